What follows belongs to an exercise in optimizing a design on an open flow for small area and a short achievable clock period; a production flow would make more cautious choices.
In this exercise RTL edits were held to simulation tests only and were not proved equivalent to the original.
Runs are listed by start time; runs that overlapped did not see each other's results, and the first one shown may already differ from the original design.
The series may have gaps, and a smaller design here may also do less where the tests do not look.
Power is estimated from default activity; no workload was simulated.

$ cat flow/config.mk
export PLATFORM = sky130hd
export DESIGN_NAME = regfile_sb
export DESIGN_NICKNAME = regfile_sb
export VERILOG_FILES = /design/flow/design.v
export SDC_FILE = /design/flow/constraint.sdc
export NUM_CORES = 4
export LEC_CHECK = 0
export CAP_MARGIN = 20
export CORE_MARGIN = 2
export CORE_UTILIZATION = 40
export SLEW_MARGIN = 20
$ cat flow/constraint.sdc
create_clock -name core_clock -period 6.5 [get_ports {clk}]
set_input_delay 1.3000 -clock core_clock [delete_from_list [all_inputs] [get_ports {clk}]]
set_output_delay 1.3000 -clock core_clock [all_outputs]
set_load 0.01 [all_outputs]
$ cat flow/design.v
module regfile_sb_entry #(
  parameter int DATA_W = 32
) (
  input  logic              clk,
  input  logic              reset,
  input  logic              wr_hit,
  input  logic              set_hit,
  input  logic [DATA_W-1:0] wr_data,
  output logic [DATA_W-1:0] data_q,
  output logic              busy_q,
  output logic              busy_d
);
  logic [DATA_W-1:0] data_d;
  always_comb begin
    data_d = data_q;
    busy_d = busy_q;
    if (reset) begin
      data_d = '0;
      busy_d = 1'b0;
    end else begin
      if (wr_hit) begin
        data_d = wr_data;
        busy_d = 1'b0;
      end
      if (set_hit) busy_d = 1'b1;
    end
  end
  always_ff @(posedge clk) begin
    data_q <= data_d;
    busy_q <= busy_d;
  end
endmodule
module regfile_sb #(
  parameter int DATA_W = 32,
  parameter int ADDR_W = 5
) (
  input  logic              clk,
  input  logic              reset,
  input  logic              rg_wrt_en,
  input  logic [ADDR_W-1:0] rg_wrt_addr,
  input  logic [DATA_W-1:0] rg_wrt_data,
  input  logic [ADDR_W-1:0] rg_rd_addr1,
  input  logic [ADDR_W-1:0] rg_rd_addr2,
  output logic [DATA_W-1:0] rg_rd_data1,
  output logic [DATA_W-1:0] rg_rd_data2,
  input  logic              sb_set_en,
  input  logic [ADDR_W-1:0] sb_set_addr,
  output logic              rd_busy1,
  output logic              rd_busy2,
  output logic              stall,
  output logic [ADDR_W:0]   pend_cnt
);
  localparam int DEPTH = 2**ADDR_W;
  localparam bit BYPASS = 1'b0;
  logic [DEPTH-1:0][DATA_W-1:0] mem;
  logic [DEPTH-1:0]             busy_q;
  logic [DEPTH-1:0]             busy_d;
  logic [ADDR_W:0]              pend_cnt_q;
  logic [ADDR_W:0]              pend_cnt_d;
  assign mem[0]    = '0;
  assign busy_q[0] = 1'b0;
  assign busy_d[0] = 1'b0;
  for (genvar i = 1; i < DEPTH; i++) begin : g_ent
    regfile_sb_entry #(.DATA_W(DATA_W)) u_ent (
      .clk     (clk),
      .reset   (reset),
      .wr_hit  (rg_wrt_en && (rg_wrt_addr == ADDR_W'(i))),
      .set_hit (sb_set_en && (sb_set_addr == ADDR_W'(i))),
      .wr_data (rg_wrt_data),
      .data_q  (mem[i]),
      .busy_q  (busy_q[i]),
      .busy_d  (busy_d[i])
    );
  end
  always_comb begin
    pend_cnt_d = '0;
    for (int k = 0; k < DEPTH; k++)
      pend_cnt_d = pend_cnt_d + {{ADDR_W{1'b0}}, busy_d[k]};
  end
  always_ff @(posedge clk) begin
    pend_cnt_q <= pend_cnt_d;
  end
  logic wr_fwd, byp1, byp2;
  assign wr_fwd = BYPASS && rg_wrt_en && !reset && (rg_wrt_addr != '0);
  assign byp1   = wr_fwd && (rg_rd_addr1 == rg_wrt_addr);
  assign byp2   = wr_fwd && (rg_rd_addr2 == rg_wrt_addr);
  assign rg_rd_data1 = byp1 ? rg_wrt_data : mem[rg_rd_addr1];
  assign rg_rd_data2 = byp2 ? rg_wrt_data : mem[rg_rd_addr2];
  assign rd_busy1    = byp1 ? 1'b0 : busy_q[rg_rd_addr1];
  assign rd_busy2    = byp2 ? 1'b0 : busy_q[rg_rd_addr2];
  assign stall       = rd_busy1 | rd_busy2;
  assign pend_cnt    = pend_cnt_q;
endmodule
$ cat flow/run.sh
#!/bin/bash
# synth_recipe.tcl (not shown) runs the flow's synth.tcl, then flattens the netlist and writes it again
# the make line also repeats each setting of config.mk as NAME=value (left out here)
make -C /OpenROAD-flow-scripts/flow DESIGN_CONFIG=/design/flow/config.mk WORK_HOME=/design/flow/orfs CLKGATE_MAP_FILE= SYNTH_SCRIPT=/design/flow/synth_recipe.tcl finish
==> flow_results.org, run 1 <==
** Status
- The flow ran to the end and the layout has no timing, DRC or antenna violations.

** Setup path
- Data required time of the critical path :: 7.09 ns
- The worst setup path is captured at a flop.
- Along the worst path, the maximum fanout reaches 4.
- Data arrival time of the worst path :: 6.83 ns
- The setup path with the least slack is of type primary input to flop.
- Kind of start point of the critical path :: primary input

** Pwr
- Dividing total power by cell area gives a power density of 242 mW/mm².
- Static leakage :: 0.0197 µW
- IR analysis of the VDD net gives a maximum drop of 0.000224 V.
- Total Power :: 14600 µW

** Synth
- Syn_nets :: 5898
- Post-synth ARST share :: 0%
- Most instantiated cells after synthesis :: nand2_1 (2058), dfxtp_1 (1029), a21oi_1 (1012), mux4_2 (525), clkbuf_1 (469)
- Sequential cells were found to cover 39.0% of the synthesized design area.
- Distinct cell type count of the synthesized netlist :: 41
- Post-Syn Area :: 0.0528 mm²
- The synthesized design contains 1029 register bits.
- Instance count of the mapped netlist :: 5812
- Counting flops with a built-in enable in the synthesized netlist gives 0.
- Most used flip-flop cell after synthesis :: dfxtp_1
- The Yosys step of the flow raised 2 warnings.
- Ranking of synthesized cells by area :: dfxtp_1 (39%), mux4_2 (22%), nand2_1 (15%)
- Share of the synthesized area in the top cell type :: 39.0%
- Of all cell types, the one taking the most synthesized area is dfxtp_1.
- Most common cell in the netlist :: nand2_1
- Post-Synthesis Mean Instance Area :: 9.08 µm²

** Timing
- Setup slack closes at 0.264 ns.
- Hold violation total from the final report :: 0
- Final number of setup-violating endpoints :: 0
- Worst rel slew slack :: 11.9%
- Crit share post-route :: 95.9%
- On the final layout, the worst clock skew is 0.0181 ns.
- Unrepaired setup endpoints after global routing :: no
- For the pin with the worst max-slew slack, the measured transition is 1.32 ns.
- For the finished layout, the period the worst path requires is 6.24 ns.
- The max-slew violation count came to 0.
- Fmax :: 0.160 GHz

** Job
- Max-cap violations in this run came to 0.

** Final layout
- Number of fillers in the final layout :: 12286
- Net count of the finished layout :: 5783
- The area growth from synthesis to layout is 14.1%.
- The multi-input combinational cells in the finished layout cover a total of 0.0300 mm².
- Share of layout cells above drive strength 1 :: 19.3%
- Area taken by flip-flops and latches :: 0.0206 mm²

** Global route
- Wire length of the first global-routing pass :: 304 mm
- Global routing consumed, over all layers together, 30.5% of the routing resources.
- Initial antenna violation count :: 20
- Number of global-route vias before repair :: 43761
- Pin count of the biggest net entering global routing :: 223
- Summed over all layers, the global routing overflow is 0.

** Drt
- Dividing the detail-routed wire length by the instance count gives 28.0 µm.
- In this run, the number of DRC markers left after iteration 0 of detailed routing was 6797.
- For this run, the detailed router's first-pass iteration total came to 6.
- Via density per instance :: 6.16
- Across all layers, the routed design uses 46467 vias.
- The routed design has 212 mm of wire.
- For this run, design rule violations remaining after detail routing come to 0.
- The count of nets left with antenna violations once routing finished came out at 0.

** CTS
- For this design, the sink count on the clock tree is 1029.
- Clock-pin slew was measured on the worst setup and hold paths at 0.06 ns.
- The H-tree generated during clock tree synthesis spans 3 levels.
- The number of clock buffers added by TritonCTS is 110.
- The tree is rooted in a clkbuf_16.
- No sink is reached through more buffers than the 3 on the longest clock path.
- Number of hold-repair buffers added at the cts stage :: 0
- TritonCTS built the clock tree.
- At the later pin of the worst-skew pair, clock insertion delay measures 0.72 ns.

** Die
- For this configuration, the core starts out at a cell density of 40.2%.
- Placement row count :: 133
- Die extent in y :: 367 µm
- 129 I/O pins were placed.
- The die covers 0.135 mm².
- The core region is 0.131 mm².
- The die is 367 µm wide.

** Place
- Routability-driven placement finished with a final weighted congestion of 0.915.
- The count of buffers added on input and output ports is 128.
- Prior to clock tree synthesis, the placed netlist has a worst setup slack of -0.675 ns.
- HPWL after detailed placement :: 121 mm

** Min path
- Worst hold path class :: flop to flop
-- worst paths after layout --
path                                                start                        end  slack (ns)  cells after the start
worst max-delay path                       rg_wrt_addr[3]              pend_cnt_q[4]        0.26                     21
worst min-delay path            g_ent[14].u_ent.data_q[8]  g_ent[14].u_ent.data_q[8]        0.46                      2
worst max register to register     g_ent[13].u_ent.busy_q              pend_cnt_q[4]        1.38                     16
worst min register to register  g_ent[14].u_ent.data_q[8]  g_ent[14].u_ent.data_q[8]        0.46                      2
-- per-layer routing --
layer / vias to the layer above / part of all wire, % / track usage [%]
met3: 596 / 14 / 9.37
met2: 3048 / 42 / 44.0
met4: 20 / 5.0 / 13.0
met5: - / 0.065 / 0
met1: 22758 / 38 / 42.1
li1: 20045 / - / -
-- flip-flops by register name, summed over array words and instances, names as in the netlist --
| signal | flops |
|---|---|
| g_ent.u_ent.data_q | 992 |
| g_ent.u_ent.busy_q | 31 |
| pend_cnt_q | 6 |
-- worst max-delay path, stage by stage --
cell,delay [ns]
clkdlybuf4s50_1,0.48
buf_4,0.20
nor3_4,0.24
nand2_2,0.09
a22oi_1,0.14
nor2_1,0.10
fa_1,0.56
inv_1,0.05
fa_1,0.50
inv_1,0.06
fa_1,0.48
fa_1,0.50
fa_1,0.50
inv_1,0.05
fa_1,0.45
fa_2,0.38
fa_2,0.40
inv_1,0.06
a21o_1,0.10
a21oi_1,0.07
xnor2_1,0.13
-- cell type report --
type                    count  area share, %
diodes                      7         0.0291
clock buffers             151           5.34
clock inverters            48           1.15
inverters                  27          0.168
multi-input cells        4163           49.8
flip-flops and latches   1029           34.2
well taps                1755           3.64
repair buffers            366           5.70
-- power breakdown --
group	switching [µW]	leakage [µW]	internal (µW)
sequential	35.3	0.00830	6360
clock	2810	0.00193	4050
combinational	868	0.00951	445
total	3710	0.0197	10900
-- kinds of logic after synthesis --
group | after synthesis | share of synthesized area (%)
AOI/OAI and AO/OA | 1244 | 13.0
xor gates and xnor gates | 3 | 0.0498
adders and majority gates | 30 | 1.04
buffers and inverters | 620 | 4.87
DFF | 1029 | 39.0
muxes | 724 | 26.3
and+or+nand+nor | 2162 | 15.7
-- timing repair --
item                                    CTS  global route
resized for setup                         0             8
endpoints found under the setup margin    0             5
setup buffers                             0             1
-- layout by cell type, fill, tap and decap left out, drive strengths merged, types with 4 or more instances in the layout --
master,count
clkinv,26
bufinv,15
clkbuf,151
fa,23
a21o,19
and2,5
nand2b,10
clkdlybuf4s50,107
a22o,64
clkinvlp,4
o21a,64
dfxtp,1029
mux2i,130
buf,257
a21oi,1012
or2,4
nor4,9
diode,7
mux2,69
nand2,2058
nor2b,14
nor3,14
nor2,40
ha,7
mux4,525
inv,30
a22oi,78
-- per-stage QoR --
stage | std cells | instance area, µm² | TNS, ns | hold WS [ns] | utilization [%]
floorplan | 5812 | 52900 | 0 | 0.442 | -
global placement | 7338 | 56300 | -2.60 | 0.448 | 42.9
detailed placement | 7339 | 56300 | -2.84 | 0.456 | 42.9
CTS | 7538 | 60200 | 0 | 0.464 | 45.9
global route | 7539 | 60200 | 0 | 0.478 | 45.9
finish | 7546 | 60200 | 0 | 0.464 | 45.9
==> run 2, diff against run 1 <==
==> flow/design.v (replaced) <==
module regfile_sb #(
  parameter int DATA_W = 32,
  parameter int ADDR_W = 5
) (
  input  logic              clk,
  input  logic              reset,
  input  logic              rg_wrt_en,
  input  logic [ADDR_W-1:0] rg_wrt_addr,
  input  logic [DATA_W-1:0] rg_wrt_data,
  input  logic [ADDR_W-1:0] rg_rd_addr1,
  input  logic [ADDR_W-1:0] rg_rd_addr2,
  output logic [DATA_W-1:0] rg_rd_data1,
  output logic [DATA_W-1:0] rg_rd_data2,
  input  logic              sb_set_en,
  input  logic [ADDR_W-1:0] sb_set_addr,
  output logic              rd_busy1,
  output logic              rd_busy2,
  output logic              stall,
  output logic [ADDR_W:0]   pend_cnt
);
  localparam int DEPTH = 2**ADDR_W;
  logic [DEPTH-1:0][DATA_W-1:0] mem;
  logic [DEPTH-1:0]             busy_q;
  logic [DEPTH-1:0]             wr_hit, set_hit, ld, sel1, sel2;
  logic [DATA_W-1:0]            wr_data_g;
  logic [ADDR_W:0]              pend_cnt_q;
  assign wr_data_g = rg_wrt_data & {DATA_W{~reset}};
  assign mem[0]     = '0;
  assign busy_q[0]  = 1'b0;
  assign wr_hit[0]  = 1'b0;
  assign set_hit[0] = 1'b0;
  assign ld[0]      = 1'b0;
  assign sel1[0]    = 1'b0;
  assign sel2[0]    = 1'b0;
  for (genvar i = 1; i < DEPTH; i++) begin : g_ent
    assign wr_hit[i]  = rg_wrt_en && (rg_wrt_addr == ADDR_W'(i));
    assign set_hit[i] = sb_set_en && (sb_set_addr == ADDR_W'(i));
    assign ld[i]      = reset || wr_hit[i];
    assign sel1[i]    = (rg_rd_addr1 == ADDR_W'(i));
    assign sel2[i]    = (rg_rd_addr2 == ADDR_W'(i));
    logic [DATA_W-1:0] data_q;
    logic              bsy_q;
    always_ff @(posedge clk) begin
      if (ld[i]) data_q <= wr_data_g;
    end
    always_ff @(posedge clk) begin
      if (reset)           bsy_q <= 1'b0;
      else if (set_hit[i]) bsy_q <= 1'b1;
      else if (wr_hit[i])  bsy_q <= 1'b0;
    end
    assign mem[i]    = data_q;
    assign busy_q[i] = bsy_q;
  end
  always_comb begin
    rg_rd_data1 = '0;
    rg_rd_data2 = '0;
    rd_busy1    = 1'b0;
    rd_busy2    = 1'b0;
    for (int k = 1; k < DEPTH; k++) begin
      rg_rd_data1 = rg_rd_data1 | (mem[k] & {DATA_W{sel1[k]}});
      rg_rd_data2 = rg_rd_data2 | (mem[k] & {DATA_W{sel2[k]}});
      rd_busy1    = rd_busy1 | (busy_q[k] & sel1[k]);
      rd_busy2    = rd_busy2 | (busy_q[k] & sel2[k]);
    end
  end
  assign stall = rd_busy1 | rd_busy2;
  logic inc, dec;
  assign inc = |(set_hit & ~busy_q);
  assign dec = |(wr_hit & busy_q & ~set_hit);
  always_ff @(posedge clk) begin
    if (reset)            pend_cnt_q <= '0;
    else if (inc && !dec) pend_cnt_q <= pend_cnt_q + 1'b1;
    else if (dec && !inc) pend_cnt_q <= pend_cnt_q - 1'b1;
  end
  assign pend_cnt = pend_cnt_q;
endmodule
==> run 2 against run 1 <==
Effect of this change: total power rose by 11%; combinational power rose by 18%; sequential share of layout area rose by 23 points; die area fell by 15%; highest routed layer unchanged; global-route usage rose by 6.6 points; worst hold slack improved by 0.064 ns; largest cell class is now sequential cells; clock power fell by 8.3%; cell area fell by 12%; sequential power rose by about 30%; routed wire length rose by 3.6%; now fails the layout checks on negative setup slack; critical path type is now primary input to primary output; flip-flop and latch count did not move.
==> flow_results.org, run 2 <==
** Final layout
- The area of the multi-input gates is 0.0138 mm² (-54%).
- The library cells used most frequently in the layout, excluding fill and tap cells, are edfxtp_1 (992), a22oi_1 (884), nand2_1 (372).
- Net count of the finished layout :: 3599 (-38%)
- The storage element area was 0.0305 mm² (+48%).
- Leaving out fill and tap cells, the most frequent cell in the layout is edfxtp_1.
- Max FFs per register :: 992 (unchanged)
- The largest registers in the layout are g_ent.data_q: 992 flops, g_ent.bsy_q: 31 flops, pend_cnt_q: 6 flops.
- Compared with the post-synthesis result, the final layout area differs by 18.9%.
- The fraction of layout cells with a size suffix above 1 was 13.8% (-5.6 points).
- The filler cell count is 9747 (-21%).
- The core occupancy in the finished layout was 48.0% (+2.1 points).
- Counting flops per register, the top entry is g_ent.data_q.

** Drt
- The number of search-and-repair iterations in the first detailed-routing pass came to 9 (+3).
- Wire length on met3 :: 38.6 mm (+27%)
- Top Layer Used :: met5
- DRC violation count after routing :: 0 (unchanged)
- The routed metal-1 wirelength was 73.6 mm (-9.4%).
- WL final :: 219 mm (+3.6%)
- Number of DRC violations after detailed-routing iteration 0 :: 9084 (+34%)
- The count of vias placed by the detailed router came to 37824 (-19%).
- The post-detailed-route count of antenna-violating nets is 0 (unchanged).
- Routed length on met2 :: 88.4 mm (-0.97%)
- Wire length per cell :: 42.8 µm (+53%)
- The mean number of vias per cell is 7.39 (+20%).

** Timing
- Unrepaired setup endpoints after global routing :: no
- Crit share post-route :: 100% (+4.2 points)
- Max Transition Viols Final :: 0 (unchanged)
- Fmax :: 0.154 GHz (-4.2%)
- Slew @ Worst Pin :: 1.24 ns (-0.0788 ns)
- Fin crit period :: 6.51 ns (+0.270 ns)
- The number of endpoints with negative hold slack in the final report came to 0 (unchanged).
- Final Skew :: 0.00767 ns (-0.0105 ns)
- Final-layout setup total negative slack :: -0.00602 ns (-0.00602 ns)
- The number of setup violations in the final report was 1 (+1).
- Hold_ws :: 0.528 ns (+0.0640 ns)
- The worst setup slack after layout is -0.00602 ns (-0.270 ns).
- The remaining max-slew budget at the tightest pin came to 17.1% (+5.3 points).

** Global route
- The number of global-route vias before repair came to 35735 (-18%).
- The first-pass GRT wire length is 294 mm (-3.2%).
- Pin count of the biggest net entering global routing :: 65 (-71%)
- The overall fraction of global-route tracks in use is 37.0% (+6.6 points).
- Initial antenna violation count :: 5 (-75%)
- The total grt overflow was 0 (unchanged).

** Synth
- Post-Synthesis Mean Instance Area :: 13.4 µm² (+48%)
- The portion of synthesized cell area occupied by the leading cell type came to 66.6% (+28 points).
- Most used flip-flop cell after synthesis :: edfxtp_1
- By area the synthesized netlist is led by edfxtp_1 (67%), a22oi_1 (15%), nand2_1 (3.1%).
- Count of flip-flops with a built-in enable after synthesis :: 992 (+992)
- The synthesized netlist cell count is 3331 (-43%).
- By instance count, the leading cell after synthesis is edfxtp_1.
- Of all cell types, the one taking the most synthesized area is edfxtp_1.
- Post-Syn Area :: 0.0447 mm² (-15%)
- Yosys warnings :: 1 (-1)
- Post-synth ARST share :: 0% (unchanged)
- Sequential share of the synthesized area :: 68.3% (+29 points)
- Distinct cell type count of the synthesized netlist :: 60 (+46%)
- After synthesis, the most frequently instantiated cells are edfxtp_1 (992), a22oi_1 (884), nand2_1 (372), nor2_1 (123), clkbuf_1 (112).
- The flip-flop and latch count after synthesis is 1029 (unchanged).
- Syn_nets :: 3393 (-42%)

** CTS
- Clock tree root buffer cell :: clkbuf_16
- The number of buffers inserted during clock tree synthesis came to 107 (-2.7%).
- The clock-pin slew on the worst setup and hold paths came to 0.06 ns (about the same).
- Number of H-tree branching levels :: 3 (unchanged)
- CTS tree :: built
- The quantity of hold-fixing buffers added after cts was 0 (unchanged).
- The clock network latency to the later pin of the worst-skew pair was 0.71 ns (about the same).
- Gates resized, CTS repair :: 0 (unchanged)
- Clock buffer depth :: 3 (unchanged)
- Clock sink count :: 1029 (unchanged)
- The setup fix buffers added after clock tree synthesis was 0 (unchanged).

** Die
- The starting utilization of the core area was 40.4% (+0.14 points).
- Chip Width :: 338 µm (-7.9%)
- The number of cell rows was 122 (-8.3%).
- The total die area was 0.114 mm² (-15%).
- The number of placed I/O pins came to 129 (unchanged).
- Die extent in y :: 338 µm (-7.9%)
- Total core area :: 0.111 mm² (-16%)

** Min path
- The path with the worst hold slack has its endpoint at pend_cnt_q[5].
- The min-delay analysis places its worst path in the category flop to flop.
- Launch point of the worst hold path :: pend_cnt_q[5]
- The hold-critical path depth came to 2 (unchanged).

** Job
- The max-cap violation count was 0 (unchanged).

** Place
- Worst Setup Slack post-DPL :: 0.203 ns (+0.878 ns)
- HPWL after detailed placement :: 121 mm (+0.35%)
- The routability congestion estimate came to 0.953 (+4.2%).
- The number of port buffers came to 128 (unchanged).

** Setup path
- The biggest fanout along the worst timing path was 16 (+12).
- By startpoint and endpoint, the worst setup path is classified as primary input to primary output.
- Data arrival time of the worst path :: 5.21 ns (-1.62 ns)
- The setup slack on the worst flop-to-flop path came to 3.09 ns (+1.71 ns).
- The worst register-to-register path ends at pend_cnt_q[5].
- Kind of start point of the critical path :: primary input
- In this run the critical register-to-register path is launched from g_ent[17].bsy_q.
- Data required time of the critical path :: 5.20 ns (-1.89 ns)
- The depth of the worst register-to-register path came to 13 (-3).
- STA classifies the critical path endpoint as a primary output.

** Pwr
- The leakage power figure was 0.0182 µW (-7.7%).
- Pwr/cell area :: 303 mW/mm² (+25%)
- Max rail drop VDD :: 0.000230 V (+3.0%)

** Status
- Fail Reasons :: negative setup slack
- Outcome :: finished with violations
==> run 2: cell types whose count changed after synthesis, sizes merged, moves of 65 or more <==
cell,before,now
nand2,2058,372
dfxtp,1029,37
edfxtp,0,992
a21oi,1012,41
a22oi,78,884
mux4,525,0
clkbuf,469,112
mux2i,130,16
nand4,1,94
nor2,40,123
nand3,1,76
mux2,69,4
==> run 2: where the power goes <==
group	leakage, µW	internal (µW)	switching, µW
sequential	0.00989	7920	360
combinational	0.00660	478	1060
clock	0.00173	3590	2700
==> run 2: per-stage QoR <==
| stage | instances | area (µm²) | power, µW |
|---|---|---|---|
| finish | 5115 | 53200 | 16100 |
| global route | 5114 | 53200 | 16400 |
| CTS | 5114 | 53100 | 16000 |
| detailed placement | 4916 | 49600 | 9850 |
| global placement | 4915 | 49600 | 9850 |
| floorplan | 3331 | 44700 | 8890 |
==> run 2: logic make-up after synthesis <==
family	Yosys count	synth area share, %
AO/OA/AOI/OAI	1073	18.1
XOR/XNOR	5	0.0979
adder cells (fa/ha/maj)	6	0.185
buffers and inverters	257	2.53
flip-flops	1029	68.3
multiplexers	20	0.459
AND/OR/NAND/NOR	941	10.4
==> run 2: layout make-up <==
class | count | area share [%]
Multi-Input combinational cell | 2045 | 25.9
Tap cell | 1488 | 3.50
Clock inverter | 72 | 1.36
Timing Repair Buffer | 344 | 6.50
Inverter | 10 | 0.0706
Sequential cell | 1029 | 57.4
Antenna cell | 1 | 0.00470
Clock buffer | 126 | 5.27
==> run 2: how the worst max path moves through the flow <==
stage,cells after the start,from,slack [ns],to
after floorplan,8,rg_rd_addr2[3],2.20,stall
after global placement,12,rg_rd_addr1[4],0.25,rg_rd_data1[1]
after detailed placement,12,rg_rd_addr1[4],0.20,rg_rd_data1[1]
after CTS,12,rg_rd_addr1[4],0.19,rg_rd_data1[1]
after global routing,12,rg_rd_addr1[4],0.04,rg_rd_data1[1]
final,12,rg_rd_addr1[4],-0.006,rg_rd_data1[1]
==> run 2: metal layers <==
layer / vias up / global-route usage, %
met5: - / 0
met4: 6 / 24.1
met3: 1150 / 13.7
met2: 4341 / 52.4
met1: 18217 / 47.7
li1: 14110 / -
==> run 2: critical path, cell delays in order <==
cell             delay (ns)
clkdlybuf4s50_1        0.99
buf_4                  0.28
nand3_1                0.15
buf_4                  0.24
nor2_4                 0.60
buf_4                  0.36
buf_4                  0.23
a22oi_1                0.09
nand4_1                0.10
nor2_1                 0.05
nand2_1                0.18
clkdlybuf4s50_1        0.59
==> run 3, diff against run 2 <==
--- a/flow/design.v
+++ b/flow/design.v
@@ -1,3 +1,36 @@
+module rf_aoi222 (
+  input  logic a0, b0, a1, b1, a2, b2,
+  output logic y
+);
+  assign y = ~((a0 & b0) | (a1 & b1) | (a2 & b2));
+endmodule
+module rf_nand2 (
+  input  logic a, b,
+  output logic y
+);
+  assign y = ~(a & b);
+endmodule
+module rf_rdport #(
+  parameter int W = 33
+) (
+  input  logic [31:1]        sel,
+  input  logic [31:1][W-1:0] ent,
+  output logic [W-1:0]       dout
+);
+  for (genvar b = 0; b < W; b++) begin : g_bit
+    logic [10:0] yn;
+    for (genvar g = 0; g < 10; g++) begin : g_grp
+      rf_aoi222 u_aoi (
+        .a0 (sel[3*g+1]), .b0 (ent[3*g+1][b]),
+        .a1 (sel[3*g+2]), .b1 (ent[3*g+2][b]),
+        .a2 (sel[3*g+3]), .b2 (ent[3*g+3][b]),
+        .y  (yn[g])
+      );
+    end
+    rf_nand2 u_nd (.a (sel[31]), .b (ent[31][b]), .y (yn[10]));
+    assign dout[b] = ~&yn;
+  end
+endmodule
 module regfile_sb #(
   parameter int DATA_W = 32,
   parameter int ADDR_W = 5
@@ -24,6 +57,7 @@
   logic [DEPTH-1:0]             wr_hit, set_hit, ld, sel1, sel2;
   logic [DATA_W-1:0]            wr_data_g;
   logic [ADDR_W:0]              pend_cnt_q;
+  logic [DEPTH-1:1][DATA_W:0]   ent_rd;
   assign wr_data_g = rg_wrt_data & {DATA_W{~reset}};
   assign mem[0]     = '0;
   assign busy_q[0]  = 1'b0;
@@ -50,19 +84,18 @@
     end
     assign mem[i]    = data_q;
     assign busy_q[i] = bsy_q;
+    assign ent_rd[i] = {bsy_q, data_q};
   end
-  always_comb begin
-    rg_rd_data1 = '0;
-    rg_rd_data2 = '0;
-    rd_busy1    = 1'b0;
-    rd_busy2    = 1'b0;
-    for (int k = 1; k < DEPTH; k++) begin
-      rg_rd_data1 = rg_rd_data1 | (mem[k] & {DATA_W{sel1[k]}});
-      rg_rd_data2 = rg_rd_data2 | (mem[k] & {DATA_W{sel2[k]}});
-      rd_busy1    = rd_busy1 | (busy_q[k] & sel1[k]);
-      rd_busy2    = rd_busy2 | (busy_q[k] & sel2[k]);
-    end
-  end
+  rf_rdport #(.W(DATA_W + 1)) u_rd1 (
+    .sel  (sel1[DEPTH-1:1]),
+    .ent  (ent_rd),
+    .dout ({rd_busy1, rg_rd_data1})
+  );
+  rf_rdport #(.W(DATA_W + 1)) u_rd2 (
+    .sel  (sel2[DEPTH-1:1]),
+    .ent  (ent_rd),
+    .dout ({rd_busy2, rg_rd_data2})
+  );
   assign stall = rd_busy1 | rd_busy2;
   logic inc, dec;
   assign inc = |(set_hit & ~busy_q);
--- a/flow/config.mk
+++ b/flow/config.mk
@@ -8,4 +8,6 @@
 export CAP_MARGIN = 20
 export CORE_MARGIN = 2
 export CORE_UTILIZATION = 40
+export SETUP_SLACK_MARGIN = 3.0
 export SLEW_MARGIN = 20
+export SYNTH_HIERARCHICAL = 1
==> run 3 against run 2 <==
Effect of this change: now clean on timing, DRC and antenna; utilization is 5.4 points higher; non-clock buffer count is 224 higher; sequential power decreased by 0.7%; first-iteration DRC count rose by 7.2%; fmax increased by 35%; total power shrank 0.50%; routed wire length down 12%; combinational power rose by 15%; area after synthesis fell by 6.9%; flip-flop and latch count unchanged; critical path depth shrank 2; cell count decreased by 10%; critical endpoint is now stall; highest routed layer unchanged.
==> flow_results.org, run 3 <==
** Status
- The flow ran to the end and the layout has no timing, DRC or antenna violations.

** Global route
- The met1 track demand over resource is 44.1% (-3.6 points).
- Grt met2 use :: 49.6% (-2.8 points)
- Gr ovfl total :: 0 (unchanged)
- Global router's overall resource usage :: 34.4% (-2.7 points)
- Number of global-route vias before repair :: 34147 (-4.4%)
- The global routing usage on met3 was 12.4% (-1.3 points).
- Pin count of the biggest net entering global routing :: 73 (+12%)
- The first-pass GRT wire length came to 259 mm (-12%).
- Most heavily used metal layer in global routing :: met2
- The number of antenna violations at the first check in global routing came to 4 (-1).

** Setup path
- Crit-path cells :: buf_12 > nand2b_4 > buf_4 > nor3_4 > buf_6 > a222oi_1 > nand4_1 > or3_4 > or2_4 > buf_6
- Among all stages on the critical path, the largest delay is contributed by or3_4.
- The startpoint identified for the worst register-to-register timing path is g_ent[30].bsy_q.
- The required time of the critical path was 5.20 ns (about the same).
- Kind of start point of the critical path :: primary input
- Buffering stage count on the worst path with inverters included :: 4 (-2)
- The setup slack on the worst flop-to-flop path is 3.25 ns (+0.16 ns).
- Launching element of the worst setup path :: rg_rd_addr1[3]
- Cell type group with the largest total delay on the critical path :: simple AND/OR/NAND/NOR gates
- Crit path largest cell delay :: 0.48 ns (-0.51 ns)
- The biggest fanout along the worst timing path is 5 (-11).
- Worst Setup Path Type :: primary input to primary output
- Most Frequent Cell on Critical Path :: buf_6
- Crit end category :: primary output
- Depth of the worst register-to-register path :: 12 (-1)
- The critical path data arrival time was 3.53 ns (-1.68 ns).
- In this run the critical register-to-register path is captured at pend_cnt_q[5].

** Timing
- The post-route minimum period came to 4.83 ns (-1.68 ns).
- The fmax is 0.207 GHz (+35%).
- Final Skew :: 0.0163 ns (+0.00858 ns)
- Final number of setup-violating endpoints :: 0 (-1)
- The remaining max-slew budget at the tightest pin was 18.7% (+1.5 points).
- The slew at the pin closest to its max-slew limit is 1.22 ns (-0.0232 ns).
- The part of the cycle the worst path needs was 74.3% (-26 points).
- Hold violation total from the final report :: 0 (unchanged)
- The setup TNS was 0 ns (+0.00602 ns).
- Setup repair after global routing could not meet its margin everywhere.
- The max-slew violation count came to 0 (unchanged).

** Synth
- Among all cell types in the netlist, the one instantiated most often is edfxtp_1.
- The number of warning messages in the yosys log was 7 (+6).
- The synthesized area divided by synthesized cell count was 16.8 µm² (+25%).
- Count of flip-flops with a built-in enable after synthesis :: 992 (unchanged)
- The post-synth net total was 2547 (-25%).
- The sequential element share of the synthesized area was 73.3% (+5.1 points).
- The synthesized netlist cell count came to 2485 (-25%).
- The largest total area in the synthesized netlist belongs to edfxtp_1.
- Most used flip-flop cell after synthesis :: edfxtp_1
- Sorting the synthesized cells by area gives the leading types as edfxtp_1 (72%), a222oi_1 (16%), nand4_1 (2.2%).
- Counting instances in the post-synthesis netlist gives the leading cell types as edfxtp_1 (992), a222oi_1 (660), nand4_1 (146), nand2_1 (117), nor2_1 (99).
- The portion of synthesized cell area occupied by the leading cell type came to 71.5% (+4.9 points).
- Yosys reg bits :: 1029 (unchanged)
- The netlist area before placement is 0.0416 mm² (-6.9%).
- The distinct cell type count after synthesis is 56 (-6.7%).
- Post-synth ARST share :: 0% (unchanged)

** Pwr
- Pwr/cell area :: 290 mW/mm² (-4.1%)
- The peak ir drop on the vdd network was 0.000240 V (+4.3%).
- Total Power :: 16000 µW (-0.50%)
- Static leakage :: 0.0187 µW (+2.6%)

** Min path
- The tightest min-delay check is of the flop to flop type.
- End point of the most critical hold path :: pend_cnt_q[5]
- Hold depth :: 2 (unchanged)
- Launch point of the worst hold path :: pend_cnt_q[5]

** Place
- The placed cell area was 0.0467 mm² (-5.8%).
- Routability Congestion :: 0.925 (-3.0%)
- Input/output buffers :: 128 (unchanged)
- The cell count after placement was 4080 (-17%).
- The placed wire-length estimate after detailed placement was 105 mm (-13%).

** Drt
- Vias post-DR :: 35667 (-5.7%)
- DRC violation count after routing :: 0 (unchanged)
- First drt pass iteration count :: 14 (+5)
- Wire length per cell :: 41.9 µm (-2.1%)
- The initial detailed-routing violation count was 9737 (+7.2%).
- The final wirelength was 193 mm (-12%).
- Via density per instance :: 7.75 (+4.9%)
- The post-detailed-route count of antenna-violating nets came to 0 (unchanged).

** Final layout
- Final cell count without fillers :: 4600 (-10%)
- The area growth from synthesis to layout is 32.6%.
- Largest registers :: g_ent.data_q: 992 flops, g_ent.bsy_q: 31 flops, pend_cnt_q: 6 flops
- The number of flip-flops in the largest register came to 992 (unchanged).
- Net count of the finished layout :: 3192 (-11%)
- The fraction of layout cells with a size suffix above 1 is 29.6% (+16 points).
- Finished Cell Area :: 0.0552 mm² (+3.8%)
- Most frequent cells in the layout :: edfxtp_1 (992), a222oi_1 (660), buf_4 (217)
- The library cell used most frequently in the layout, excluding fill and tap cells, is edfxtp_1.
- g_ent.data_q holds more flip-flops than any other register.

** CTS
- CTS tree :: built
- Number of hold-repair buffers added at the cts stage :: 0 (unchanged)
- The clock network latency to the later pin of the worst-skew pair is 0.68 ns (-0.03 ns).
- The maximum number of buffers from clock root to sink was 3 (unchanged).
- Clock tree root buffer cell :: clkbuf_16
- The number of clock sinks was 1029 (unchanged).
- Number of H-tree branching levels :: 3 (unchanged)
- Number of buffers created by CTS :: 105 (-1.9%)
- The clock-pin slew on the worst setup and hold paths came to 0.06 ns (about the same).

** Die
- Placement row count :: 118 (-3.3%)
- Die Footprint :: 0.107 mm² (-6.8%)
- Total core area :: 0.103 mm² (-6.7%)
- The die outline width was 327 µm (-3.5%).
- The starting utilization of the core area came to 40.3% (-0.068 points).
- Die extent in y :: 327 µm (-3.5%)
- I/O pin count :: 129 (unchanged)

** Job
- Maximum Capacitance Violations :: 0 (unchanged)
==> run 3: Yosys stat by module (local to each module, per instance), a selection <==
module	times used	flip-flops and latches	cell area, µm²	cells
regfile_sb	1	1029	33200	1495
rf_aoi222	660	0	10.0	1
rf_nand2	66	0	3.75	1
==> run 3: how the worst max path moves through the flow <==
stage	endpoint	slack [ns]	cells past startpoint
after floorplan	pend_cnt_q[5]	2.07	14
after global placement	rg_rd_data2[19]	0.36	9
after detailed placement	rg_rd_data2[19]	0.34	9
after CTS	rg_rd_data1[26]	1.86	10
after global routing	stall	1.70	10
final	stall	1.67	10
==> run 3: final cells by class <==
type	instances	area, µm²
fillers	8180	48100
flip-flops and latches	1029	30500
multi-input cells	1424	12700
repair buffers	568	6870
clock buffers	125	2750
well taps	1380	1730
clock inverters	69	631
inverters	2	15.0
diodes	3	7.51
==> run 3: timing repair <==
action | 4_1_cts | 5_1_grt
resized for setup | 743 | 75
setup buffers | 226 | 48
pin swaps | 436 | 255
gates cloned | 40 | 8
setup endpoints to repair | 154 | 72
==> run 3: metrics by stage <==
| stage | hold slack [ns] | worst slack, ns | util [%] |
|---|---|---|---|
| after floorplan | 0.469 | 2.07 | - |
| after global placement | 0.501 | 0.360 | 45.2 |
| after detailed placement | 0.496 | 0.344 | 45.2 |
| after CTS | 0.525 | 1.86 | 52.5 |
| after global routing | 0.540 | 1.70 | 53.4 |
| final | 0.518 | 1.67 | 53.4 |
==> run 3: per-layer routing <==
layer  vias to the layer above  part of all wire (%)
li1                      13254                     -
met1                     17446                    33
met2                      4069                    42
met3                       888                    18
met4                        10                   8.0
met5                         -                 0.073
==> run 3: cell families (layout without fill, tap and decap cells) <==
kind of cell | after synthesis | in the layout | share of synthesized area (%)
buf+inv | 48 | 764 | 0.487
simple gates | 649 | 665 | 8.52
flops | 1029 | 1029 | 73.3
mux | 7 | 7 | 0.168
other cells | 0 | 3 | 0
fa+ha+maj | 6 | 6 | 0.198
compound gates | 741 | 741 | 17.2
xor+xnor | 5 | 5 | 0.105
==> run 3: report_power, final <==
part	internal (µW)	total (µW)	switching, µW	leakage [µW]
Combinational	704	1770	1060	0.00715
Clock	3400	6030	2630	0.00165
Sequential	7910	8220	308	0.00989
==> run 3: worst register-to-register path, cell delays in order, from the launching register on <==
cell       delay [ns]
dfxtp_1          0.39
o2111ai_1        0.13
nand4_1          0.15
or4_4            0.46
nor4_4           0.47
ha_4             0.24
inv_8            0.05
ha_4             0.16
or4_1            0.50
a311o_1          0.30
o311ai_2         0.08
xnor2_1          0.15
nor2_1           0.05
==> run 4, diff against run 3 <==
==> flow/design.v (replaced) <==
module rf_oai22 (
  input  logic a0, b0, a1, b1,
  output logic y
);
  assign y = ~((a0 | b0) & (a1 | b1));
endmodule
module rf_nor2 (
  input  logic a, b,
  output logic y
);
  assign y = ~(a | b);
endmodule
module rf_nand4 (
  input  logic a, b, c, d,
  output logic y
);
  assign y = ~(a & b & c & d);
endmodule
module rf_rdport #(
  parameter int W = 33
) (
  input  logic [31:1]        sel_n,
  input  logic [31:1][W-1:0] ent_n,
  output logic [W-1:0]       dout
);
  for (genvar b = 0; b < W; b++) begin : g_bit
    logic [15:0] y;
    logic [7:0]  z;
    logic [1:0]  w;
    for (genvar g = 0; g < 15; g++) begin : g_grp
      rf_oai22 u_oai (
        .a0 (sel_n[2*g+1]), .b0 (ent_n[2*g+1][b]),
        .a1 (sel_n[2*g+2]), .b1 (ent_n[2*g+2][b]),
        .y  (y[g])
      );
    end
    rf_nor2 u_nor15 (.a (sel_n[31]), .b (ent_n[31][b]), .y (y[15]));
    for (genvar j = 0; j < 8; j++) begin : g_z
      rf_nor2 u_z (.a (y[2*j]), .b (y[2*j+1]), .y (z[j]));
    end
    for (genvar j = 0; j < 2; j++) begin : g_w
      rf_nand4 u_w (.a (z[4*j]), .b (z[4*j+1]), .c (z[4*j+2]), .d (z[4*j+3]), .y (w[j]));
    end
    assign dout[b] = |w;
  end
endmodule
module regfile_sb #(
  parameter int DATA_W = 32,
  parameter int ADDR_W = 5
) (
  input  logic              clk,
  input  logic              reset,
  input  logic              rg_wrt_en,
  input  logic [ADDR_W-1:0] rg_wrt_addr,
  input  logic [DATA_W-1:0] rg_wrt_data,
  input  logic [ADDR_W-1:0] rg_rd_addr1,
  input  logic [ADDR_W-1:0] rg_rd_addr2,
  output logic [DATA_W-1:0] rg_rd_data1,
  output logic [DATA_W-1:0] rg_rd_data2,
  input  logic              sb_set_en,
  input  logic [ADDR_W-1:0] sb_set_addr,
  output logic              rd_busy1,
  output logic              rd_busy2,
  output logic              stall,
  output logic [ADDR_W:0]   pend_cnt
);
  localparam int DEPTH = 2**ADDR_W;
  logic [DEPTH-1:1][DATA_W:0] ent_n;     
  logic [DEPTH-1:1]           busy_n;
  logic [DEPTH-1:1]           wr_hit, set_hit, ld;
  logic [DEPTH-1:1]           sel1_n, sel2_n;
  logic [DATA_W-1:0]          wr_data_n;
  logic [ADDR_W:0]            pend_cnt_q;
  assign wr_data_n = ~rg_wrt_data | {DATA_W{reset}};
  for (genvar i = 1; i < DEPTH; i++) begin : g_ent
    assign wr_hit[i]  = rg_wrt_en && (rg_wrt_addr == ADDR_W'(i));
    assign set_hit[i] = sb_set_en && (sb_set_addr == ADDR_W'(i));
    assign ld[i]      = reset || wr_hit[i];
    assign sel1_n[i]  = (rg_rd_addr1 != ADDR_W'(i));
    assign sel2_n[i]  = (rg_rd_addr2 != ADDR_W'(i));
    logic [DATA_W-1:0] data_n_q;
    logic              busy_n_q;
    always_ff @(posedge clk) begin
      if (ld[i]) data_n_q <= wr_data_n;
    end
    always_ff @(posedge clk) begin
      if (reset)           busy_n_q <= 1'b1;
      else if (set_hit[i]) busy_n_q <= 1'b0;
      else if (wr_hit[i])  busy_n_q <= 1'b1;
    end
    assign busy_n[i] = busy_n_q;
    assign ent_n[i]  = {busy_n_q, data_n_q};
  end
  rf_rdport #(.W(DATA_W + 1)) u_rd1 (
    .sel_n (sel1_n),
    .ent_n (ent_n),
    .dout  ({rd_busy1, rg_rd_data1})
  );
  rf_rdport #(.W(DATA_W + 1)) u_rd2 (
    .sel_n (sel2_n),
    .ent_n (ent_n),
    .dout  ({rd_busy2, rg_rd_data2})
  );
  assign stall = rd_busy1 | rd_busy2;
  logic inc, dec;
  assign inc = |(set_hit & busy_n);
  assign dec = |(wr_hit & ~busy_n & ~set_hit);
  always_ff @(posedge clk) begin
    if (reset)            pend_cnt_q <= '0;
    else if (inc && !dec) pend_cnt_q <= pend_cnt_q + 1'b1;
    else if (dec && !inc) pend_cnt_q <= pend_cnt_q - 1'b1;
  end
  assign pend_cnt = pend_cnt_q;
endmodule
==> flow/flow/run.sh (new file) <==
#!/bin/bash
# Standard layout (bash standard.sh), with two changes to how it is made:
#  - port buffers are sky130_fd_sc_hd__buf_2 (buffer_ports otherwise picks a
#    delay cell), so timing repair starts from a plain buffer on every port;
#  - sizing may swap cells of a different footprint (MATCH_CELL_FOOTPRINT=0).
# Synthesis, floorplan, power grid, tap cells, CTS and routing are otherwise
# the standard flow's. The make output goes to make.log in the work folder;
# each ORFS step keeps its own log under orfs/logs.
set -euo pipefail
export BUFFER_PORTS_ARGS="-buffer_cell sky130_fd_sc_hd__buf_2"
sed 's#"\${@:-finish}"#MATCH_CELL_FOOTPRINT=0 "${@:-finish}"#' standard.sh > std_fp.sh
grep -q 'MATCH_CELL_FOOTPRINT=0' std_fp.sh
bash std_fp.sh finish > make.log 2>&1
test -s out/final.def
==> flow/standard.sh (new file) <==
#!/bin/bash
# synth_recipe.tcl (not shown) runs the flow's synth.tcl, then flattens the netlist and writes it again
# the make line also repeats each setting of config.mk as NAME=value (left out here)
make -C /OpenROAD-flow-scripts/flow DESIGN_CONFIG=/design/flow/config.mk WORK_HOME=/design/flow/orfs CLKGATE_MAP_FILE= SYNTH_SCRIPT=/design/flow/synth_recipe.tcl "${@:-finish}"
--- a/flow/config.mk
+++ b/flow/config.mk
@@ -8,6 +8,8 @@
 export CAP_MARGIN = 20
 export CORE_MARGIN = 2
 export CORE_UTILIZATION = 40
-export SETUP_SLACK_MARGIN = 3.0
+export CTS_CLUSTER_DIAMETER = 80
+export CTS_CLUSTER_SIZE = 24
+export SETUP_SLACK_MARGIN = 2.0
 export SLEW_MARGIN = 20
 export SYNTH_HIERARCHICAL = 1
removed: flow/run.sh
==> run 4 against run 3 <==
Effect of this change: still clean on timing, DRC and antenna; routed wire length down 2.9%; critical path depth unchanged; non-clock buffer count down 131; critical path type unchanged.
==> flow_results.org, run 4 <==
** Place
- The placed wire-length estimate after detailed placement is 95.9 mm (-8.5%).
- Worst Setup Slack post-DPL :: 1.13 ns (+0.788 ns)
- The routability congestion estimate was 0.903 (-2.4%).
- Input/output buffers :: 128 (unchanged)

** Setup path
- Highest net fanout along the worst path :: 8 (+3)
- Crit end category :: primary output
- The setup slack on the worst flop-to-flop path came to 2.83 ns (-0.42 ns).
- The critical path data arrival time was 3.34 ns (-0.19 ns).
- The critical path ends at rg_rd_data1[19].
- The worst register-to-register path ends at pend_cnt_q[4].
- Launching element of the worst setup path :: rg_rd_addr1[0]
- STA classifies the critical path startpoint as a primary input.
- Depth of the worst register-to-register path :: 13 (+1)
- Worst Setup Path Type :: primary input to primary output
- Data required time of the critical path :: 5.20 ns (about the same)
- Launch instance of the worst register-to-register path :: g_ent[8].busy_n_q

** Status
- Outcome :: complete, no violations

** Final layout
- The fraction of layout cells with a size suffix above 1 came to 18.5% (-11 points).
- Leaving out fill and tap cells, the most frequent cell in the layout is o22ai_1.
- Synthesis-to-layout area growth :: 21.4%
- Most frequent cells in the layout :: o22ai_1 (997), edfxtp_1 (992), nor2_1 (640)
- Number of fillers in the final layout :: 9028 (+10%)
- The register with the most flip-flops in the final layout is g_ent.data_n_q.
- The net count of the finished layout is 3805 (+19%).
- Largest registers :: g_ent.data_n_q: 992 flops, g_ent.busy_n_q: 31 flops, pend_cnt_q: 6 flops
- The number of flip-flops in the largest register was 992 (unchanged).

** CTS
- The cell sitting at the root of the clock tree is a clkbuf_16.
- The number of clock sinks was 1029 (unchanged).
- TritonCTS built the clock tree.
- The deepest level of the CTS H-tree came to 2 (-1).
- Clock slew seen by the registers of the worst setup and hold paths :: 0.09 ns (+0.03 ns)
- The maximum number of buffers from clock root to sink is 3 (unchanged).
- Clock insertion delay at the later pin of the skew report :: 0.67 ns (about the same)
- The quantity of hold-fixing buffers added after cts was 0 (unchanged).
- Number of buffers created by CTS :: 51 (-51%)

** Synth
- By count the netlist is led by o22ai_1 (1002), edfxtp_1 (992), nor2_1 (649), nand4_1 (140), or2_1 (66).
- Most used flip-flop cell after synthesis :: edfxtp_1
- The post-synth net total was 3339 (+31%).
- The number of enable-type register cells in the synthesized netlist was 992 (unchanged).
- Ranking of synthesized cells by area :: edfxtp_1 (69%), o22ai_1 (15%), nor2_1 (5.7%)
- The biggest area contributor in the post-synthesis netlist is edfxtp_1.
- The netlist area before placement came to 0.0430 mm² (+3.2%).
- The portion of synthesized cell area occupied by the leading cell type is 69.3% (-2.2 points).
- Yosys warnings :: 7 (unchanged)
- Post-synth ARST share :: 0% (unchanged)
- The sequential element share of the synthesized area came to 71.1% (-2.3 points).
- o22ai_1 is the most common cell in the netlist.
- The synthesized netlist cell count came to 3277 (+32%).
- The flip-flop and latch count after synthesis came to 1029 (unchanged).
- Distinct cell type count of the synthesized netlist :: 62 (+11%)
- The synthesized area divided by synthesized cell count is 13.1 µm² (-22%).

** Die
- The die height was 332 µm (+1.6%).
- The die outline width is 332 µm (+1.6%).
- The number of cell rows is 120 (+1.7%).
- I/O pin count :: 129 (unchanged)
- Total core area :: 0.107 mm² (+3.3%)
- Starting density of the core :: 40.2% (-0.044 points)
- The total die area was 0.110 mm² (+3.1%).

** Drt
- Vias post-DR :: 36526 (+2.4%)
- The final wirelength came to 187 mm (-2.9%).
- The number of search-and-repair iterations in the first detailed-routing pass is 9 (-5).
- Wire length per cell :: 36.3 µm (-14%)
- The mean number of vias per cell is 7.07 (-8.8%).
- DRC violation count after routing :: 0 (unchanged)
- The initial detailed-routing violation count came to 7884 (-19%).
- Number of routed nets with antenna violations :: 0 (unchanged)

** Timing
- Max Transition Viols Final :: 0 (unchanged)
- The setup TNS was 0 ns (unchanged).
- Fin crit period :: 4.64 ns (-0.185 ns)
- Final number of setup-violating endpoints :: 0 (unchanged)
- Final Skew :: 0.0147 ns (-0.00153 ns)
- The remaining max-slew budget at the tightest pin came to 20.6% (+1.9 points).
- Unrepaired setup endpoints after global routing :: yes
- Crit share post-route :: 71.4% (-2.9 points)
- The slew at the pin closest to its max-slew limit came to 1.19 ns (-0.0285 ns).
- Final WS setup :: 1.86 ns (+0.185 ns)
- The number of endpoints with negative hold slack in the final report is 0 (unchanged).
- Fmax :: 0.215 GHz (+4.0%)

** Global route
- Initial antenna violation count :: 10 (+6)
- Number of global-route vias before repair :: 32721 (-4.2%)
- Gr ovfl total :: 0 (unchanged)
- Wire length of the first global-routing pass :: 244 mm (-5.9%)
- Pin count of the biggest net entering global routing :: 80 (+9.6%)
- Global router's overall resource usage :: 31.2% (-3.2 points)

** Pwr
- Static leakage :: 0.0176 µW (-6.0%)
- The peak ir drop on the vdd network is 0.000199 V (-17%).
- The power density over the cells came to 256 mW/mm² (-12%).

** Job
- Maximum Capacitance Violations :: 0 (unchanged)

** Min path
- The tightest min-delay check is of the flop to flop type.
- The startpoint identified for the worst hold timing path is pend_cnt_q[4].
run 4: cell types whose count changed after synthesis, moves of 58 or more:
cell	delta
nor2_1	+550
or2_1	+63
or3_1	-71
nand2_1	-58
a222oi_1	-659
o22ai_1	+997
run 4: layout make-up:
cell class,instances,area [µm²],share of cell area [%]
Clock buffer,61,1380,2.64
Antenna cell,6,15.0,0.0288
Sequential cell,1029,30500,58.5
Tap cell,1403,1760,3.36
Multi-Input combinational cell,2219,13700,26.2
Clock inverter,7,108,0.206
Inverter,5,18.8,0.0360
Timing Repair Buffer,437,4710,9.02
run 4: where the power goes:
part / leakage [µW] / total [µW] / switching, µW / internal [µW]
clock network: 0.000723 / 3700 / 2140 / 1560
registers: 0.0102 / 8170 / 280 / 7890
logic: 0.00670 / 1500 / 1020 / 480
run 4: routing by layer:
metal  part of all wire (%)  track usage (%)
met3                     16             10.8
met1                     35             40.3
met4                    6.3             15.5
met5                   0.18            0.261
met2                     42             46.7
run 4: cells by family (layout without fill, tap and decap cells):
logic type / Yosys count / after routing / share of synthesized area, %
AO/OA/AOI/OAI: 1068 / 1068 / 15.8
XOR/XNOR: 4 / 4 / 0.0816
adder cells (fa/ha/maj): 6 / 6 / 0.192
buffers and inverters: 50 / 510 / 0.518
flip-flops: 1029 / 1029 / 71.1
multiplexers: 2 / 2 / 0.0786
other: 0 / 6 / 0
AND/OR/NAND/NOR: 1118 / 1139 / 12.3
run 4: worst max-delay path, cell delays in order:
cell and delay, ns:
buf_6 0.15, nor2b_4 0.28, nor2b_4 0.31, buf_12 0.25
nand2_4 0.25, o22ai_1 0.24, nor2_1 0.09, nand4_1 0.15
or2_1 0.14, buf_2 0.14
run 4: how the worst min path moves through the flow:
stage / depth (start not counted) / slack (ns) / end
2_1_floorplan: 2 / 0.50 / g_ent[1].busy_n_q
3_3_place_gp: 2 / 0.48 / pend_cnt_q[4]
3_5_place_dp: 2 / 0.50 / pend_cnt_q[2]
4_1_cts: 2 / 0.51 / pend_cnt_q[2]
5_1_grt: 2 / 0.53 / pend_cnt_q[3]
6_report: 2 / 0.51 / pend_cnt_q[4]
run 4: what timing repair did:
item | in CTS | in global routing
gates resized for setup | 260 | 111
setup buffers | 82 | 101
pin swaps | 36 | 52
gates cloned | 23 | 19
setup endpoints to repair | 69 | 68
endpoints found under the hold margin | 0 | 0
run 4: per-module statistics from Yosys (local to each module, per instance), excerpt:
module / flip-flops and latches / area (µm²) / times used
regfile_sb: 1029 / 33300 / 1
rf_nand4: 0 / 6.26 / 132
rf_oai22: 0 / 6.26 / 990
rf_nor2: 0 / 3.75 / 594
run 4: per-stage QoR:
stage | hold slack (ns) | util (%) | area, µm² | cells | power (µW)
2_1_floorplan | 0.500 | - | 43000 | 3277 | 8890
3_3_place_gp | 0.485 | 43.3 | 46200 | 4866 | 9510
3_5_place_dp | 0.498 | 43.3 | 46200 | 4867 | 9550
4_1_cts | 0.510 | 46.9 | 50100 | 5040 | 13200
5_1_grt | 0.529 | 48.9 | 52200 | 5162 | 13700
6_report | 0.508 | 48.9 | 52200 | 5167 | 13400
==> run 5, diff against run 4 <==
--- a/flow/design.v
+++ b/flow/design.v
@@ -9,6 +9,27 @@
   output logic y
 );
   assign y = ~(a | b);
+endmodule
+module rf_nand3 (
+  input  logic a, b, c,
+  output logic y
+);
+  assign y = ~(a & b & c);
+endmodule
+module rf_rddec (
+  input  logic [4:0]  addr,
+  output logic [31:1] sel_n
+);
+  logic [3:0] p01, p23;
+  logic [1:0] p4;
+  for (genvar j = 0; j < 4; j++) begin : g_p
+    assign p01[j] = (addr[1:0] == 2'(j));
+    assign p23[j] = (addr[3:2] == 2'(j));
+  end
+  assign p4 = {addr[4], ~addr[4]};
+  for (genvar k = 1; k < 32; k++) begin : g_k
+    rf_nand3 u_nd (.a (p01[k % 4]), .b (p23[(k / 4) % 4]), .c (p4[k / 16]), .y (sel_n[k]));
+  end
 endmodule
 module rf_nand4 (
   input  logic a, b, c, d,
@@ -72,12 +93,12 @@
   logic [DATA_W-1:0]          wr_data_n;
   logic [ADDR_W:0]            pend_cnt_q;
   assign wr_data_n = ~rg_wrt_data | {DATA_W{reset}};
+  rf_rddec u_dec1 (.addr (rg_rd_addr1), .sel_n (sel1_n));
+  rf_rddec u_dec2 (.addr (rg_rd_addr2), .sel_n (sel2_n));
   for (genvar i = 1; i < DEPTH; i++) begin : g_ent
     assign wr_hit[i]  = rg_wrt_en && (rg_wrt_addr == ADDR_W'(i));
     assign set_hit[i] = sb_set_en && (sb_set_addr == ADDR_W'(i));
     assign ld[i]      = reset || wr_hit[i];
-    assign sel1_n[i]  = (rg_rd_addr1 != ADDR_W'(i));
-    assign sel2_n[i]  = (rg_rd_addr2 != ADDR_W'(i));
     logic [DATA_W-1:0] data_n_q;
     logic              busy_n_q;
     always_ff @(posedge clk) begin
==> run 5 against run 4 <==
Effect of this change: cell count fell by 0.85%; flip-flop and latch count unchanged; largest cell class unchanged; area after synthesis decreased by 0.21%; via count shrank 4.3%; die area decreased by 0.20%; clock-buffer cell count rose by 4; routed wire length is 6.7% lower; global-route usage fell by 1.7 points; clock power hardly changed; highest routed layer unchanged; critical path type unchanged; sequential power hardly changed; first-iteration DRC count fell by 20%; utilization fell by 1.1 points.
==> flow_results.org, run 5 <==
** Place
- The worst setup timing slack at the placement stage came to 1.15 ns (+0.0177 ns).
- The placed wire-length estimate after detailed placement came to 99.4 mm (+3.7%).
- The routability congestion estimate was 1.00 (+11%).
- The number of port buffers is 128 (unchanged).

** Die
- The number of cell rows was 120 (unchanged).
- Die Footprint :: 0.110 mm² (-0.20%)
- Total core area :: 0.107 mm² (unchanged)
- Starting density of the core :: 40.2% (-0.083 points)
- Die extent in y :: 331 µm (-0.10%)
- The die outline width came to 331 µm (-0.10%).
- The number of placed I/O pins is 129 (unchanged).

** Final layout
- Max FFs per register :: 992 (unchanged)
- Register with the most flip-flops :: g_ent.data_n_q
- Share of layout cells above drive strength 1 :: 17.8% (-0.74 points)
- Most frequent cells in the layout :: o22ai_1 (1017), edfxtp_1 (992), nor2_1 (634)
- Net count of the finished layout :: 3754 (-1.3%)
- The library cell used most frequently in the layout, excluding fill and tap cells, is o22ai_1.
- The filler cell count is 9167 (+1.5%).
- The core occupancy in the finished layout came to 47.8% (-1.1 points).
- The largest registers in the layout are g_ent.data_n_q: 992 flops, g_ent.busy_n_q: 31 flops, pend_cnt_q: 6 flops.
- From synthesis to final layout, the design area changed by 18.9%.

** Pwr
- The peak ir drop on the vdd network was 0.000213 V (+6.9%).
- Share of total power in sequential cells :: 61.5% (+0.4 points)
- The share of total power in combinational logic came to 10.5% (-0.7 points).
- The switching part of the total is 25.3% (-0.41 points).
- The switching power was 3360 µW (-2.2%).
- The power density over the cells was 261 mW/mm² (+1.7%).
- The leakage power figure came to 0.0168 µW (-4.3%).
- Power share of the clock group :: 28.0% (+0.3 points)
- The internal power of the cells is 9930 µW (about the same).
- Total Power :: 13300 µW (-0.64%)

** Global route
- Global router's overall resource usage :: 29.5% (-1.7 points)
- The maximum number of pins on one net before global-route repair came to 73 (-8.8%).
- Initial antenna violation count :: 3 (-7)
- Gr ovfl total :: 0 (unchanged)
- Number of global-route vias before repair :: 31957 (-2.3%)
- The first-pass GRT wire length is 233 mm (-4.6%).

** Timing
- Fmax :: 0.218 GHz (+1.4%)
- The slew at the pin closest to its max-slew limit is 1.21 ns (+0.0204 ns).
- Final WS setup :: 1.92 ns (+0.0635 ns)
- The post-route minimum period came to 4.58 ns (-0.0635 ns).
- Setup repair after global routing could not meet its margin everywhere.
- The number of setup violations in the final report is 0 (unchanged).
- The max-slew violation count is 0 (unchanged).
- Hold_ws :: 0.485 ns (-0.0230 ns)
- The number of endpoints with negative hold slack in the final report was 0 (unchanged).
- The remaining max-slew budget at the tightest pin is 19.2% (-1.4 points).
- Crit share post-route :: 70.4% (-0.98 points)
- Final Skew :: 0.0282 ns (+0.0135 ns)
- The setup TNS is 0 ns (unchanged).

** Synth
- The synthesized netlist cell count is 3232 (-1.4%).
- The sequential element share of the synthesized area was 71.2% (+0.15 points).
- The number of warning messages in the yosys log was 7 (unchanged).
- The netlist area before placement came to 0.0429 mm² (-0.21%).
- Share of the synthesized area in the top cell type :: 69.5% (+0.14 points)
- Post-Synthesis Mean Instance Area :: 13.3 µm² (+1.2%)
- Syn_nets :: 3294 (-1.3%)
- For this run, the leading register cell type out of synthesis is edfxtp_1.
- Most instantiated cells after synthesis :: o22ai_1 (1019), edfxtp_1 (992), nor2_1 (645), nand4_1 (136), nand3_1 (67)
- The largest total area in the synthesized netlist belongs to edfxtp_1.
- Ranked by total cell area, the synthesized netlist is headed by edfxtp_1 (69%), o22ai_1 (15%), nor2_1 (5.6%).
- The async set or reset register ratio after synthesis was 0% (unchanged).
- Distinct cell type count of the synthesized netlist :: 56 (-9.7%)
- By instance count, the leading cell after synthesis is o22ai_1.
- Count of flip-flops with a built-in enable after synthesis :: 992 (unchanged)
- Yosys reg bits :: 1029 (unchanged)

** Setup path
- On the critical path, the stage with the largest delay is an instance of and2b_4.
- Data arrival time of the worst path :: 3.28 ns (-0.06 ns)
- Crit end category :: primary output
- Kind of start point of the critical path :: primary input
- Crit path largest cell delay :: 0.30 ns (about the same)
- Data required time of the critical path :: 5.20 ns (about the same)
- The combined buffer and inverter count along the critical path came to 4 (+1).
- Grouping stages by cell kind, the critical path spends the most delay in simple AND/OR/NAND/NOR gates.
- The biggest fanout along the worst timing path was 8 (unchanged).
- The worst setup path is of the primary input to primary output kind.
- Walking the worst path, the cells encountered are clkbuf_4 > and2b_4 > buf_6 > nand3_4 > buf_4 > o22ai_1 > nor2_1 > nand4_1 > or2_1 > buf_2.

** Drt
- The count of vias placed by the detailed router is 34950 (-4.3%).
- DRC violation count after routing :: 0 (unchanged)
- Via density per instance :: 6.82 (-3.5%)
- The average detailed-routed wire length per instance came to 34.1 µm (-5.9%).
- The post-detailed-route count of antenna-violating nets was 0 (unchanged).
- WL final :: 175 mm (-6.7%)
- Number of DRC violations after detailed-routing iteration 0 :: 6269 (-20%)
- The number of search-and-repair iterations in the first detailed-routing pass is 10 (+1).

** Min path
- Worst hold path class :: flop to flop

** CTS
- The maximum number of buffers from clock root to sink was 3 (unchanged).
- Clock insertion delay at the later pin of the skew report :: 0.67 ns (about the same)
- Number of buffers created by CTS :: 51 (unchanged)
- CTS placed an instance of clkbuf_16 at the clock tree root.
- The deepest level of the CTS H-tree came to 2 (unchanged).
- Clock sink count :: 1029 (unchanged)
- TritonCTS built the clock tree.
- Clock slew seen by the registers of the worst setup and hold paths :: 0.08 ns (about the same)
- Number of hold-repair buffers added at the cts stage :: 0 (unchanged)

** Job
- The max-cap violation count came to 0 (unchanged).

** Status
- Outcome :: complete, no violations
## run 5: area by class of cell
| class | instances | area (µm²) | share of cell area, % |
|---|---|---|---|
| Clock inverter | 13 | 168 | 0.329 |
| Clock buffer | 65 | 1360 | 2.67 |
| Antenna cell | 3 | 7.51 | 0.0147 |
| Inverter | 3 | 18.8 | 0.0368 |
| Sequential cell | 1029 | 30500 | 59.9 |
| Timing Repair Buffer | 428 | 4040 | 7.92 |
| Multi-Input combinational cell | 2179 | 13100 | 25.7 |
| Tap cell | 1403 | 1760 | 3.44 |
## run 5: power groups by stage
| stage | logic (µW) | clock network, µW | registers, µW |
|---|---|---|---|
| after floorplan | 650 | 0 | 8250 |
| after global placement | 1230 | 0 | 8300 |
| after detailed placement | 1240 | 0 | 8320 |
| after CTS | 1310 | 3720 | 8170 |
| after global routing | 1450 | 3940 | 8240 |
| final | 1400 | 3720 | 8180 |
## run 5: path summary, 6_finish.rpt
check                startpoint        endpoint  slack [ns]  cells past startpoint
max              rg_rd_addr1[0]  rg_rd_data1[9]        1.92                     10
min               pend_cnt_q[5]   pend_cnt_q[5]        0.49                      2
max reg2reg  g_ent[21].busy_n_q   pend_cnt_q[5]        3.07                     12
min reg2reg       pend_cnt_q[5]   pend_cnt_q[5]        0.49                      2
## run 5: through the flow
| step | cell area [µm²] | cells |
|---|---|---|
| finish | 51000 | 5123 |
| global placement | 46400 | 4864 |
| CTS | 49700 | 5044 |
| detailed placement | 46500 | 4864 |
| global route | 51000 | 5120 |
| floorplan | 42900 | 3232 |
## run 5: what timing repair did
| item | CTS | global route |
|---|---|---|
| endpoints found under the setup margin | 67 | 49 |
| gates resized for setup | 148 | 81 |
| cloned | 10 | 14 |
| pin swaps | 36 | 16 |
| setup buffers | 92 | 62 |
## run 5: cells by family (layout without fill, tap and decap cells)
group                    after synthesis  after routing  share of synthesized area, %
other                                  0              3                             0
AND/OR/NAND/NOR                     1071           1081                          12.0
buffers and inverters                 34            509                         0.388
flip-flops                          1029           1029                          71.2
adder cells (fa/ha/maj)                6              6                         0.193
XOR/XNOR                               4              4                        0.0817
AO/OA/AOI/OAI                       1081           1081                          16.0
multiplexers                           7              7                         0.175
## run 5: metal layers
layer	global-route usage, %	wire [µm]	vias to the layer above
met1	38.5	61800	17185
met2	46.2	78600	2875
met3	6.88	24200	555
met4	14.8	10200	2
met5	0	13	-
li1	-	-	14333
## run 5: worst reg2reg max path, cell delays in order, from the launching register on
cell and delay (ns):
dfxtp_1 0.46, a2111oi_0 0.14, nor4_2 0.39, nand4_1 0.16, nor4_2 0.40, ha_1 0.27, inv_1 0.13, ha_1 0.35
and2_1 0.17, a31oi_1 0.19, mux2_2 0.38, a31o_1 0.18, a21oi_1 0.12
## run 5: modules after synthesis (local to each module, per instance), excerpt
module,flops+latches,cell area (µm²),cells,copies in the design
rf_oai22,0,6.26,1,990
regfile_sb,1029,32800,1370,1
rf_nor2,0,3.75,1,594
rf_nand4,0,6.26,1,132
rf_nand3,0,5.00,1,62
rf_rddec,0,61.3,9,2
==> run 6, diff against run 5 <==
--- a/flow/config.mk
+++ b/flow/config.mk
@@ -10,6 +10,6 @@
 export CORE_UTILIZATION = 40
 export CTS_CLUSTER_DIAMETER = 80
 export CTS_CLUSTER_SIZE = 24
-export SETUP_SLACK_MARGIN = 2.0
+export SETUP_SLACK_MARGIN = 2.2
 export SLEW_MARGIN = 20
 export SYNTH_HIERARCHICAL = 1
==> run 6 against run 5 <==
Effect of this change: largest cell class unchanged; sequential share of layout area shrank 7.5 points; clock-buffer cell count fell by 6; total power grew 3.7%; critical endpoint is now rg_rd_data2[6]; die area is the same; synthesized cell count did not move; critical path type unchanged.
==> flow_results.org, run 6 <==
** Status
- Outcome :: complete, no violations

** Min path
- Hold depth :: 2 (unchanged)
- Launch point of the worst hold path :: pend_cnt_q[5]
- In this run the worst hold path is classified as flop to flop.
- End point of the most critical hold path :: pend_cnt_q[5]

** Pwr
- Net switching power :: 3770 µW (+12%)
- Pwr/cell area :: 236 mW/mm² (-9.3%)
- The share of total power in combinational logic came to 13.4% (+2.9 points).
- Max rail drop VDD :: 0.000205 V (-3.8%)
- The leakage power figure was 0.0201 µW (+20%).
- The relative contribution of sequential cells to total power is 60.0% (-1.5 points).
- Proportion of total power due to net switching :: 27.3% (+2.0 points)
- The clock power share is 26.6% (-1.4 points).
- The internal power of the cells came to 10000 µW (+0.89%).

** Timing
- Final number of setup-violating endpoints :: 0 (unchanged)
- Worst rel slew slack :: 19.1% (-0.15 points)
- The max-slew violation count was 0 (unchanged).
- The fmax was 0.201 GHz (-7.8%).
- Final Skew :: 0.0181 ns (-0.0102 ns)
- The setup TNS was 0 ns (unchanged).
- The number of endpoints with negative hold slack in the final report was 0 (unchanged).
- The post-route minimum period was 4.97 ns (+0.389 ns).
- The slew at the pin closest to its max-slew limit came to 1.21 ns (+0.00232 ns).
- Setup repair after global routing could not meet its margin everywhere.
- Crit share post-route :: 76.4% (+6.0 points)

** Synth
- Distinct cell type count of the synthesized netlist :: 56 (unchanged)
- Sorting the synthesized cells by area gives the leading types as edfxtp_1 (69%), o22ai_1 (15%), nor2_1 (5.6%).
- Post-synth top area cell :: edfxtp_1
- Instance count of the mapped netlist :: 3232 (unchanged)
- The number of enable-type register cells in the synthesized netlist was 992 (unchanged).
- The post-synth net total is 3294 (unchanged).
- Most used flip-flop cell after synthesis :: edfxtp_1
- Yosys warnings :: 7 (unchanged)
- The netlist area before placement came to 0.0429 mm² (unchanged).
- The async set or reset register ratio after synthesis was 0% (unchanged).
- The sequential element share of the synthesized area is 71.2% (unchanged).
- Post-Synthesis Mean Instance Area :: 13.3 µm² (unchanged)
- Most common cell in the netlist :: o22ai_1
- Yosys reg bits :: 1029 (unchanged)
- Share of the synthesized area in the top cell type :: 69.5% (unchanged)
- Counting instances in the post-synthesis netlist gives the leading cell types as o22ai_1 (1019), edfxtp_1 (992), nor2_1 (645), nand4_1 (136), nand3_1 (67).

** Place
- The placed wire-length estimate after detailed placement came to 103 mm (+3.7%).
- Input/output buffers :: 128 (unchanged)
- The routability congestion estimate came to 0.908 (-9.5%).

** Final layout
- Layout Utilization :: 54.6% (+6.9 points)
- The net count of the finished layout came to 4154 (+11%).
- Max FFs per register :: 992 (unchanged)
- The filler cell count was 8152 (-11%).
- Largest registers :: g_ent.data_n_q: 992 flops, g_ent.busy_n_q: 31 flops, pend_cnt_q: 6 flops
- More flip-flops sit in one register than any other, and that register is g_ent.data_n_q.
- The fraction of layout cells with a size suffix above 1 was 30.9% (+13 points).
- Most common cell after layout, fill and taps aside :: edfxtp_1
- Synthesis-to-layout area growth :: 36.0%
- Most frequent cells in the layout :: edfxtp_1 (992), o22ai_1 (891), nor2_1 (556)

** Setup path
- Cell type group with the largest total delay on the critical path :: simple AND/OR/NAND/NOR gates
- Traced cell by cell, the critical path runs through buf_12 > and2b_4 > buf_12 > nand3_4 > buf_12 > clkbuf_16 > o22ai_1 > nor2_1 > nand4_1 > or2_1 > buf_2.
- Worst Setup Path Type :: primary input to primary output
- Launch instance of the worst register-to-register path :: g_ent[28].busy_n_q
- The biggest cell delay along the critical path was 0.50 ns (+0.20 ns).
- Highest net fanout along the worst path :: 7 (-1)
- Crit-path slowest cell :: nand4_1
- The combined buffer and inverter count along the critical path came to 5 (+1).
- Data required time of the critical path :: 5.20 ns (about the same)
- The most numerous cell type found on the critical path is buf_12.
- Reg-to-reg critical path endpoint :: pend_cnt_q[5]
- Launching element of the worst setup path :: rg_rd_addr2[1]
- Data arrival time of the worst path :: 3.67 ns (+0.39 ns)
- The worst setup path is launched from a primary input.
- The depth of the worst register-to-register path is 12 (unchanged).
- The worst setup path is captured at a primary output.
- Worst R2R Setup Slack :: 3.18 ns (+0.11 ns)

** Die
- The core footprint is 0.107 mm² (unchanged).
- Placement row count :: 120 (unchanged)
- Die extent in y :: 331 µm (unchanged)
- The starting utilization of the core area came to 40.2% (unchanged).
- Chip Width :: 331 µm (unchanged)
- I/O pin count :: 129 (unchanged)
- The total die area was 0.110 mm² (unchanged).

** Global route
- The maximum number of pins on one net before global-route repair came to 78 (+6.8%).
- The first-pass GRT wire length came to 288 mm (+24%).
- The number of antenna violations at the first check in global routing came to 22 (+19).
- Number of global-route vias before repair :: 36423 (+14%)
- Global router's overall resource usage :: 37.4% (+8.0 points)
- Gr ovfl total :: 0 (unchanged)

** Drt
- Wire length per cell :: 40.6 µm (+19%)
- Via density per instance :: 7.48 (+9.7%)
- WL final :: 224 mm (+28%)
- DRC violation count after routing :: 0 (unchanged)
- Number of routed nets with antenna violations :: 0 (unchanged)
- The count of vias placed by the detailed router was 41342 (+18%).
- Number of DRC violations after detailed-routing iteration 0 :: 9115 (+45%)
- The number of search-and-repair iterations in the first detailed-routing pass is 13 (+3).

** CTS
- CTS tree :: built
- The tree is rooted in a clkbuf_16.
- Clock insertion delay at the later pin of the skew report :: 0.69 ns (+0.02 ns)
- The quantity of hold-fixing buffers added after cts came to 0 (unchanged).
- Clock buffer depth :: 3 (unchanged)
- Clock slew seen by the registers of the worst setup and hold paths :: 0.09 ns (about the same)
- Clock sink count :: 1029 (unchanged)
- The number of buffers inserted during clock tree synthesis came to 50 (-2.0%).
- The deepest level of the CTS H-tree was 2 (unchanged).

** Job
- The max-cap violation count is 0 (unchanged).
## run 6: worst min-delay path, delay by kind of cell, from the launching register on
kind | cells | cell delay, ns
flip-flops | 1 | 0.34
AND/OR/NAND/NOR | 1 | 0.07
AO/OA/AOI/OAI | 1 | 0.05
## run 6: how the worst max path moves through the flow
stage / depth (start not counted) / end / slack (ns)
after floorplan: 7 / stall / 2.25
after global placement: 8 / rg_rd_data2[31] / 0.85
after detailed placement: 8 / rg_rd_data2[31] / 0.82
after CTS: 10 / rg_rd_data1[31] / 2.01
after global routing: 11 / rg_rd_data2[6] / 1.72
final: 11 / rg_rd_data2[6] / 1.53
## run 6: cell type report
| cell class | instances | area (µm²) | share of cell area [%] |
|---|---|---|---|
| antenna | 14 | 35.0 | 0.0601 |
| tap | 1403 | 1760 | 3.01 |
| clock buffer | 59 | 1330 | 2.28 |
| sequential | 1029 | 30500 | 52.3 |
| clock inverter | 8 | 68.8 | 0.118 |
| timing repair buffer | 810 | 9750 | 16.7 |
| multi-input combinational | 2198 | 14800 | 25.4 |
| inverter | 3 | 18.8 | 0.0322 |
## run 6: modules after synthesis (local to each module, per instance), excerpt
module	cell area, µm²	copies in the design	cells	flip-flops and latches
regfile_sb	32800	1	1370	1029
rf_nor2	3.75	594	1	0
rf_nand3	5.00	62	1	0
rf_rddec	61.3	2	9	0
rf_nand4	6.26	132	1	0
rf_oai22	6.26	990	1	0
## run 6: cells by family (layout without fill, tap and decap cells)
| logic type | after synthesis | after routing | synth area share [%] |
|---|---|---|---|
| compound gates | 1081 | 1081 | 16.0 |
| flops | 1029 | 1029 | 71.2 |
| other cells | 0 | 14 | 0 |
| simple gates | 1071 | 1100 | 12.0 |
| xor+xnor | 4 | 4 | 0.0817 |
| fa+ha+maj | 6 | 6 | 0.193 |
| buf+inv | 34 | 880 | 0.388 |
| mux | 7 | 7 | 0.175 |
## run 6: repair_timing
item | 4_1_cts | 5_1_grt
gates cloned | 53 | 9
pin swaps | 263 | 226
resized for setup | 541 | 219
endpoints found under the setup margin | 68 | 68
setup buffers | 403 | 115
## run 6: power groups by stage
| stage | Combinational, µW | Sequential [µW] | Clock (µW) |
|---|---|---|---|
| floorplan | 659 | 8250 | 0 |
| global placement | 1270 | 8300 | 0 |
| detailed placement | 1290 | 8320 | 0 |
| CTS | 1620 | 8190 | 3570 |
| global route | 1850 | 8320 | 3790 |
| finish | 1850 | 8270 | 3670 |
## run 6: stage by stage
step	cell area (µm²)	hold WS [ns]	power (µW)	std cells	setup slack, ns
floorplan	43200	0.503	8910	3232	2.25
global placement	46500	0.485	9580	4859	0.852
detailed placement	46600	0.486	9610	4863	0.820
CTS	55900	0.499	13400	5386	2.01
global route	58300	0.507	14000	5512	1.72
finish	58300	0.502	13800	5524	1.53
## run 6: per-layer routing
layer  up-vias  global-route usage [%]  share of wire, %
met5         -                    1.78              0.36
met4        33                    26.6                10
met3      1537                    17.4                18
met2      4820                    53.3                40
met1     19768                    44.4                31
li1      15184                       -                 -
==> run 7, diff against run 6 <==
--- a/flow/config.mk
+++ b/flow/config.mk
@@ -10,6 +10,6 @@
 export CORE_UTILIZATION = 40
 export CTS_CLUSTER_DIAMETER = 80
 export CTS_CLUSTER_SIZE = 24
-export SETUP_SLACK_MARGIN = 2.2
+export SETUP_SLACK_MARGIN = 1.8
 export SLEW_MARGIN = 20
 export SYNTH_HIERARCHICAL = 1
==> run 7 against run 6 <==
Effect of this change: clock-buffer cell count grew 6; largest cell class unchanged; worst hold slack lost 0.017 ns; setup slack gained 0.16 ns; flip-flop and latch count is the same; die area is the same; critical path type unchanged; cell area shrank 15%.
==> flow_results.org, run 7 <==
** CTS
- Number of H-tree branching levels :: 2 (unchanged)
- The maximum number of buffers from clock root to sink came to 3 (unchanged).
- The number of buffers inserted during clock tree synthesis came to 51 (+2.0%).
- Clock tree root buffer cell :: clkbuf_16
- The quantity of hold-fixing buffers added after cts is 0 (unchanged).
- Clock insertion delay at the later pin of the skew report :: 0.66 ns (-0.03 ns)
- The clock-pin slew on the worst setup and hold paths was 0.08 ns (about the same).
- Clock sink count :: 1029 (unchanged)
- TritonCTS built the clock tree.

** Synth
- Ranking of synthesized cells by area :: edfxtp_1 (69%), o22ai_1 (15%), nor2_1 (5.6%)
- Share of the synthesized area in the top cell type :: 69.5% (unchanged)
- The post-synth net total is 3294 (unchanged).
- Sequential share of the synthesized area :: 71.2% (unchanged)
- Post-synth top area cell :: edfxtp_1
- Distinct cell type count of the synthesized netlist :: 56 (unchanged)
- Instance count of the mapped netlist :: 3232 (unchanged)
- The most used flip-flop cell after synthesis is edfxtp_1.
- The number of enable-type register cells in the synthesized netlist was 992 (unchanged).
- The synthesized area divided by synthesized cell count was 13.3 µm² (unchanged).
- The flip-flop and latch count after synthesis came to 1029 (unchanged).
- Yosys warnings :: 7 (unchanged)
- Post-Syn Area :: 0.0429 mm² (unchanged)
- o22ai_1 is the most common cell in the netlist.
- By count the netlist is led by o22ai_1 (1019), edfxtp_1 (992), nor2_1 (645), nand4_1 (136), nand3_1 (67).
- The async set or reset register ratio after synthesis is 0% (unchanged).

** Die
- I/O pin count :: 129 (unchanged)
- Total core area :: 0.107 mm² (unchanged)
- The total die area was 0.110 mm² (unchanged).
- The die outline width was 331 µm (unchanged).
- Placement row count :: 120 (unchanged)
- Starting density of the core :: 40.2% (unchanged)
- Die extent in y :: 331 µm (unchanged)

** Final layout
- Most common cell after layout, fill and taps aside :: o22ai_1
- Net count of the finished layout :: 3645 (-12%)
- Max FFs per register :: 992 (unchanged)
- The area of the multi-input gates was 0.0130 mm² (-13%).
- The largest registers in the layout are g_ent.data_n_q: 992 flops, g_ent.busy_n_q: 31 flops, pend_cnt_q: 6 flops.
- More flip-flops sit in one register than any other, and that register is g_ent.data_n_q.
- Compared with the post-synthesis result, the final layout area differs by 15.2%.
- The total non-filler cell area in the finished layout was 0.0494 mm² (-15%).
- The storage element area is 0.0305 mm² (unchanged).
- Share of layout cells above drive strength 1 :: 14.9% (-16 points)
- Number of fillers in the final layout :: 9389 (+15%)
- The library cells used most frequently in the layout, excluding fill and tap cells, are o22ai_1 (1019), edfxtp_1 (992), nor2_1 (642).

** Global route
- The maximum number of pins on one net before global-route repair was 73 (-6.4%).
- Gr ovfl total :: 0 (unchanged)
- The number of antenna violations at the first check in global routing came to 3 (-86%).
- Number of global-route vias before repair :: 31667 (-13%)
- Global router's overall resource usage :: 28.8% (-8.6 points)
- Wire length of the first global-routing pass :: 228 mm (-21%)

** Place
- The number of port buffers was 128 (unchanged).
- The routability congestion estimate was 1.00 (+11%).
- The placed wire-length estimate after detailed placement came to 99.4 mm (-3.6%).
- The placed cell area is 0.0465 mm² (-0.24%).

** Job
- Maximum Capacitance Violations :: 0 (unchanged)

** Timing
- Slew @ Worst Pin :: 1.15 ns (-0.0606 ns)
- Hold violation total from the final report :: 0 (unchanged)
- Final-layout setup total negative slack :: 0 ns (unchanged)
- Unrepaired setup endpoints after global routing :: yes
- Max Transition Viols Final :: 0 (unchanged)
- Fin crit period :: 4.81 ns (-0.159 ns)
- Final number of setup-violating endpoints :: 0 (unchanged)
- Final Skew :: 0.0233 ns (+0.00519 ns)
- Crit share post-route :: 74.0% (-2.4 points)
- Worst rel slew slack :: 23.1% (+4.0 points)
- Fmax :: 0.208 GHz (+3.3%)

** Pwr
- The share of total power in combinational logic came to 10.0% (-3.4 points).
- Static leakage :: 0.0160 µW (-21%)
- The internal power of the cells is 9880 µW (-1.3%).
- The power density over the cells is 267 mW/mm² (+13%).
- The clock power share came to 28.0% (+1.4 points).
- The switching power is 3300 µW (-12%).
- The relative contribution of sequential cells to total power came to 62.0% (+2.0 points).
- The switching part of the total is 25.0% (-2.3 points).
- Max rail drop VDD :: 0.000209 V (+2.1%)

** Drt
- The final wirelength came to 165 mm (-26%).
- The average detailed-routed wire length per instance came to 33.0 µm (-19%).
- The count of vias placed by the detailed router is 34135 (-17%).
- The mean number of vias per cell is 6.81 (-9.0%).
- DRC violation count after routing :: 0 (unchanged)
- The post-detailed-route count of antenna-violating nets came to 0 (unchanged).
- First drt pass iteration count :: 9 (-4)
- The initial detailed-routing violation count came to 5835 (-36%).

** Setup path
- Crit-path cells :: buf_2 > and2b_2 > nand3_4 > o22ai_1 > nor2_1 > nand4_1 > or2_1 > or2_2 > buf_2
- The biggest cell delay along the critical path is 0.38 ns (-0.12 ns).
- Crit-path slowest cell :: and2b_2
- Highest net fanout along the worst path :: 11 (+4)
- Kind of start point of the critical path :: primary input
- Data arrival time of the worst path :: 3.51 ns (-0.16 ns)
- Worst Setup Path Type :: primary input to primary output
- Cell type group with the largest total delay on the critical path :: simple AND/OR/NAND/NOR gates
- The worst setup path is captured at a primary output.
- Data required time of the critical path :: 5.20 ns (about the same)
- Buffering stage count on the worst path with inverters included :: 2 (-3)
- Most Frequent Cell on Critical Path :: buf_2

** Status
- The flow ran to the end and the layout has no timing, DRC or antenna violations.

** Min path
- Worst hold path class :: flop to flop
[run 7: worst paths after layout]
check	start	end	slack (ns)	depth (start not counted)
hold / removal	pend_cnt_q[5]	pend_cnt_q[5]	0.48	2
setup reg to reg	g_ent[21].busy_n_q	pend_cnt_q[5]	3.05	12
setup / recovery	rg_rd_addr2[0]	stall	1.69	9
hold reg to reg	pend_cnt_q[5]	pend_cnt_q[5]	0.48	2
[run 7: layout make-up]
class                      instances  share of cell area, %
inverter                           3                 0.0380
clock inverter                    13                  0.339
sequential                      1029                   61.8
timing repair buffer             321                   5.22
tap                             1403                   3.55
clock buffer                      65                   2.75
multi-input combinational       2177                   26.3
antenna                            1                0.00507
[run 7: through the flow]
step | setup slack [ns] | util (%) | power (µW) | hold WS (ns) | cells
3_3_place_gp | 1.22 | 43.5 | 9530 | 0.473 | 4864
6_report | 1.69 | 46.3 | 13200 | 0.484 | 5012
3_5_place_dp | 1.15 | 43.5 | 9560 | 0.478 | 4864
4_1_cts | 1.74 | 45.8 | 13200 | 0.490 | 4981
5_1_grt | 1.75 | 46.3 | 13600 | 0.523 | 5011
2_1_floorplan | 2.07 | - | 8900 | 0.503 | 3232
[run 7: Yosys stat by module, one instance, submodules excluded, excerpt]
module,cell area (µm²),times used,cells inside
rf_oai22,6.26,990,1
rf_nand3,5.00,62,1
rf_nand4,6.26,132,1
regfile_sb,32800,1,1370
rf_rddec,61.3,2,9
rf_nor2,3.75,594,1
[run 7: power groups by stage]
stage                     Sequential (µW)  Combinational, µW  Clock (µW)
after floorplan                      8250                650           0
final                                8170               1320        3690
after CTS                            8170               1280        3720
after detailed placement             8320               1240           0
after global placement               8300               1230           0
after global routing                 8240               1380        3940
[run 7: cell families after synthesis]
| kind of cell | after synthesis | synth area share, % |
|---|---|---|
| simple gates | 1071 | 12.0 |
| xor+xnor | 4 | 0.0817 |
| fa+ha+maj | 6 | 0.193 |
| flops | 1029 | 71.2 |
| compound gates | 1081 | 16.0 |
| mux | 7 | 0.175 |
| buf+inv | 34 | 0.388 |
[run 7: what timing repair did]
action / 4_1_cts / 5_1_grt
setup endpoints to repair: 67 / 44
pin swaps: 11 / 10
cloned: 3 / 5
resized for setup: 109 / 24
hold endpoints to repair: 0 / 0
setup buffers: 36 / 24
[run 7: metal layers]
metal,GRT usage [%],routed length [µm]
met3,6.54,20800
met2,45.5,74600
met4,14.5,9430
met5,0,27
met1,37.5,60400
[run 7: tightest hold or removal path, delay by kind of cell, from the launching register on]
family / cells / cell delay (ns)
flops: 1 / 0.33
compound gates: 1 / 0.05
simple gates: 1 / 0.07
==> run 8, diff against run 7 <==
--- a/flow/design.v
+++ b/flow/design.v
@@ -31,6 +31,12 @@
     rf_nand3 u_nd (.a (p01[k % 4]), .b (p23[(k / 4) % 4]), .c (p4[k / 16]), .y (sel_n[k]));
   end
 endmodule
+module rf_nand2 (
+  input  logic a, b,
+  output logic y
+);
+  assign y = ~(a & b);
+endmodule
 module rf_nand4 (
   input  logic a, b, c, d,
   output logic y
@@ -42,7 +48,8 @@
 ) (
   input  logic [31:1]        sel_n,
   input  logic [31:1][W-1:0] ent_n,
-  output logic [W-1:0]       dout
+  output logic [W-1:0]       dout,
+  output logic [1:0]         top_grp    
 );
   for (genvar b = 0; b < W; b++) begin : g_bit
     logic [15:0] y;
@@ -63,6 +70,9 @@
       rf_nand4 u_w (.a (z[4*j]), .b (z[4*j+1]), .c (z[4*j+2]), .d (z[4*j+3]), .y (w[j]));
     end
     assign dout[b] = |w;
+    if (b == W - 1) begin : g_top
+      assign top_grp = w;
+    end
   end
 endmodule
 module regfile_sb #(
@@ -112,17 +122,23 @@
     assign busy_n[i] = busy_n_q;
     assign ent_n[i]  = {busy_n_q, data_n_q};
   end
+  logic [1:0] bgrp1, bgrp2;
   rf_rdport #(.W(DATA_W + 1)) u_rd1 (
-    .sel_n (sel1_n),
-    .ent_n (ent_n),
-    .dout  ({rd_busy1, rg_rd_data1})
+    .sel_n   (sel1_n),
+    .ent_n   (ent_n),
+    .dout    ({rd_busy1, rg_rd_data1}),
+    .top_grp (bgrp1)
   );
   rf_rdport #(.W(DATA_W + 1)) u_rd2 (
-    .sel_n (sel2_n),
-    .ent_n (ent_n),
-    .dout  ({rd_busy2, rg_rd_data2})
+    .sel_n   (sel2_n),
+    .ent_n   (ent_n),
+    .dout    ({rd_busy2, rg_rd_data2}),
+    .top_grp (bgrp2)
   );
-  assign stall = rd_busy1 | rd_busy2;
+  logic nb1, nb2;
+  rf_nor2  u_st1 (.a (bgrp1[0]), .b (bgrp1[1]), .y (nb1));
+  rf_nor2  u_st2 (.a (bgrp2[0]), .b (bgrp2[1]), .y (nb2));
+  rf_nand2 u_st  (.a (nb1), .b (nb2), .y (stall));
   logic inc, dec;
   assign inc = |(set_hit & busy_n);
   assign dec = |(wr_hit & ~busy_n & ~set_hit);
--- a/flow/config.mk
+++ b/flow/config.mk
@@ -10,6 +10,6 @@
 export CORE_UTILIZATION = 40
 export CTS_CLUSTER_DIAMETER = 80
 export CTS_CLUSTER_SIZE = 24
-export SETUP_SLACK_MARGIN = 1.8
+export SETUP_SLACK_MARGIN = 2.0
 export SLEW_MARGIN = 20
 export SYNTH_HIERARCHICAL = 1
==> run 8 against run 7 <==
Effect of this change: clock skew is 0.0011 ns lower; combinational power grew 9%; cell area increased by 4.1%; die area increased by 0.17%; clock-buffer cell count decreased by 6; first-iteration DRC count grew 26%; routed wire length up 9.0%; critical endpoint is now rg_rd_data2[27]; global-route usage rose by 2.2 points; sequential share of layout area down 2.4 points; setup slack better by 0.19 ns; critical path depth grew 3; sequential power hardly changed.
==> flow_results.org, run 8 <==
** Timing
- The setup TNS was 0 ns (unchanged).
- The part of the cycle the worst path needs was 71.1% (-2.9 points).
- Setup repair after global routing could not meet its margin everywhere.
- Worst rel slew slack :: 19.9% (-3.2 points)
- The fmax is 0.216 GHz (+4.0%).
- Slew @ Worst Pin :: 1.20 ns (+0.0486 ns)
- Fin crit period :: 4.62 ns (-0.186 ns)
- Max Transition Viols Final :: 0 (unchanged)
- Final WS setup :: 1.88 ns (+0.186 ns)
- The clock skew after layout was 0.0222 ns (-0.00108 ns).
- The number of setup violations in the final report was 0 (unchanged).
- The number of endpoints with negative hold slack in the final report came to 0 (unchanged).

** Global route
- The number of global-route vias before repair came to 32771 (+3.5%).
- Gr ovfl total :: 0 (unchanged)
- The number of antenna violations at the first check in global routing came to 7 (+4).
- Pin count of the biggest net entering global routing :: 57 (-22%)
- Global router's overall resource usage :: 31.0% (+2.2 points)
- The first-pass GRT wire length came to 242 mm (+6.2%).

** Drt
- DRC violation count after routing :: 0 (unchanged)
- The count of vias placed by the detailed router came to 35911 (+5.2%).
- The routed length on met3 is 27.5 mm (+32%).
- Number of DRC violations after detailed-routing iteration 0 :: 7368 (+26%)
- WL final :: 180 mm (+9.0%)
- Wire length per cell :: 34.9 µm (+5.8%)
- Top Layer Used :: met5
- Routed length on met2 :: 78.0 mm (+4.7%)
- Via density per instance :: 6.96 (+2.2%)
- Number of routed nets with antenna violations :: 0 (unchanged)
- Routed length on met1 :: 63.6 mm (+5.3%)
- First drt pass iteration count :: 8 (-1)

** Synth
- Of all cell types, the one taking the most synthesized area is edfxtp_1.
- The distinct cell type count after synthesis was 56 (unchanged).
- Post-Synthesis Mean Instance Area :: 13.2 µm² (-0.32%)
- Instance count of the mapped netlist :: 3248 (+0.50%)
- Sequential share of the synthesized area :: 71.1% (-0.12 points)
- Most instantiated cells after synthesis :: o22ai_1 (1003), edfxtp_1 (992), nor2_1 (646), nand4_1 (140), nand3_1 (72)
- o22ai_1 is the most common cell in the netlist.
- Share of the synthesized area in the top cell type :: 69.4% (-0.12 points)
- Syn_nets :: 3310 (+0.49%)
- The number of enable-type register cells in the synthesized netlist was 992 (unchanged).
- Post-synth ARST share :: 0% (unchanged)
- The netlist area before placement was 0.0429 mm² (+0.17%).
- The flip-flop and latch count after synthesis came to 1029 (unchanged).
- For this run, the leading register cell type out of synthesis is edfxtp_1.
- The number of warning messages in the yosys log was 7 (unchanged).
- Sorting the synthesized cells by area gives the leading types as edfxtp_1 (69%), o22ai_1 (15%), nor2_1 (5.6%).

** Die
- I/O pin count :: 129 (unchanged)
- The number of cell rows was 120 (unchanged).
- The die outline width was 332 µm (about the same).
- Die Footprint :: 0.110 mm² (+0.17%)
- The core footprint was 0.107 mm² (unchanged).
- The die height was 332 µm (about the same).
- Starting density of the core :: 40.2% (+0.068 points)

** Pwr
- The peak ir drop on the vdd network came to 0.000256 V (+22%).
- The leakage power figure came to 0.0170 µW (+6.2%).
- Pwr/cell area :: 259 mW/mm² (-3.0%)

** Final layout
- Largest registers :: g_ent.data_n_q: 992 flops, g_ent.busy_n_q: 31 flops, pend_cnt_q: 6 flops
- Net count of the finished layout :: 3795 (+4.1%)
- Most common cell after layout, fill and taps aside :: o22ai_1
- Max FFs per register :: 992 (unchanged)
- Most frequent cells in the layout :: o22ai_1 (999), edfxtp_1 (992), nor2_1 (642)
- g_ent.data_n_q holds more flip-flops than any other register.
- The fraction of layout cells with a size suffix above 1 was 18.2% (+3.3 points).
- Synthesis-to-layout area growth :: 19.7%

** CTS
- The maximum number of buffers from clock root to sink was 3 (unchanged).
- Clock slew seen by the registers of the worst setup and hold paths :: 0.07 ns (about the same)
- The deepest level of the CTS H-tree came to 2 (unchanged).
- The clock network latency to the later pin of the worst-skew pair was 0.68 ns (+0.02 ns).
- The quantity of hold-fixing buffers added after cts is 0 (unchanged).
- Clock sink count :: 1029 (unchanged)
- Clock tree synthesis selected as its root buffer the cell clkbuf_16.
- The number of buffers inserted during clock tree synthesis was 52 (+2.0%).
- TritonCTS built the clock tree.

** Job
- The max-cap violation count is 0 (unchanged).

** Setup path
- The required time of the critical path was 5.20 ns (about the same).
- The combined buffer and inverter count along the critical path came to 7 (+5).
- In this design, the largest share of critical-path delay is due to buffers and inverters.
- Most Frequent Cell on Critical Path :: buf_4
- The biggest fanout along the worst timing path was 7 (-4).
- Crit path largest cell delay :: 0.33 ns (-0.05 ns)
- Worst Setup Path Type :: primary input to primary output
- STA classifies the critical path startpoint as a primary input.
- The critical path data arrival time is 3.32 ns (-0.19 ns).
- Crit-path slowest cell :: or2_1
- Crit end category :: primary output
- Traced cell by cell, the critical path runs through buf_16 > clkinvlp_4 > buf_12 > buf_4 > nand3_4 > buf_4 > clkbuf_16 > o22ai_1 > nor2_1 > nand4_1 > or2_1 > buf_2.

** Place
- HPWL after detailed placement :: 99.7 mm (+0.25%)
- Routability Congestion :: 0.920 (-8.3%)
- The number of port buffers was 128 (unchanged).
- Worst Setup Slack post-DPL :: 0.980 ns (-0.170 ns)

** Min path
- The worst hold path belongs to the class flop to flop.

** Status
- The flow ran to the end and the layout has no timing, DRC or antenna violations.
==> run 8: cell types whose count changed after synthesis, sizes merged, moves of 3 or more <==
cell     previous run  this run
nand4b              7         4
nand4             136       140
nand2               7        22
o21ai               3        18
nand3              67        72
o22ai            1019      1003
a21oi              10         4
a2111oi            23        30
a22oi               8         3
==> run 8: cell type report <==
| cell class | count | area (µm²) |
|---|---|---|
| Clock buffer | 59 | 1350 |
| Timing Repair Buffer | 454 | 4440 |
| Antenna cell | 9 | 22.5 |
| Clock inverter | 11 | 128 |
| Fill cell | 9162 | 55300 |
| Tap cell | 1403 | 1760 |
| Sequential cell | 1029 | 30500 |
| Inverter | 3 | 18.8 |
| Multi-Input combinational cell | 2193 | 13200 |
==> run 8: path summary, 6_finish.rpt <==
| kind | startpoint | endpoint | slack, ns | cells past startpoint |
|---|---|---|---|---|
| max | rg_rd_addr2[4] | rg_rd_data2[27] | 1.88 | 12 |
| min | pend_cnt_q[5] | pend_cnt_q[5] | 0.51 | 2 |
| max reg2reg | g_ent[17].busy_n_q | pend_cnt_q[5] | 3.28 | 12 |
| min reg2reg | pend_cnt_q[5] | pend_cnt_q[5] | 0.51 | 2 |
==> run 8: cell families after synthesis <==
| kind of cell | after synthesis | synth area share, % |
|---|---|---|
| AOI/OAI and AO/OA | 1076 | 15.9 |
| xor gates and xnor gates | 4 | 0.0816 |
| adders and majority gates | 6 | 0.192 |
| buffers and inverters | 37 | 0.562 |
| DFF | 1029 | 71.1 |
| muxes | 7 | 0.175 |
| and+or+nand+nor | 1089 | 12.0 |
==> run 8: per-module statistics from Yosys (local to each module, per instance), excerpt <==
| module | flops+latches | times used | cells inside | cell area [µm²] |
|---|---|---|---|---|
| rf_rddec | 0 | 2 | 9 | 61.3 |
| rf_oai22 | 0 | 990 | 1 | 6.26 |
| rf_nor2 | 0 | 596 | 1 | 3.75 |
| rf_nand3 | 0 | 62 | 1 | 5.00 |
| rf_nand4 | 0 | 132 | 1 | 6.26 |
| rf_nand2 | 0 | 1 | 1 | 3.75 |
| regfile_sb | 1029 | 1 | 1383 | 32800 |
==> run 8: where the power goes <==
part           switching [µW]  leakage, µW  internal [µW]  total (µW)
Clock                    2180     0.000723           1520        3690
Sequential                280       0.0102           7890        8170
Combinational             983      0.00610            459        1440
Total                    3440       0.0170           9870       13300
==> run 8: per-stage QoR <==
step	utilization (%)	total power [µW]	hold WS (ns)	cells	area, µm²
after floorplan	-	8910	0.504	3248	42900
after global placement	43.5	9530	0.492	4875	46500
after detailed placement	43.5	9570	0.498	4875	46500
after CTS	47.1	13200	0.511	5096	50300
after global routing	48.1	13600	0.519	5152	51400
final	48.2	13300	0.508	5161	51400
==> run 8: repair_timing <==
item,CTS,global route
gates resized for setup,140,95
setup buffers,138,48
cloned,13,7
pin swaps,42,36
setup endpoints to repair,67,63
==> run 8: tightest hold or removal path, cell delays in order (launching register included) <==
cell     delay [ns]
dfxtp_1        0.33
nand4_1        0.09
a21oi_2        0.05
==> run 8: routing by layer <==
layer  GRT usage (%)  vias to the layer above
li1                -                    14413
met1            40.5                    17511
met2            46.4                     3276
met3            9.81                      705
met4            16.1                        6
met5               0                        -

port drivers added, routing unchanged:
Ports are ideal in the flow. The routed layouts listed here were re-timed in OpenROAD. Step 1, drivers: a clkbuf_16 drives clk and a buf_2 each remaining input, both assumed. Step 2 also shifts input and output timing later by t, the mid clock arrival at the registers, as if the neighbouring blocks saw the same clock. Three values: no drivers, after step 1, after step 2; two values: the first two.
run	shift t [ns]	setup WS [ns]	worst setup path at the end	worst register clock-pin slew, ns
run 1	0.792	0.264 / 0.312 / -0.480	input to register	0.07 / 0.07
run 2	0.782	-0.006 / -0.032 / -0.032	input to output	0.07 / 0.07
run 3	0.760	1.674 / 1.534 / 1.534	input to output	0.07 / 0.07
run 4	0.744	1.859 / 1.712 / 1.447	input to register	0.11 / 0.11
run 5	0.732	1.922 / 1.873 / 1.490	input to register	0.10 / 0.10
run 6	0.752	1.533 / 1.442 / 1.442	input to output	0.12 / 0.12
run 7	0.726	1.692 / 1.589 / 1.417	input to register	0.10 / 0.10
run 8	0.746	1.878 / 1.672 / 1.581	input to register	0.11 / 0.11
Met with ideal ports but missed after step 2: setup timing in run 1. For run 1, which loses most, drivers alone change the setup slack by +0.048 ns; drivers and shift together by -0.744 ns.
